From an optimization exercise on the open Yosys and OpenROAD flow, aimed at small area and a short achievable clock period; shortcuts taken in it are not production practice.
Function was checked by simulation only, so behaviour that the tests miss may differ from the original.
Order is by start time. A run may have started before the one above it ended, and the first run may already hold edits.
The series may have gaps, and a smaller design here may also do less where the tests do not look.
The clock port is modelled as an ideal driver; clocking choices that lean on that would not hold on a real chip.
No activity file was given, so power comes from the tool's default toggle rates.

`design/flow/run.sh`:
```
#!/bin/bash
# synth_recipe.tcl (not shown) runs the flow's synth.tcl, then flattens the netlist and writes it again
# the make line also repeats each setting of config.mk as NAME=value (left out here)
make -C /OpenROAD-flow-scripts/flow DESIGN_CONFIG=/design/flow/config.mk WORK_HOME=/design/flow/orfs CLKGATE_MAP_FILE= SYNTH_SCRIPT=/design/flow/synth_recipe.tcl finish
```
`design/flow/config.mk`:
```
export PLATFORM = sky130hd
export DESIGN_NAME = mbox
export DESIGN_NICKNAME = mbox
export VERILOG_FILES = /design/flow/design.v
export SDC_FILE = /design/flow/constraint.sdc
export NUM_CORES = 4
export LEC_CHECK = 0
export CAP_MARGIN = 20
export CELL_PAD_IN_SITES_DETAIL_PLACEMENT = 1
export CELL_PAD_IN_SITES_GLOBAL_PLACEMENT = 2
export CORE_MARGIN = 2
export CORE_UTILIZATION = 35
export PLACE_DENSITY = 0.45
export SLEW_MARGIN = 20
export SYNTH_MEMORY_MAX_BITS = 8192
```
`design/flow/constraint.sdc`:
```
create_clock -name core_clock -period 5.5 [get_ports {clk}]
set_input_delay 1.1000 -clock core_clock [delete_from_list [all_inputs] [get_ports {clk}]]
set_output_delay 1.1000 -clock core_clock [all_outputs]
set_load 0.01 [all_outputs]
```
`design/flow/design.v`:
```
`timescale 1ns/1ns
package mboxPkg;
  localparam int wordW = 36;
  localparam int halfW = wordW / 2;
  localparam int mbSlots = 4;
  localparam int cfgDataW = 8;
  typedef logic [0:wordW-1] wordT;
  typedef logic [$clog2(mbSlots)-1:0] mbSlotT;
  typedef enum logic [2:0] {
    OpNone       = 3'd0,
    OpLoadMb     = 3'd1,
    OpChBufWrite = 3'd2,
    OpChBufRead  = 3'd3,
    OpChRegLoad  = 3'd4,
    OpCcwWrite   = 3'd5
  } mbOpE;
  typedef enum logic [2:0] {
    SrcCache  = 3'd0,
    SrcAr     = 3'd1,
    SrcMem    = 3'd2,
    SrcCcwMix = 3'd3,
    SrcChBuf  = 3'd4
  } mbSrcE;
  typedef enum logic [1:0] {
    MtcAr    = 2'd0,
    MtcMb    = 2'd1,
    MtcMem   = 2'd2,
    MtcChReg = 2'd3
  } memToCacheE;
  typedef enum logic [2:0] {
    CfgMbSel    = 3'd0,
    CfgMtcSel   = 3'd1,
    CfgMtcEn    = 3'd2,
    CfgPaging   = 3'd3,
    CfgChBufSrc = 3'd4,
    CfgMixSel   = 3'd5,
    CfgCcwAddr  = 3'd6
  } cfgRegE;
endpackage
`timescale 1ns/1ns
package chanPkg;
  localparam int chBufDepth = 128;
  localparam int chBufAddrW = $clog2(chBufDepth);
  typedef logic [chBufAddrW-1:0] chBufAddrT;
  localparam int ccwDepth = 4;
  localparam int ccwAddrW = $clog2(ccwDepth);
  typedef logic [ccwAddrW-1:0] ccwAddrT;
endpackage
`timescale 1ns/1ns
import mboxPkg::*;
import chanPkg::*;
module mbCfgRegs
(
  input  logic                clk,
  input  logic                rstN,
  input  logic                cfgWrEn,
  input  mboxPkg::cfgRegE     cfgAddr,
  input  logic [mboxPkg::cfgDataW-1:0] cfgData,
  output mboxPkg::mbSlotT     mbSel,
  output mboxPkg::memToCacheE mtcSel,
  output logic                mtcEn,
  output logic                pagingMode,
  output logic                chBufMbSrc,
  output logic                mixMbSel,
  output chanPkg::ccwAddrT    ccwAddr
);
  always_ff @(posedge clk) begin
    if (!rstN) begin
      mbSel      <= '0;
      mtcSel     <= MtcAr;
      mtcEn      <= 1'b0;
      pagingMode <= 1'b0;
      chBufMbSrc <= 1'b0;
      mixMbSel   <= 1'b0;
      ccwAddr    <= '0;
    end else if (cfgWrEn) begin
      case (cfgAddr)
        CfgMbSel: begin
          mbSel <= cfgData[$bits(mbSel)-1:0];
        end
        CfgMtcSel: begin
          mtcSel <= mboxPkg::memToCacheE'(cfgData[$bits(mtcSel)-1:0]);
        end
        CfgMtcEn: begin
          mtcEn <= cfgData[0];
        end
        CfgPaging: begin
          pagingMode <= cfgData[0];
        end
        CfgChBufSrc: begin
          chBufMbSrc <= cfgData[0];
        end
        CfgMixSel: begin
          mixMbSel <= cfgData[0];
        end
        CfgCcwAddr: begin
          ccwAddr <= cfgData[$bits(ccwAddr)-1:0];
        end
        default: begin
        end
      endcase
    end
  end
endmodule
`timescale 1ns/1ns
import mboxPkg::*;
module memBufBank
(
  input  logic       clk,
  input  logic       rstN,
  input  mboxPkg::mbOpE       op,
  input  mboxPkg::mbSlotT     opSlot,
  input  mboxPkg::mbSrcE      opSrc,
  input  logic       nxm,
  input  mboxPkg::wordT       arData,
  input  mboxPkg::wordT       cacheData,
  input  mboxPkg::wordT       memData,
  input  mboxPkg::wordT       chBufOut,
  input  mboxPkg::wordT       chReg,
  input  mboxPkg::wordT       ccwMix,
  input  mboxPkg::mbSlotT     mbSel,
  input  mboxPkg::memToCacheE mtcSel,
  input  logic       mtcEn,
  input  logic       pagingMode,
  output mboxPkg::wordT       mbWord,
  output logic       mbParOdd,
  output mboxPkg::wordT       memToCache,
  output mboxPkg::wordT       ptIn
);
  mboxPkg::wordT mbWords [0:mbSlots-1];
  mboxPkg::wordT mbIn;
  logic mbLoad;
  assign mbLoad = (op == OpLoadMb) && !nxm;
  always_comb begin
    case (opSrc)
      SrcCache:  mbIn = cacheData;
      SrcAr:     mbIn = arData;
      SrcMem:    mbIn = memData;
      SrcCcwMix: mbIn = ccwMix;
      SrcChBuf:  mbIn = chBufOut;
      default:   mbIn = '0;
    endcase
  end
  always_ff @(posedge clk) begin
    if (!rstN) begin
      for (int i = 0; i < mbSlots; i++) begin
        mbWords[i] <= '0;
      end
    end else if (mbLoad) begin
      mbWords[opSlot] <= mbIn;
    end
  end
  assign mbWord = mbWords[mbSel];
  assign mbParOdd = ^mbWord;
  assign ptIn = pagingMode ? mbWord : arData;
  always_comb begin
    if (mtcEn) begin
      case (mtcSel)
        MtcAr:    memToCache = arData;
        MtcMb:    memToCache = mbWord;
        MtcMem:   memToCache = memData;
        MtcChReg: memToCache = chReg;
        default:  memToCache = '0;
      endcase
    end else begin
      memToCache = '0;
    end
  end
endmodule
`timescale 1ns/1ns
import mboxPkg::*;
import chanPkg::*;
module chanBuffer
(
  input  logic      clk,
  input  logic      rstN,
  input  mboxPkg::mbOpE      op,
  input  chanPkg::chBufAddrT opAddr,
  input  mboxPkg::wordT      mbWord,
  input  mboxPkg::wordT      cbusIn,
  input  logic      chReverse,
  input  mboxPkg::wordT      ccwIn,
  input  logic      chBufMbSrc,
  input  logic      mixMbSel,
  input  chanPkg::ccwAddrT   ccwAddr,
  output mboxPkg::wordT      chBufOut,
  output mboxPkg::wordT      chReg,
  output mboxPkg::wordT      ccwMix
);
  mboxPkg::wordT chBuf [0:chBufDepth-1];
  mboxPkg::wordT ccwBuf [0:ccwDepth-1];
  mboxPkg::wordT chBufIn;
  mboxPkg::wordT chRegIn;
  logic chBufWe;
  logic chBufRe;
  logic chRegLd;
  logic ccwWe;
  assign chBufWe = (op == OpChBufWrite);
  assign chBufRe = (op == OpChBufRead);
  assign chRegLd = (op == OpChRegLoad);
  assign ccwWe   = (op == OpCcwWrite);
  assign chBufIn = chBufMbSrc ? mbWord : chReg;
  assign chRegIn = chReverse ? {cbusIn[halfW:wordW-1], cbusIn[0:halfW-1]} : cbusIn;
  always_ff @(posedge clk) begin
    if (chBufWe) begin
      chBuf[opAddr] <= chBufIn;
    end
  end
  always_ff @(posedge clk) begin
    if (!rstN) begin
      chBufOut <= '0;
      chReg    <= '0;
      for (int i = 0; i < ccwDepth; i++) begin
        ccwBuf[i] <= '0;
      end
    end else begin
      if (chBufRe) begin
        chBufOut <= chBuf[opAddr];
      end
      if (chRegLd) begin
        chReg <= chRegIn;
      end
      if (ccwWe) begin
        ccwBuf[opAddr[ccwAddrW-1:0]] <= ccwIn;
      end
    end
  end
  assign ccwMix = mixMbSel ? mbWord : ccwBuf[ccwAddr];
endmodule
`timescale 1ns/1ns
import mboxPkg::*;
import chanPkg::*;
module mbox
(
  input  logic                clk,
  input  logic                rstN,
  input  logic                cfgWrEn,
  input  mboxPkg::cfgRegE              cfgAddr,
  input  logic [mboxPkg::cfgDataW-1:0] cfgData,
  input  mboxPkg::mbOpE                op,
  input  mboxPkg::mbSlotT              opSlot,
  input  mboxPkg::mbSrcE               opSrc,
  input  chanPkg::chBufAddrT           opAddr,
  input  logic                nxm,
  input  mboxPkg::wordT                arData,
  input  mboxPkg::wordT                cacheData,
  input  mboxPkg::wordT                memData,
  input  mboxPkg::wordT                cbusIn,
  input  logic                chReverse,
  input  mboxPkg::wordT                ccwIn,
  output mboxPkg::wordT                mbWord,
  output logic                mbParOdd,
  output mboxPkg::wordT                memToCache,
  output mboxPkg::wordT                ptIn,
  output mboxPkg::wordT                cbusOut,
  output mboxPkg::wordT                ccwMix
);
  mboxPkg::mbSlotT     mbSel;
  mboxPkg::memToCacheE mtcSel;
  logic       mtcEn;
  logic       pagingMode;
  logic       chBufMbSrc;
  logic       mixMbSel;
  chanPkg::ccwAddrT    ccwAddr;
  mboxPkg::wordT chReg;
  mbCfgRegs cfgRegs (
    .clk, .rstN, .cfgWrEn, .cfgAddr, .cfgData,
    .mbSel, .mtcSel, .mtcEn, .pagingMode,
    .chBufMbSrc, .mixMbSel, .ccwAddr
  );
  memBufBank memBuf (
    .clk, .rstN, .op, .opSlot, .opSrc, .nxm,
    .arData, .cacheData, .memData,
    .chBufOut(cbusOut), .chReg, .ccwMix,
    .mbSel, .mtcSel, .mtcEn, .pagingMode,
    .mbWord, .mbParOdd, .memToCache, .ptIn
  );
  chanBuffer chanBuf (
    .clk, .rstN, .op, .opAddr, .mbWord, .cbusIn, .chReverse, .ccwIn,
    .chBufMbSrc, .mixMbSel, .ccwAddr,
    .chBufOut(cbusOut), .chReg, .ccwMix
  );
endmodule
```
==> flow_summary.toml, run 1 <==
[setup_path]
critPathKind = "register to output port"
path_buf_inv = 4
startpoint_type = "register"
cp-end-kind = "output port"
crit_cells = 10
required_ns = 4.40
cpMostUsedCell = "xnor2_1"
crit_family = "XOR/XNOR gates"
cp_cell_sequence = "buf_6, buf_8, mux4_2, xnor2_1, xnor2_1, xnor2_1, xnor2_2, xnor2_1, buf_4, buf_4"
ff2ff_setup_slack_ns = 1.80
arrival_ns = 4.21
setup.worst_path.end = "mbParOdd"
reg2regPathDepth = 6
reg2reg_to = "chanBuf.chBuf[96][3]"
cp_slowest_stage_delay_ns = 0.76
slowest_stage = "mux4_2"
cp_max_fo = 19

[synth]
ys_warn_count = 3
syn_area_per_cell_um2 = 18.03
synth_enable_flop_cells = 4896
synth.largest_area_cell = "edfxtp_1"
ys.flop_type = "edfxtp_1"
netlist_area_um2 = 196300
synth_area_leaders = "edfxtp_1 (75%), mux4_2 (5.3%), mux2i_1 (2.9%)"
synth-seq-cells = 4982
yosysUniqueCellTypes = 80
synthesis.instances = 10889
synth_top_area_share_pct = 74.89
ys_async_sr_fraction_pct = 0
ys_seq_area_share_pct = 75.77
yosysMostFrequentCell = "edfxtp_1"
synthTopCellsByCount = "edfxtp_1 (4896), nor2_1 (595), mux2i_1 (566)"

[pwr]
combPwrFrac_pct = 8.0
power_density_nw_per_um2 = 364.2
p_int_w = 0.06476
p_switching_w = 0.02112
clock_power_share_pct = 43.0
switching_share_pct = 24.59
leakagePower_nw = 73.85
vdd_drop_max_uv = 340.3
power_frac_seq_pct = 49.0

[cts]
cts.hold.buffers_added = 0
ctsHtreeMaxLevel = 6
clk_latency_ns = 1.11
cts_root_buf = "clkbuf_16"
cts_sinks = 4982
clk_path_buf_depth = 4
cts_tree = "done"
clk_pin_slew_ns = 0.06
numCtsBuffers = 575

[final_layout]
nNetsFinal = 12300
fin_util_pct = 42.12
nFillCells = 53185
area_growth_syn_to_layout_pct = 20.11
fin_area_um2 = 235800
fin_cells = 20060
drive_gt1_share_pct = 23.64

[global_routing]
grt_antenna_before_repair = 126
grt_pass1_vias = 119483
gr-usage-all-layers_pct = 31.45
grt_pass1_wl_mm = 1193
overflow = 0
grt_max_degree = 98

[place]
place_congestion = 0.8741
post_dp_cell_area_um2 = 218000
io_buffers = 385
hpwl_mm = 583.7
dp_cells = 18988

[detailed_routing]
dr.max_layer_used = "met5"
finalWirelength_mm = 911.2
ant_nets = 0
route.met3.wl_mm = 66.27
wl_met2_mm = 418.6
first_iter_violations = 15796
dr.pass1.iters = 6
num_vias = 120719
drc_errors = 0
via_per_inst = 6.018
met1_length_mm = 393.9
routedWlPerCell_um = 45.42

[run]
maxCapViolations = 0

[timing]
period_needed_ns = 5.311
fin_setup_tns_ns = 0
setup_violations = 0
period_share_pct = 96.56
worst_pin_slew_ns = 1.196
slew_headroom_pct = 19.92
rsz0062_at_grt = "false"
timing.hold.ws_ns = 0.5134
maxSlewViolCount = 0
hold_viol_final = 0
fin_worst_skew_ns = 0.04166
fmax_mhz = 188.3

[run_status]
status = "finished clean"

[floorplan]
io_pins = 392
core_area_um2 = 559800
rows = 275
die_y_um = 752.9
start_util_pct = 35.07
die-area_um2 = 566900
chipWidth_um = 752.9

[worst_hold_path]
hold_path.class = "register to register"
[through the flow]
stage / setup slack [ns] / total power [W]
after floorplan: 0.2582 / 0.04544
after global placement: -0.7069 / 0.04961
after detailed placement: -0.08985 / 0.04968
after CTS: 0.006173 / 0.08641
after global routing: 0.007814 / 0.08786
final: 0.1891 / 0.08587
[placed cells by master (no fill, tap or decap), types with 317 or more instances in the layout]
cell	instances
o21ai_0	317
edfxtp_1	4896
nor2_1	456
nand2_1	399
a221oi_1	477
mux4_2	462
clkdlybuf4s50_1	375
mux2_2	426
mux2i_1	566
buf_4	809
clkbuf_16	583
a22oi_1	319
[state kept, by name, summed over array words and instances, names as in the netlist, named ones only]
| signal | cells |
|---|---|
| cfgRegs.ccwAddr | 2 |
| chanBuf.chReg | 36 |
| cfgRegs.mixMbSel | 1 |
| cfgRegs.mbSel | 2 |
| memBuf.mbWords | 144 |
| cfgRegs.chBufMbSrc | 1 |
| chanBuf.chBufOut | 36 |
| cfgRegs.mtcEn | 1 |
| cfgRegs.mtcSel | 2 |
| chanBuf.ccwBuf | 144 |
| cfgRegs.pagingMode | 1 |
| chanBuf.chBuf | 4608 |
[power by group through the flow]
stage	logic (W)	registers (W)	clock network, W
floorplan	0.00266	0.0428	0
global placement	0.00676	0.0428	0
detailed placement	0.00682	0.0429	0
CTS	0.00685	0.0421	0.0375
global route	0.00700	0.0421	0.0388
finish	0.00687	0.0421	0.0369
[cell families after synthesis]
group                     synth area share, %
buffers and inverters                   2.036
muxes                                   10.90
xor gates and xnor gates               0.1714
AOI/OAI and AO/OA                       8.057
DFF                                     75.77
and+or+nand+nor                         3.072
[worst min-delay path by stage]
stage / startpoint / to / slack [ns] / cells past startpoint
2_1_floorplan: cfgRegs.mbSel[0] / register / 0.46 / 2
3_3_place_gp: cfgRegs.mbSel[0] / register / 0.49 / 2
3_5_place_dp: cfgRegs.mbSel[1] / register / 0.50 / 2
4_1_cts: rstN / chanBuf.chBufOut[7] / 0.49 / 3
5_1_grt: rstN / chanBuf.chBufOut[7] / 0.52 / 3
6_report: cfgRegs.mbSel[1] / cfgRegs.mbSel[1] / 0.51 / 2
[repair_timing]
| item | in CTS | in global routing |
|---|---|---|
| setup endpoints to repair | 10 | 1 |
| resized for setup | 5 | 2 |
| gates cloned | 0 | 0 |
| pin swaps | 0 | 0 |
| hold endpoints to repair | 0 | 0 |
| setup buffers | 2 | 0 |
[worst min-delay path, cell delays in order (launching register included)]
cell and delay (ns):
dfxtp_1 0.30, mux2i_1 0.06, nor2_1 0.11
[layout make-up]
type | instances | area (µm²) | share of cell area [%]
flip-flops and latches | 4982 | 148800 | 63.09
diodes | 49 | 122.6 | 0.05200
clock buffers | 734 | 15250 | 6.466
clock inverters | 286 | 2407 | 1.021
well taps | 7479 | 9358 | 3.969
inverters | 45 | 193.9 | 0.08225
multi-input cells | 5079 | 45500 | 19.29
repair buffers | 1406 | 14210 | 6.028
[metal layers]
layer	vias to the layer above	GRT usage (%)
met5	-	0
met4	32	9.472
met3	1061	5.022
met2	5450	49.62
met1	66936	44.89
li1	47240	-
==> run 2: changes to the inputs <==
--- a/design/flow/design.v
+++ b/design/flow/design.v
@@ -64,36 +64,36 @@
   output logic                mixMbSel,
-  output chanPkg::ccwAddrT    ccwAddr
+  output chanPkg::ccwAddrT    ccwAddr,
+  output mboxPkg::mbSlotT     mbSelNext,
+  output mboxPkg::memToCacheE mtcSelNext,
+  output logic                mtcEnNext,
+  output logic                pagingModeNext,
+  output logic                chBufMbSrcNext,
+  output logic                mixMbSelNext,
+  output chanPkg::ccwAddrT    ccwAddrNext
 );
-  always_ff @(posedge clk) begin
+  always_comb begin
+    mbSelNext      = mbSel;
+    mtcSelNext     = mtcSel;
+    mtcEnNext      = mtcEn;
+    pagingModeNext = pagingMode;
+    chBufMbSrcNext = chBufMbSrc;
+    mixMbSelNext   = mixMbSel;
+    ccwAddrNext    = ccwAddr;
     if (!rstN) begin
-      mbSel      <= '0;
-      mtcSel     <= MtcAr;
-      mtcEn      <= 1'b0;
-      pagingMode <= 1'b0;
-      chBufMbSrc <= 1'b0;
-      mixMbSel   <= 1'b0;
-      ccwAddr    <= '0;
+      mbSelNext      = '0;
+      mtcSelNext     = MtcAr;
+      mtcEnNext      = 1'b0;
+      pagingModeNext = 1'b0;
+      chBufMbSrcNext = 1'b0;
+      mixMbSelNext   = 1'b0;
+      ccwAddrNext    = '0;
     end else if (cfgWrEn) begin
       case (cfgAddr)
-        CfgMbSel: begin
-          mbSel <= cfgData[$bits(mbSel)-1:0];
-        end
-        CfgMtcSel: begin
-          mtcSel <= mboxPkg::memToCacheE'(cfgData[$bits(mtcSel)-1:0]);
-        end
-        CfgMtcEn: begin
-          mtcEn <= cfgData[0];
-        end
-        CfgPaging: begin
-          pagingMode <= cfgData[0];
-        end
-        CfgChBufSrc: begin
-          chBufMbSrc <= cfgData[0];
-        end
-        CfgMixSel: begin
-          mixMbSel <= cfgData[0];
-        end
-        CfgCcwAddr: begin
-          ccwAddr <= cfgData[$bits(ccwAddr)-1:0];
-        end
+        CfgMbSel:    mbSelNext      = cfgData[1:0];
+        CfgMtcSel:   mtcSelNext     = mboxPkg::memToCacheE'(cfgData[1:0]);
+        CfgMtcEn:    mtcEnNext      = cfgData[0];
+        CfgPaging:   pagingModeNext = cfgData[0];
+        CfgChBufSrc: chBufMbSrcNext = cfgData[0];
+        CfgMixSel:   mixMbSelNext   = cfgData[0];
+        CfgCcwAddr:  ccwAddrNext    = cfgData[1:0];
         default: begin
@@ -103,2 +103,11 @@
   end
+  always_ff @(posedge clk) begin
+    mbSel      <= mbSelNext;
+    mtcSel     <= mtcSelNext;
+    mtcEn      <= mtcEnNext;
+    pagingMode <= pagingModeNext;
+    chBufMbSrc <= chBufMbSrcNext;
+    mixMbSel   <= mixMbSelNext;
+    ccwAddr    <= ccwAddrNext;
+  end
 endmodule
@@ -118,9 +127,10 @@
   input  mboxPkg::wordT       chBufOut,
-  input  mboxPkg::wordT       chReg,
+  input  mboxPkg::wordT       chRegNext,
   input  mboxPkg::wordT       ccwMix,
-  input  mboxPkg::mbSlotT     mbSel,
-  input  mboxPkg::memToCacheE mtcSel,
-  input  logic       mtcEn,
-  input  logic       pagingMode,
+  input  mboxPkg::mbSlotT     mbSelNext,
+  input  mboxPkg::memToCacheE mtcSelNext,
+  input  logic       mtcEnNext,
+  input  logic       pagingModeNext,
   output mboxPkg::wordT       mbWord,
+  output mboxPkg::wordT       mbWordNext,
   output logic       mbParOdd,
@@ -131,4 +141,3 @@
   mboxPkg::wordT mbIn;
-  logic mbLoad;
-  assign mbLoad = (op == OpLoadMb) && !nxm;
+  mboxPkg::wordT mtcRegNext;
   always_comb begin
@@ -143,27 +152,90 @@
   end
+  logic [mbSlots-1:0] slotLd;
+  logic [mbSlots-1:0] slotEn;
+  logic [mbSlots-1:0] selNext;
+  logic selLd;
+  mboxPkg::wordT selWord;
+  for (genvar i = 0; i < mbSlots; i++) begin : gSlot
+    slotCtl #(.IDX(i)) u (.rstN, .op, .nxm, .opSlot, .ld(slotLd[i]), .en(slotEn[i]));
+  end
   always_ff @(posedge clk) begin
-    if (!rstN) begin
-      for (int i = 0; i < mbSlots; i++) begin
-        mbWords[i] <= '0;
+    for (int i = 0; i < mbSlots; i++) begin
+      if (slotEn[i]) begin
+        mbWords[i] <= mbIn & {wordW{rstN}};
       end
-    end else if (mbLoad) begin
-      mbWords[opSlot] <= mbIn;
     end
   end
-  assign mbWord = mbWords[mbSel];
-  assign mbParOdd = ^mbWord;
-  assign ptIn = pagingMode ? mbWord : arData;
-  always_comb begin
-    if (mtcEn) begin
-      case (mtcSel)
-        MtcAr:    memToCache = arData;
-        MtcMb:    memToCache = mbWord;
-        MtcMem:   memToCache = memData;
-        MtcChReg: memToCache = chReg;
-        default:  memToCache = '0;
-      endcase
-    end else begin
-      memToCache = '0;
+  always_comb begin
+    for (int i = 0; i < mbSlots; i++) begin
+      selNext[i] = rstN && (int'(mbSelNext) == i);
+    end
+    selLd = |(selNext & slotLd);
+    selWord = '0;
+    for (int i = 0; i < mbSlots; i++) begin
+      selWord = selWord | (mbWords[i] & {wordW{selNext[i]}});
     end
+    mbWordNext = selLd ? mbIn : selWord;
   end
+  logic [mbSlots-1:0] mbPar;
+  logic srcPar;
+  logic mbParNext;
+  always_comb begin
+    case (opSrc)
+      SrcCache:  srcPar = ^cacheData;
+      SrcAr:     srcPar = ^arData;
+      SrcMem:    srcPar = ^memData;
+      SrcCcwMix: srcPar = ^ccwMix;
+      SrcChBuf:  srcPar = ^chBufOut;
+      default:   srcPar = 1'b0;
+    endcase
+  end
+  always_ff @(posedge clk) begin
+    for (int i = 0; i < mbSlots; i++) begin
+      if (slotEn[i]) begin
+        mbPar[i] <= srcPar && rstN;
+      end
+    end
+  end
+  assign mbParNext = selLd ? srcPar : |(mbPar & selNext);
+  logic mtcArNext;
+  logic mtcMemNext;
+  logic mtcRegSelNext;
+  mboxPkg::wordT mtcA;
+  mboxPkg::wordT mtcM;
+  mboxPkg::wordT mtcR;
+  mboxPkg::wordT ptA;
+  mboxPkg::wordT ptR;
+  assign mtcArNext     = mtcEnNext && mtcSelNext == MtcAr;
+  assign mtcMemNext    = mtcEnNext && mtcSelNext == MtcMem;
+  assign mtcRegSelNext = mtcEnNext && (mtcSelNext == MtcMb || mtcSelNext == MtcChReg);
+  always_comb begin
+    mtcRegNext = (mtcSelNext == MtcMb) ? mbWordNext : chRegNext;
+    mtcRegNext = mtcRegNext & {wordW{mtcRegSelNext}};
+  end
+  always_ff @(posedge clk) begin
+    mbWord   <= mbWordNext;
+    mbParOdd <= mbParNext;
+    mtcA     <= mtcRegNext | {wordW{mtcArNext}};
+    mtcM     <= mtcRegNext | {wordW{mtcMemNext}};
+    mtcR     <= mtcRegNext;
+    ptA      <= pagingModeNext ? mbWordNext : '1;
+    ptR      <= pagingModeNext ? mbWordNext : '0;
+  end
+  assign ptIn = (arData & ptA) | ptR;
+  assign memToCache = (arData & mtcA) | (memData & mtcM) | mtcR;
+endmodule
+module slotCtl
+#(
+  parameter int IDX = 0
+)
+(
+  input  logic            rstN,
+  input  mboxPkg::mbOpE   op,
+  input  logic            nxm,
+  input  mboxPkg::mbSlotT opSlot,
+  output logic            ld,
+  output logic            en
+);
+  assign ld = rstN && (op == mboxPkg::OpLoadMb) && !nxm && (int'(opSlot) == IDX);
+  assign en = ld || !rstN;
 endmodule
@@ -179,2 +251,3 @@
   input  mboxPkg::wordT      mbWord,
+  input  mboxPkg::wordT      mbWordNext,
   input  mboxPkg::wordT      cbusIn,
@@ -183,12 +256,16 @@
   input  logic      chBufMbSrc,
-  input  logic      mixMbSel,
-  input  chanPkg::ccwAddrT   ccwAddr,
+  input  logic      mixMbSelNext,
+  input  chanPkg::ccwAddrT   ccwAddrNext,
   output mboxPkg::wordT      chBufOut,
-  output mboxPkg::wordT      chReg,
+  output mboxPkg::wordT      chRegNext,
   output mboxPkg::wordT      ccwMix
 );
-  mboxPkg::wordT chBuf [0:chBufDepth-1];
+  logic [chBufDepth-1:0][0:wordW-1] chBuf;
   mboxPkg::wordT ccwBuf [0:ccwDepth-1];
+  mboxPkg::wordT ccwNext [0:ccwDepth-1];
+  mboxPkg::wordT chReg;
   mboxPkg::wordT chBufIn;
   mboxPkg::wordT chRegIn;
+  mboxPkg::wordT rdWord;
+  logic [chBufDepth-1:0] addrDec;
   logic chBufWe;
@@ -198,12 +275,47 @@
   assign chBufWe = (op == OpChBufWrite);
-  assign chBufRe = (op == OpChBufRead);
-  assign chRegLd = (op == OpChRegLoad);
-  assign ccwWe   = (op == OpCcwWrite);
+  assign chBufRe = rstN && (op == OpChBufRead);
+  assign chRegLd = rstN && (op == OpChRegLoad);
+  assign ccwWe   = rstN && (op == OpCcwWrite);
   assign chBufIn = chBufMbSrc ? mbWord : chReg;
   assign chRegIn = chReverse ? {cbusIn[halfW:wordW-1], cbusIn[0:halfW-1]} : cbusIn;
+  logic [7:0]  addrLo;
+  logic [15:0] addrHi;
+  logic [chBufDepth-1:0] wrEn;
+  always_comb begin
+    for (int i = 0; i < 8; i++) begin
+      addrLo[i] = (int'(opAddr[2:0]) == i);
+    end
+    for (int i = 0; i < 16; i++) begin
+      addrHi[i] = (int'(opAddr[6:3]) == i);
+    end
+  end
+  for (genvar w = 0; w < chBufDepth; w++) begin : gWordLine
+    wordLine u (.lo(addrLo[w % 8]), .hi(addrHi[w / 8]), .we(chBufWe),
+                .sel(addrDec[w]), .wrEn(wrEn[w]));
+  end
   always_ff @(posedge clk) begin
-    if (chBufWe) begin
-      chBuf[opAddr] <= chBufIn;
+    for (int w = 0; w < chBufDepth; w++) begin
+      if (wrEn[w]) begin
+        chBuf[w] <= chBufIn;
+      end
     end
   end
+  mboxPkg::wordT rdL1 [0:42];
+  mboxPkg::wordT rdL2 [0:10];
+  mboxPkg::wordT rdL3 [0:2];
+  for (genvar g = 0; g < 42; g++) begin : gRdL1
+    rdAoi3 u (.a(chBuf[3*g]), .b(chBuf[3*g+1]), .c(chBuf[3*g+2]),
+              .sa(addrDec[3*g]), .sb(addrDec[3*g+1]), .sc(addrDec[3*g+2]),
+              .y(rdL1[g]));
+  end
+  rdAoi2 uRdL1Last (.a(chBuf[126]), .b(chBuf[127]), .sa(addrDec[126]), .sb(addrDec[127]),
+                    .y(rdL1[42]));
+  for (genvar g = 0; g < 10; g++) begin : gRdL2
+    rdNand4 u (.a(rdL1[4*g]), .b(rdL1[4*g+1]), .c(rdL1[4*g+2]), .d(rdL1[4*g+3]), .y(rdL2[g]));
+  end
+  rdNand3 uRdL2Last (.a(rdL1[40]), .b(rdL1[41]), .c(rdL1[42]), .y(rdL2[10]));
+  rdNor4 uRdL3a (.a(rdL2[0]), .b(rdL2[1]), .c(rdL2[2]), .d(rdL2[3]), .y(rdL3[0]));
+  rdNor4 uRdL3b (.a(rdL2[4]), .b(rdL2[5]), .c(rdL2[6]), .d(rdL2[7]), .y(rdL3[1]));
+  rdNor3 uRdL3c (.a(rdL2[8]), .b(rdL2[9]), .c(rdL2[10]), .y(rdL3[2]));
+  rdNand3 uRdL4 (.a(rdL3[0]), .b(rdL3[1]), .c(rdL3[2]), .y(rdWord));
   always_ff @(posedge clk) begin
@@ -211,15 +323,21 @@
       chBufOut <= '0;
-      chReg    <= '0;
-      for (int i = 0; i < ccwDepth; i++) begin
-        ccwBuf[i] <= '0;
-      end
+    end else if (chBufRe) begin
+      chBufOut <= rdWord;
+    end
+  end
+  always_comb begin
+    if (!rstN) begin
+      chRegNext = '0;
+    end else if (chRegLd) begin
+      chRegNext = chRegIn;
     end else begin
-      if (chBufRe) begin
-        chBufOut <= chBuf[opAddr];
-      end
-      if (chRegLd) begin
-        chReg <= chRegIn;
-      end
-      if (ccwWe) begin
-        ccwBuf[opAddr[ccwAddrW-1:0]] <= ccwIn;
+      chRegNext = chReg;
+    end
+    for (int i = 0; i < ccwDepth; i++) begin
+      if (!rstN) begin
+        ccwNext[i] = '0;
+      end else if (ccwWe && int'(opAddr[ccwAddrW-1:0]) == i) begin
+        ccwNext[i] = ccwIn;
+      end else begin
+        ccwNext[i] = ccwBuf[i];
       end
@@ -227,3 +345,80 @@
   end
-  assign ccwMix = mixMbSel ? mbWord : ccwBuf[ccwAddr];
+  always_ff @(posedge clk) begin
+    chReg <= chRegNext;
+    for (int i = 0; i < ccwDepth; i++) begin
+      ccwBuf[i] <= ccwNext[i];
+    end
+    ccwMix <= mixMbSelNext ? mbWordNext : ccwNext[ccwAddrNext];
+  end
+endmodule
+module rdAoi3
+(
+  input  mboxPkg::wordT a,
+  input  mboxPkg::wordT b,
+  input  mboxPkg::wordT c,
+  input  logic          sa,
+  input  logic          sb,
+  input  logic          sc,
+  output mboxPkg::wordT y
+);
+  assign y = ~((a & {mboxPkg::wordW{sa}}) | (b & {mboxPkg::wordW{sb}}) | (c & {mboxPkg::wordW{sc}}));
+endmodule
+module rdAoi2
+(
+  input  mboxPkg::wordT a,
+  input  mboxPkg::wordT b,
+  input  logic          sa,
+  input  logic          sb,
+  output mboxPkg::wordT y
+);
+  assign y = ~((a & {mboxPkg::wordW{sa}}) | (b & {mboxPkg::wordW{sb}}));
+endmodule
+module rdNand4
+(
+  input  mboxPkg::wordT a,
+  input  mboxPkg::wordT b,
+  input  mboxPkg::wordT c,
+  input  mboxPkg::wordT d,
+  output mboxPkg::wordT y
+);
+  assign y = ~(a & b & c & d);
+endmodule
+module rdNand3
+(
+  input  mboxPkg::wordT a,
+  input  mboxPkg::wordT b,
+  input  mboxPkg::wordT c,
+  output mboxPkg::wordT y
+);
+  assign y = ~(a & b & c);
+endmodule
+module rdNor4
+(
+  input  mboxPkg::wordT a,
+  input  mboxPkg::wordT b,
+  input  mboxPkg::wordT c,
+  input  mboxPkg::wordT d,
+  output mboxPkg::wordT y
+);
+  assign y = ~(a | b | c | d);
+endmodule
+module rdNor3
+(
+  input  mboxPkg::wordT a,
+  input  mboxPkg::wordT b,
+  input  mboxPkg::wordT c,
+  output mboxPkg::wordT y
+);
+  assign y = ~(a | b | c);
+endmodule
+module wordLine
+(
+  input  logic lo,
+  input  logic hi,
+  input  logic we,
+  output logic sel,
+  output logic wrEn
+);
+  assign sel  = lo & hi;
+  assign wrEn = lo & hi & we;
 endmodule
@@ -264,3 +459,11 @@
   chanPkg::ccwAddrT    ccwAddr;
-  mboxPkg::wordT chReg;
+  mboxPkg::mbSlotT     mbSelNext;
+  mboxPkg::memToCacheE mtcSelNext;
+  logic       mtcEnNext;
+  logic       pagingModeNext;
+  logic       chBufMbSrcNext;
+  logic       mixMbSelNext;
+  chanPkg::ccwAddrT    ccwAddrNext;
+  mboxPkg::wordT mbWordNext;
+  mboxPkg::wordT chRegNext;
   mbCfgRegs cfgRegs (
@@ -268,3 +471,5 @@
     .mbSel, .mtcSel, .mtcEn, .pagingMode,
-    .chBufMbSrc, .mixMbSel, .ccwAddr
+    .chBufMbSrc, .mixMbSel, .ccwAddr,
+    .mbSelNext, .mtcSelNext, .mtcEnNext, .pagingModeNext,
+    .chBufMbSrcNext, .mixMbSelNext, .ccwAddrNext
   );
@@ -273,10 +478,10 @@
     .arData, .cacheData, .memData,
-    .chBufOut(cbusOut), .chReg, .ccwMix,
-    .mbSel, .mtcSel, .mtcEn, .pagingMode,
-    .mbWord, .mbParOdd, .memToCache, .ptIn
+    .chBufOut(cbusOut), .chRegNext, .ccwMix,
+    .mbSelNext, .mtcSelNext, .mtcEnNext, .pagingModeNext,
+    .mbWord, .mbWordNext, .mbParOdd, .memToCache, .ptIn
   );
   chanBuffer chanBuf (
-    .clk, .rstN, .op, .opAddr, .mbWord, .cbusIn, .chReverse, .ccwIn,
-    .chBufMbSrc, .mixMbSel, .ccwAddr,
-    .chBufOut(cbusOut), .chReg, .ccwMix
+    .clk, .rstN, .op, .opAddr, .mbWord, .mbWordNext, .cbusIn, .chReverse, .ccwIn,
+    .chBufMbSrc, .mixMbSelNext, .ccwAddrNext,
+    .chBufOut(cbusOut), .chRegNext, .ccwMix
   );
==> design/flow/flow/run.sh (new file) <==
#!/bin/bash
# The standard layout (standard.sh, with the standard synthesis unchanged),
# with three of its steps tuned through ORFS variables:
#  - clock tree: larger sink clusters and no dummy loads
#  - port buffers: buf_2 instead of the library's slow delay buffer
#  - floorplan: the pre-placement timing repair is skipped (it only sees an
#    ideal clock, and upsizes input paths that meet timing once the clock
#    tree exists); later repairs are as standard
# Each tool's full output stays in orfs/logs/; make's own output goes to
# flow_make.log in this folder.
set -euo pipefail
export CTS_ARGS="-sink_clustering_enable -repair_clock_nets -dont_use_dummy_load -sink_clustering_size 24 -sink_clustering_max_diameter 80"
export BUFFER_PORTS_ARGS="-buffer_cell sky130_fd_sc_hd__buf_2"
export REMOVE_ABC_BUFFERS=1
bash standard.sh > flow_make.log 2>&1
==> design/flow/standard.sh (new file) <==
#!/bin/bash
# synth_recipe.tcl (not shown) runs the flow's synth.tcl, then flattens the netlist and writes it again
# the make line also repeats each setting of config.mk as NAME=value (left out here)
make -C /OpenROAD-flow-scripts/flow DESIGN_CONFIG=/design/flow/config.mk WORK_HOME=/design/flow/orfs CLKGATE_MAP_FILE= SYNTH_SCRIPT=/design/flow/synth_recipe.tcl "${@:-finish}"
==> design/flow/config.mk (replaced) <==
export PLATFORM = sky130hd
export DESIGN_NAME = mbox
export DESIGN_NICKNAME = mbox
export VERILOG_FILES = /design/flow/design.v
export SDC_FILE = /design/flow/constraint.sdc
export NUM_CORES = 4
export LEC_CHECK = 0
export CAP_MARGIN = 20
export CELL_PAD_IN_SITES_DETAIL_PLACEMENT = 0
export CELL_PAD_IN_SITES_GLOBAL_PLACEMENT = 1
export CORE_MARGIN = 2
export CORE_UTILIZATION = 45
export CTS_CLUSTER_DIAMETER = 80
export CTS_CLUSTER_SIZE = 24
export PLACE_DENSITY = 0.58
export SETUP_SLACK_MARGIN = 2.5
export SLEW_MARGIN = 20
export SYNTH_HIERARCHICAL = 1
export SYNTH_MEMORY_MAX_BITS = 8192
removed: design/flow/run.sh
==> flow_summary.toml, run 2 <==
[cts]
cts_sinks = 5235
cts_root_buf = "clkbuf_16"
clk_path_buf_depth = 4
cts_tree = "done"
clk_pin_slew_ns = 0.09
ctsHtreeMaxLevel = 5
clk_latency_ns = 0.98
numCtsBuffers = 265

[global_routing]
grt_antenna_before_repair = 85
grt_max_degree = 129
overflow = 0
grt_pass1_vias = 106076
grt_pass1_wl_mm = 922.1
gr-usage-all-layers_pct = 31.24

[floorplan]
io_pins = 392
start_util_pct = 45.19
die_y_um = 656.1
core_area_um2 = 423400
rows = 239
chipWidth_um = 656.1
die-area_um2 = 430500

[timing]
timing.hold.ws_ns = 0.4351
period_needed_ns = 3.442
period_share_pct = 62.59
slew_headroom_pct = 19.73
maxSlewViolCount = 0
fmax_mhz = 290.5
worst_pin_slew_ns = 1.204
rsz0062_at_grt = "true"
hold_viol_final = 0
fin_worst_skew_ns = 0.05942
setup_violations = 0

[detailed_routing]
dr.pass1.iters = 13
via_per_inst = 6.743
first_iter_violations = 21515
ant_nets = 0
drc_errors = 0
finalWirelength_mm = 698.9
routedWlPerCell_um = 41.58
num_vias = 113342

[pwr]
finalPower_w = 0.06741
power_density_nw_per_um2 = 313.7
vdd_drop_max_uv = 248.6
leakagePower_nw = 75.79

[final_layout]
fin_area_um2 = 214900
final_common_cell = "edfxtp_1"
final_cell_mix = "edfxtp_1 (4756), a222oi_1 (1512), buf_4 (657), dfxtp_1 (435), nand4_1 (362)"
top_register = "chanBuf.chBuf"
drive_gt1_share_pct = 21.25
area_growth_syn_to_layout_pct = 12.29
nNetsFinal = 11289
largest_reg_flops = 4608
top_regs = "chanBuf.chBuf (4608), chanBuf.ccwBuf (144), memBuf.mbWords (144)"

[setup_path]
reg2regPathDepth = 8
r2r_start = "chanBuf.ccwMix[0]"
arrival_ns = 4.26
critPathKind = "input port to register"
ff2ff_setup_slack_ns = 2.60
reg2reg_to = "memBuf.mbPar[2]"
startpoint_type = "input port"
required_ns = 6.32
cp_max_fo = 8
cp-end-kind = "register"

[place]
post_dp_cell_area_um2 = 200600
place_congestion = 0.9452
io_buffers = 385
hpwl_mm = 413.4

[run]
maxCapViolations = 0

[worst_hold_path]
hold_end = "chanBuf.ccwBuf[1][6]"
hold_path.class = "input port to register"
hold_path.startpoint = "ccwIn[6]"
hold_depth = 3

[synth]
synthesis.instances = 10173
ys_warn_count = 17
yosysUniqueCellTypes = 67
synth_area_leaders = "edfxtp_1 (75%), a222oi_1 (7.9%), dfxtp_1 (5.0%)"
netlist_area_um2 = 191400
synth_top_area_share_pct = 74.64
yosysMostFrequentCell = "edfxtp_1"
synth-seq-cells = 5235
synthTopCellsByCount = "edfxtp_1 (4756), a222oi_1 (1512), dfxtp_1 (479)"
ys_seq_area_share_pct = 79.65
ys.flop_type = "edfxtp_1"
ys_async_sr_fraction_pct = 0
syn_area_per_cell_um2 = 18.81
synth_enable_flop_cells = 4756
synth.largest_area_cell = "edfxtp_1"

[run_status]
status = "finished clean"
run 2: Yosys stat by module (local to each module, per instance), a selection:
| module | times used | flip-flops and latches |
|---|---|---|
| chanBuffer | 1 | 4860 |
| mbCfgRegs | 1 | 10 |
| memBufBank | 1 | 365 |
| rdAoi2 | 1 | 0 |
| rdAoi3 | 42 | 0 |
| rdNand3 | 2 | 0 |
| rdNand4 | 10 | 0 |
| rdNor3 | 1 | 0 |
| rdNor4 | 2 | 0 |
| wordLine | 128 | 0 |
run 2: critical path: stages:
cell and delay (ns):
buf_16 0.13, nor2b_4 0.14, and2_4 0.24, and2_4 0.24, buf_12 0.16, buf_4 0.17
a222oi_1 0.41, nand4_1 0.51, nor4_4 0.75, nand3_1 0.19, nand2_1 0.10, o21ai_0 0.09
run 2: metrics by stage:
step | TNS [ns] | utilization [%] | instances | setup slack (ns)
2_1_floorplan | -9010.08 | - | 9453 | -2.812
3_3_place_gp | 0 | 47.36 | 16026 | 0.3424
3_5_place_dp | 0 | 47.36 | 16028 | 0.3376
4_1_cts | 0 | 50.25 | 16625 | 2.303
5_1_grt | 0 | 50.72 | 16762 | 2.129
6_report | 0 | 50.74 | 16808 | 2.058
run 2: repair_timing:
item / 4_1_cts / 5_1_grt
setup buffers: 264 / 96
endpoints found under the setup margin: 723 / 200
endpoints found under the hold margin: 0 / 0
resized for setup: 592 / 212
pin swaps: 323 / 210
hold buffers: 0 / 0
gates cloned: 68 / 13
run 2: report_power, final:
group / internal, W / switching (W) / leakage, nW
sequential: 0.0433 / 0.000169 / 54.2
clock: 0.00866 / 0.0122 / 3.27
combinational: 0.000938 / 0.00216 / 18.3
total: 0.0529 / 0.0145 / 75.8
run 2: logic make-up (layout without fill, tap and decap cells):
| logic type | after synthesis | count (layout) | share of synthesized area [%] |
|---|---|---|---|
| compound gates | 2217 | 2217 | 10.41 |
| xor+xnor | 170 | 170 | 0.8180 |
| buf+inv | 785 | 1647 | 3.082 |
| flops | 5235 | 5235 | 79.65 |
| mux | 263 | 263 | 1.535 |
| other cells | 0 | 69 | 0 |
| simple gates | 1503 | 1544 | 4.509 |
run 2: final cells by class:
type / instances / area [µm²]
fill: 34443 / 208600
sequential: 5235 / 152500
multi-input combinational: 4194 / 35760
timing repair buffer: 1317 / 12450
tap: 5663 / 7086
clock buffer: 265 / 6631
inverter: 65 / 294.0
antenna: 69 / 172.7
run 2: how the worst max path moves through the flow:
stage                     startpoint              endpoint  slack, ns  depth (start not counted)
after global placement     opAddr[1]   chanBuf.chBufOut[1]       0.34                         11
final                      opAddr[1]  chanBuf.chBufOut[22]       2.06                         12
after CTS                  opAddr[1]   chanBuf.chBufOut[6]       2.30                         13
after detailed placement   opAddr[1]  chanBuf.chBufOut[23]       0.34                         12
after global routing       opAddr[1]  chanBuf.chBufOut[29]       2.13                         12
after floorplan           cfgAddr[2]        memBuf.mtcM[2]      -2.81                          8
run 2: per-layer routing:
| layer | track usage, % | wire [µm] |
|---|---|---|
| met2 | 49.29 | 324800 |
| met5 | 0 | 153 |
| met1 | 41.57 | 258900 |
| met3 | 5.699 | 73010 |
| met4 | 16.31 | 41970 |
==> run 3: changes to the inputs <==
--- a/design/flow/design.v
+++ b/design/flow/design.v
@@ -129,3 +129,6 @@
   input  mboxPkg::wordT       ccwMix,
-  input  mboxPkg::mbSlotT     mbSelNext,
+  input  logic       cfgWrEn,
+  input  mboxPkg::cfgRegE     cfgAddr,
+  input  logic [mboxPkg::cfgDataW-1:0] cfgData,
+  input  mboxPkg::mbSlotT     mbSel,
   input  mboxPkg::memToCacheE mtcSelNext,
@@ -154,3 +157,3 @@
   logic [mbSlots-1:0] slotEn;
-  logic [mbSlots-1:0] selNext;
+  logic mbSelWr;
   logic selLd;
@@ -167,12 +170,18 @@
   end
+  assign mbSelWr = cfgWrEn && cfgAddr == CfgMbSel;
   always_comb begin
-    for (int i = 0; i < mbSlots; i++) begin
-      selNext[i] = rstN && (int'(mbSelNext) == i);
+    if (mbSelWr) begin
+      selLd   = |slotLd && opSlot == cfgData[1:0];
+      selWord = mbWords[cfgData[1:0]];
+    end else begin
+      selLd   = |slotLd && opSlot == mbSel;
+      selWord = mbWord;
     end
-    selLd = |(selNext & slotLd);
-    selWord = '0;
-    for (int i = 0; i < mbSlots; i++) begin
-      selWord = selWord | (mbWords[i] & {wordW{selNext[i]}});
+    if (!rstN) begin
+      mbWordNext = '0;
+    end else if (selLd) begin
+      mbWordNext = mbIn;
+    end else begin
+      mbWordNext = selWord;
     end
-    mbWordNext = selLd ? mbIn : selWord;
   end
@@ -180,10 +189,21 @@
   logic srcPar;
+  logic selPar;
   logic mbParNext;
+  logic parCacheData;
+  logic parArData;
+  logic parMemData;
+  logic parCcwMix;
+  logic parChBufOut;
+  par36 uParCache (.d(cacheData), .p(parCacheData));
+  par36 uParAr    (.d(arData),    .p(parArData));
+  par36 uParMem   (.d(memData),   .p(parMemData));
+  par36 uParCcw   (.d(ccwMix),    .p(parCcwMix));
+  par36 uParChBuf (.d(chBufOut),  .p(parChBufOut));
   always_comb begin
     case (opSrc)
-      SrcCache:  srcPar = ^cacheData;
-      SrcAr:     srcPar = ^arData;
-      SrcMem:    srcPar = ^memData;
-      SrcCcwMix: srcPar = ^ccwMix;
-      SrcChBuf:  srcPar = ^chBufOut;
+      SrcCache:  srcPar = parCacheData;
+      SrcAr:     srcPar = parArData;
+      SrcMem:    srcPar = parMemData;
+      SrcCcwMix: srcPar = parCcwMix;
+      SrcChBuf:  srcPar = parChBufOut;
       default:   srcPar = 1'b0;
@@ -198,3 +218,12 @@
   end
-  assign mbParNext = selLd ? srcPar : |(mbPar & selNext);
+  always_comb begin
+    selPar = mbSelWr ? mbPar[cfgData[1:0]] : mbParOdd;
+    if (!rstN) begin
+      mbParNext = 1'b0;
+    end else if (selLd) begin
+      mbParNext = srcPar;
+    end else begin
+      mbParNext = selPar;
+    end
+  end
   logic mtcArNext;
@@ -241,2 +270,38 @@
 endmodule
+module par36
+(
+  input  mboxPkg::wordT d,
+  output logic          p
+);
+  logic [17:0] l1;
+  logic [8:0]  l2;
+  logic [4:0]  l3;
+  logic [2:0]  l4;
+  logic [1:0]  l5;
+  for (genvar i = 0; i < 18; i++) begin : gL1
+    xor2m u (.a(d[2*i]), .b(d[2*i+1]), .y(l1[i]));
+  end
+  for (genvar i = 0; i < 9; i++) begin : gL2
+    xor2m u (.a(l1[2*i]), .b(l1[2*i+1]), .y(l2[i]));
+  end
+  for (genvar i = 0; i < 4; i++) begin : gL3
+    xor2m u (.a(l2[2*i]), .b(l2[2*i+1]), .y(l3[i]));
+  end
+  assign l3[4] = l2[8];
+  for (genvar i = 0; i < 2; i++) begin : gL4
+    xor2m u (.a(l3[2*i]), .b(l3[2*i+1]), .y(l4[i]));
+  end
+  assign l4[2] = l3[4];
+  xor2m uL5 (.a(l4[0]), .b(l4[1]), .y(l5[0]));
+  assign l5[1] = l4[2];
+  xor2m uL6 (.a(l5[0]), .b(l5[1]), .y(p));
+endmodule
+module xor2m
+(
+  input  logic a,
+  input  logic b,
+  output logic y
+);
+  assign y = a ^ b;
+endmodule
 `timescale 1ns/1ns
@@ -255,6 +320,10 @@
   input  mboxPkg::wordT      ccwIn,
-  input  logic      chBufMbSrc,
+  input  logic      chBufMbSrcNext,
   input  logic      mixMbSelNext,
-  input  chanPkg::ccwAddrT   ccwAddrNext,
+  input  chanPkg::ccwAddrT   ccwAddr,
+  input  logic      cfgWrEn,
+  input  mboxPkg::cfgRegE    cfgAddr,
+  input  logic [mboxPkg::cfgDataW-1:0] cfgData,
   output mboxPkg::wordT      chBufOut,
+  output mboxPkg::wordT      chBufOutInt,
   output mboxPkg::wordT      chRegNext,
@@ -268,3 +337,2 @@
   mboxPkg::wordT chRegIn;
-  mboxPkg::wordT rdWord;
   logic [chBufDepth-1:0] addrDec;
@@ -278,3 +346,5 @@
   assign ccwWe   = rstN && (op == OpCcwWrite);
-  assign chBufIn = chBufMbSrc ? mbWord : chReg;
+  always_ff @(posedge clk) begin
+    chBufIn <= chBufMbSrcNext ? mbWordNext : chRegNext;
+  end
   assign chRegIn = chReverse ? {cbusIn[halfW:wordW-1], cbusIn[0:halfW-1]} : cbusIn;
@@ -302,27 +372,30 @@
   end
-  mboxPkg::wordT rdL1 [0:42];
-  mboxPkg::wordT rdL2 [0:10];
-  mboxPkg::wordT rdL3 [0:2];
-  for (genvar g = 0; g < 42; g++) begin : gRdL1
-    rdAoi3 u (.a(chBuf[3*g]), .b(chBuf[3*g+1]), .c(chBuf[3*g+2]),
-              .sa(addrDec[3*g]), .sb(addrDec[3*g+1]), .sc(addrDec[3*g+2]),
-              .y(rdL1[g]));
-  end
-  rdAoi2 uRdL1Last (.a(chBuf[126]), .b(chBuf[127]), .sa(addrDec[126]), .sb(addrDec[127]),
-                    .y(rdL1[42]));
-  for (genvar g = 0; g < 10; g++) begin : gRdL2
-    rdNand4 u (.a(rdL1[4*g]), .b(rdL1[4*g+1]), .c(rdL1[4*g+2]), .d(rdL1[4*g+3]), .y(rdL2[g]));
-  end
-  rdNand3 uRdL2Last (.a(rdL1[40]), .b(rdL1[41]), .c(rdL1[42]), .y(rdL2[10]));
-  rdNor4 uRdL3a (.a(rdL2[0]), .b(rdL2[1]), .c(rdL2[2]), .d(rdL2[3]), .y(rdL3[0]));
-  rdNor4 uRdL3b (.a(rdL2[4]), .b(rdL2[5]), .c(rdL2[6]), .d(rdL2[7]), .y(rdL3[1]));
-  rdNor3 uRdL3c (.a(rdL2[8]), .b(rdL2[9]), .c(rdL2[10]), .y(rdL3[2]));
-  rdNand3 uRdL4 (.a(rdL3[0]), .b(rdL3[1]), .c(rdL3[2]), .y(rdWord));
+  mboxPkg::wordT rdL1 [0:3][0:10];
+  mboxPkg::wordT rdL2 [0:3][0:2];
+  mboxPkg::wordT rdL3 [0:3];
+  for (genvar q = 0; q < 4; q++) begin : gRdQ
+    for (genvar g = 0; g < 10; g++) begin : gRdL1
+      rdAoi3 u (.a(chBuf[32*q+3*g]), .b(chBuf[32*q+3*g+1]), .c(chBuf[32*q+3*g+2]),
+                .sa(addrDec[32*q+3*g]), .sb(addrDec[32*q+3*g+1]), .sc(addrDec[32*q+3*g+2]),
+                .y(rdL1[q][g]));
+    end
+    rdAoi2 uRdL1Last (.a(chBuf[32*q+30]), .b(chBuf[32*q+31]),
+                      .sa(addrDec[32*q+30]), .sb(addrDec[32*q+31]), .y(rdL1[q][10]));
+    rdNand4 uRdL2a (.a(rdL1[q][0]), .b(rdL1[q][1]), .c(rdL1[q][2]), .d(rdL1[q][3]), .y(rdL2[q][0]));
+    rdNand4 uRdL2b (.a(rdL1[q][4]), .b(rdL1[q][5]), .c(rdL1[q][6]), .d(rdL1[q][7]), .y(rdL2[q][1]));
+    rdNand3 uRdL2c (.a(rdL1[q][8]), .b(rdL1[q][9]), .c(rdL1[q][10]), .y(rdL2[q][2]));
+    rdNor3 uRdL3 (.a(rdL2[q][0]), .b(rdL2[q][1]), .c(rdL2[q][2]), .y(rdL3[q]));
+  end
+  mboxPkg::wordT rdHold [0:1];
   always_ff @(posedge clk) begin
-    if (!rstN) begin
-      chBufOut <= '0;
-    end else if (chBufRe) begin
-      chBufOut <= rdWord;
+    for (int k = 0; k < 2; k++) begin
+      if (!rstN) begin
+        rdHold[k] <= '1;
+      end else if (chBufRe) begin
+        rdHold[k] <= rdL3[2*k] & rdL3[2*k+1];
+      end
     end
   end
+  rdNand2 uRdL4 (.a(rdHold[0]), .b(rdHold[1]), .y(chBufOut));
+  rdNand2 uRdL4Int (.a(rdHold[0]), .b(rdHold[1]), .y(chBufOutInt));
   always_comb begin
@@ -345,2 +418,25 @@
   end
+  logic ccwSelWr;
+  logic ccwHit;
+  mboxPkg::wordT ccwSel;
+  mboxPkg::wordT ccwMixNext;
+  assign ccwSelWr = cfgWrEn && cfgAddr == CfgCcwAddr;
+  always_comb begin
+    if (ccwSelWr) begin
+      ccwHit = ccwWe && opAddr[ccwAddrW-1:0] == cfgData[ccwAddrW-1:0];
+      ccwSel = ccwBuf[cfgData[ccwAddrW-1:0]];
+    end else begin
+      ccwHit = ccwWe && opAddr[ccwAddrW-1:0] == ccwAddr;
+      ccwSel = ccwBuf[ccwAddr];
+    end
+    if (!rstN) begin
+      ccwMixNext = '0;
+    end else if (mixMbSelNext) begin
+      ccwMixNext = mbWordNext;
+    end else if (ccwHit) begin
+      ccwMixNext = ccwIn;
+    end else begin
+      ccwMixNext = ccwSel;
+    end
+  end
   always_ff @(posedge clk) begin
@@ -350,3 +446,3 @@
     end
-    ccwMix <= mixMbSelNext ? mbWordNext : ccwNext[ccwAddrNext];
+    ccwMix <= ccwMixNext;
   end
@@ -424,2 +520,10 @@
 endmodule
+module rdNand2
+(
+  input  mboxPkg::wordT a,
+  input  mboxPkg::wordT b,
+  output mboxPkg::wordT y
+);
+  assign y = ~(a & b);
+endmodule
 `timescale 1ns/1ns
@@ -468,2 +572,3 @@
   mboxPkg::wordT chRegNext;
+  mboxPkg::wordT cbusOutInt;
   mbCfgRegs cfgRegs (
@@ -478,4 +583,4 @@
     .arData, .cacheData, .memData,
-    .chBufOut(cbusOut), .chRegNext, .ccwMix,
-    .mbSelNext, .mtcSelNext, .mtcEnNext, .pagingModeNext,
+    .chBufOut(cbusOutInt), .chRegNext, .ccwMix,
+    .cfgWrEn, .cfgAddr, .cfgData, .mbSel, .mtcSelNext, .mtcEnNext, .pagingModeNext,
     .mbWord, .mbWordNext, .mbParOdd, .memToCache, .ptIn
@@ -484,4 +589,4 @@
     .clk, .rstN, .op, .opAddr, .mbWord, .mbWordNext, .cbusIn, .chReverse, .ccwIn,
-    .chBufMbSrc, .mixMbSelNext, .ccwAddrNext,
-    .chBufOut(cbusOut), .chRegNext, .ccwMix
+    .chBufMbSrcNext, .mixMbSelNext, .ccwAddr, .cfgWrEn, .cfgAddr, .cfgData,
+    .chBufOut(cbusOut), .chBufOutInt(cbusOutInt), .chRegNext, .ccwMix
   );
--- a/design/flow/flow/run.sh
+++ b/design/flow/flow/run.sh
@@ -2,3 +2,3 @@
 # The standard layout (standard.sh, with the standard synthesis unchanged),
-# with three of its steps tuned through ORFS variables:
+# with some of its steps tuned through ORFS variables:
 #  - clock tree: larger sink clusters and no dummy loads
@@ -8,2 +8,5 @@
 #    tree exists); later repairs are as standard
+#  - pin placement: the data pins of each bit (the five 36-bit inputs and
+#    the five 36-bit outputs) are kept together, so the one-gate paths
+#    between them stay short
 # Each tool's full output stays in orfs/logs/; make's own output goes to
@@ -14,2 +17,11 @@
 export REMOVE_ABC_BUFFERS=1
+groups=""
+for b in $(seq 0 35); do
+  g=""
+  for p in arData cacheData memData cbusIn ccwIn mbWord ptIn memToCache cbusOut ccwMix; do
+    g="$g $p[$b]"
+  done
+  groups="$groups -group_pins {${g# }}"
+done
+export PLACE_PINS_ARGS="${groups# }"
 bash standard.sh > flow_make.log 2>&1
--- a/design/flow/config.mk
+++ b/design/flow/config.mk
@@ -14,4 +14,4 @@
 export CTS_CLUSTER_SIZE = 24
-export PLACE_DENSITY = 0.58
-export SETUP_SLACK_MARGIN = 2.5
+export PLACE_DENSITY = 0.6
+export SETUP_SLACK_MARGIN = 2.6
 export SLEW_MARGIN = 20
==> flow_summary.toml, run 3 <==
[place]
hpwl_mm = 388.1
pre_cts_slack_ns = 0.3378
io_buffers = 385
dp_cells = 16572
place_congestion = 0.8769

[setup_path]
arrival_ns = 4.06
cp-end-kind = "register"
critPathKind = "input port to register"
r2r_start = "chanBuf.rdHold[0][21]"
required_ns = 6.37
cp_max_fo = 7
slowest_stage = "nor3_4"
reg2regPathDepth = 11
cp_cell_sequence = "buf_16, nand2b_4, buf_6, nor3_4, buf_6, and2_4, buf_12, bufbuf_16, a222oi_1, nand4_1, nor3_4, nand2_1, o21ai_1"
reg2reg_to = "memBuf.mbParOdd"
startpoint_type = "input port"
ff2ff_setup_slack_ns = 2.61
cp_slowest_stage_delay_ns = 0.63

[cts]
clk_pin_slew_ns = 0.11
cts_root_buf = "clkbuf_16"
cts.hold.buffers_added = 0
numCtsBuffers = 268
cts_sinks = 5307
clk_latency_ns = 0.96
ctsHtreeMaxLevel = 5
clk_path_buf_depth = 4
cts_tree = "done"

[pwr]
vdd_drop_max_uv = 260.5
power_density_nw_per_um2 = 315.5
leakagePower_nw = 65.26

[floorplan]
io_pins = 392
rows = 242
die-area_um2 = 441100
die_y_um = 664.1
core_area_um2 = 434200
chipWidth_um = 664.1
start_util_pct = 45.16

[timing]
fin_setup_tns_ns = 0
fin_ws_ns = 2.307
rsz0062_at_grt = "true"
fmax_mhz = 313.2
period_needed_ns = 3.193
maxSlewViolCount = 0
setup_violations = 0
slew_headroom_pct = 21.30
period_share_pct = 58.06
hold_viol_final = 0
worst_pin_slew_ns = 1.181
fin_worst_skew_ns = 0.1018

[synth]
yosysUniqueCellTypes = 76
synth_top_area_share_pct = 72.83
synth-seq-cells = 5307
ys.flop_type = "edfxtp_1"
synth.largest_area_cell = "edfxtp_1"
synth_area_leaders = "edfxtp_1 (73%), a222oi_1 (7.4%), dfxtp_1 (5.6%)"
ys_async_sr_fraction_pct = 0
yosysMostFrequentCell = "edfxtp_1"
synthTopCellsByCount = "edfxtp_1 (4756), a222oi_1 (1440), nand2_1 (694)"
synthesis.instances = 10704
ys_seq_area_share_pct = 78.45
syn_area_per_cell_um2 = 18.32
ys_warn_count = 19
netlist_area_um2 = 196100
synth_enable_flop_cells = 4756

[detailed_routing]
ant_nets = 0
drc_errors = 0
routedWlPerCell_um = 38.93
finalWirelength_mm = 666.5
via_per_inst = 6.714
first_iter_violations = 22007
num_vias = 114947
dr.pass1.iters = 12

[global_routing]
grt_max_degree = 145
grt_pass1_vias = 108904
grt_pass1_wl_mm = 894.3
grt_antenna_before_repair = 79
overflow = 0
gr-usage-all-layers_pct = 28.98

[worst_hold_path]
hold_path.class = "input port to register"
hold_path.startpoint = "ccwIn[23]"
hold_end = "chanBuf.ccwBuf[3][23]"
hold_depth = 3

[final_layout]
fin_util_pct = 50.08
nFillCells = 35445
fin_cells = 17121
top_regs = "chanBuf.chBuf (4608), chanBuf.ccwBuf (144), memBuf.mbWords (144)"
area_growth_syn_to_layout_pct = 10.89
nNetsFinal = 11544
drive_gt1_share_pct = 21.48
final_common_cell = "edfxtp_1"
top_register = "chanBuf.chBuf"
largest_reg_flops = 4608
final_cell_mix = "edfxtp_1 (4756), a222oi_1 (1440), nand2_1 (617), dfxtp_1 (429), buf_4 (425)"

[run_status]
status = "finished clean"

[run]
maxCapViolations = 0
==> run 3: changes by cell type after synthesis, sizes merged, moves of 110 or more <==
| cell | previous run | this run |
|---|---|---|
| nor3 | 47 | 157 |
| nand3 | 146 | 293 |
| a22oi | 106 | 218 |
| xor2 | 16 | 176 |
| nor2 | 246 | 61 |
| nand2 | 275 | 694 |
| xnor2 | 149 | 1 |
| mux2i | 163 | 50 |
==> run 3: routing by layer <==
layer / vias to the layer above / track usage, % / wire length [µm]
met5: - / 0 / 113
met4: 12 / 11.29 / 30050
met3: 909 / 4.656 / 67810
met2: 6850 / 46.04 / 311100
met1: 60422 / 40.25 / 257400
li1: 46754 / - / -
==> run 3: cell type report <==
cell class	count	area, µm²	area share, %
Tap cell	5734	7174	3.299
Multi-Input combinational cell	4666	38800	17.84
Sequential cell	5307	154200	70.89
Inverter	8	41.29	0.01899
Clock buffer	268	6706	3.084
Antenna cell	56	140.1	0.06444
Timing Repair Buffer	1082	10450	4.804
==> run 3: worst max-delay path, delay by kind of cell <==
| kind | cells | cell delay (ns) |
|---|---|---|
| and+or+nand+nor | 6 | 1.66 |
| buffers and inverters | 5 | 0.79 |
| AOI/OAI and AO/OA | 2 | 0.46 |
==> run 3: stage by stage <==
stage	hold WS, ns	instance area [µm²]	power (W)
after floorplan	0.4360	190300	0.04625
after detailed placement	0.4477	205300	0.04811
after CTS	0.3508	215900	0.06869
after global routing	0.3964	217400	0.07020
final	0.4120	217500	0.06861
after global placement	0.4410	205200	0.04805
==> run 3: power by group <==
| group | switching (W) | internal (W) | total [W] |
|---|---|---|---|
| Clock | 0.0122 | 0.00875 | 0.0210 |
| Sequential | 0.000349 | 0.0438 | 0.0442 |
| Combinational | 0.00245 | 0.00103 | 0.00348 |
| Total | 0.0150 | 0.0536 | 0.0686 |
==> run 3: what timing repair did <==
action	4_1_cts	5_1_grt
gates cloned	42	15
gates resized for setup	537	156
pin swaps	311	196
setup buffers	118	41
endpoints found under the setup margin	1787	491
==> run 3: worst max-delay path by stage <==
| stage | slack (ns) | start | endpoint |
|---|---|---|---|
| after floorplan | -6.22 | rstN | chanBuf.chBufIn[0] |
| after global placement | 0.43 | opAddr[0] | chanBuf.rdHold[0][1] |
| after detailed placement | 0.34 | opAddr[0] | chanBuf.rdHold[0][1] |
| after CTS | 2.48 | opAddr[5] | chanBuf.rdHold[1][23] |
| after global routing | 2.34 | opAddr[2] | chanBuf.rdHold[0][4] |
| final | 2.31 | opAddr[4] | chanBuf.rdHold[0][24] |
==> run 3: kinds of logic after synthesis <==
| logic type | share of synthesized area, % |
|---|---|
| compound gates | 11.39 |
| xor+xnor | 0.7905 |
| buf+inv | 2.983 |
| flops | 78.45 |
| mux | 1.215 |
| simple gates | 5.167 |
==> run 3: per-module statistics from Yosys (local to each module, per instance), a selection <==
module,times used,flops+latches
chanBuffer,1,4932
rdAoi2,4,0
rdAoi3,40,0
mbCfgRegs,1,10
rdNor3,4,0
rdNand4,8,0
rdNand3,4,0
==> run 4: changes to the inputs <==
--- a/design/flow/config.mk
+++ b/design/flow/config.mk
@@ -11,6 +11,6 @@
 export CORE_MARGIN = 2
-export CORE_UTILIZATION = 45
+export CORE_UTILIZATION = 50
 export CTS_CLUSTER_DIAMETER = 80
 export CTS_CLUSTER_SIZE = 24
-export PLACE_DENSITY = 0.6
+export PLACE_DENSITY = 0.65
 export SETUP_SLACK_MARGIN = 2.6
==> flow_summary.toml, run 4 <==
[worst_hold_path]
hold_depth = 3
hold_path.class = "input port to register"

[detailed_routing]
via_per_inst = 6.891
drc_errors = 0
routedWlPerCell_um = 38.06
finalWirelength_mm = 632.0
first_iter_violations = 21990
dr.pass1.iters = 9
num_vias = 114432
ant_nets = 0

[final_layout]
top_register = "chanBuf.chBuf"
drive_gt1_share_pct = 21.32
fin_util_pct = 55.57
final_common_cell = "edfxtp_1"
nNetsFinal = 11579
area_growth_syn_to_layout_pct = 10.43
top_regs = "chanBuf.chBuf (4608), chanBuf.ccwBuf (144), memBuf.mbWords (144)"
largest_reg_flops = 4608
final_cell_mix = "edfxtp_1 (4756), a222oi_1 (1440), nand2_1 (642), buf_4 (477), dfxtp_1 (433)"

[cts]
cts_sinks = 5307
numCtsBuffers = 267
cts.hold.buffers_added = 0
ctsHtreeMaxLevel = 5
cts_tree = "done"
clk_path_buf_depth = 4
clk_pin_slew_ns = 0.10
cts_root_buf = "clkbuf_16"
clk_latency_ns = 0.95

[timing]
timing.hold.ws_ns = 0.4382
worst_pin_slew_ns = 1.156
hold_viol_final = 0
fmax_mhz = 319.1
setup_violations = 0
rsz0062_at_grt = "true"
fin_ws_ns = 2.366
fin_worst_skew_ns = 0.09555
maxSlewViolCount = 0
period_needed_ns = 3.134
slew_headroom_pct = 22.93
period_share_pct = 56.97

[pwr]
finalPower_w = 0.06834
leakagePower_nw = 65.44
vdd_drop_max_uv = 272.8
power_density_nw_per_um2 = 315.6

[global_routing]
grt_max_degree = 125
gr-usage-met2_pct = 48.01
gr-usage-all-layers_pct = 30.54
overflow = 0
grt_pass1_vias = 108056
grt-busiest-layer = "met2"
grt_antenna_before_repair = 67
met3_usage_pct = 5.930
grt_pass1_wl_mm = 854.9
gr-usage-met1_pct = 42.36

[synth]
ys_seq_area_share_pct = 78.45
ys.flop_type = "edfxtp_1"
synthesis.instances = 10704
yosysUniqueCellTypes = 76
synth.largest_area_cell = "edfxtp_1"
synth_top_area_share_pct = 72.83
ys_warn_count = 19
synthTopCellsByCount = "edfxtp_1 (4756), a222oi_1 (1440), nand2_1 (694)"
synth_area_leaders = "edfxtp_1 (73%), a222oi_1 (7.4%), dfxtp_1 (5.6%)"
yosysMostFrequentCell = "edfxtp_1"
synth_enable_flop_cells = 4756
synth-seq-cells = 5307
syn_area_per_cell_um2 = 18.32
netlist_area_um2 = 196100
ys_async_sr_fraction_pct = 0

[floorplan]
rows = 229
core_area_um2 = 389700
start_util_pct = 50.32
die_y_um = 630.3
die-area_um2 = 397200
chipWidth_um = 630.3
io_pins = 392

[setup_path]
required_ns = 6.37
startpoint_type = "input port"
cp_max_fo = 36
reg2regPathDepth = 10
ff2ff_setup_slack_ns = 2.69
critPathKind = "input port to register"
cp-end-kind = "register"
arrival_ns = 4.01

[place]
io_buffers = 385
place_congestion = 0.8705
pre_cts_slack_ns = 0.2849
hpwl_mm = 375.4

[run]
maxCapViolations = 0

[run_status]
status = "finished clean"
==> run 4: cell counts after synthesis <==
No cell type changed its count.
==> run 4: timing repair <==
action                     in CTS  in global routing
gates cloned                   24                 34
setup endpoints to repair    2605                215
setup buffers                  54                 92
resized for setup             390                275
pin swaps                     184                301
==> run 4: path summary, 6_finish.rpt <==
path / to / startpoint
hold reg to reg: chanBuf.ccwBuf[0][14] / chanBuf.ccwBuf[0][14]
setup reg to reg: memBuf.mbParOdd / chanBuf.rdHold[1][28]
hold / removal: chanBuf.ccwBuf[1][12] / ccwIn[12]
setup / recovery: chanBuf.rdHold[0][0] / opAddr[0]
==> run 4: report_power, final <==
| part | total [W] | internal (W) | switching, W |
|---|---|---|---|
| combinational | 0.00344 | 0.00103 | 0.00241 |
| sequential | 0.0441 | 0.0438 | 0.000321 |
| clock | 0.0208 | 0.00872 | 0.0120 |
==> run 4: worst max-delay path: stages <==
cell and delay [ns]:
buf_16 0.11, nand2b_4 0.21, nor2_4 0.11, buf_12 0.16
and2_1 0.18, buf_8 0.21, a222oi_1 0.50, nand4_1 0.45
nor3_4 0.60, nand2_4 0.16, o21ai_1 0.15
==> run 4: layer usage <==
layer	vias to the layer above	share of wire [%]
met3	924	11
met4	16	4.6
met5	-	0.016
met1	59596	38
li1	46825	-
met2	7071	46
==> run 4: kinds of logic (layout without fill, tap and decap cells) <==
| family | Yosys count | count (layout) | synth area share [%] |
|---|---|---|---|
| compound gates | 2451 | 2452 | 11.39 |
| flops | 5307 | 5307 | 78.45 |
| simple gates | 1842 | 1851 | 5.167 |
| mux | 171 | 171 | 1.215 |
| xor+xnor | 177 | 177 | 0.7905 |
| other cells | 0 | 44 | 0 |
| buf+inv | 756 | 1408 | 2.983 |
==> run 4: final cells by class <==
class,instances,area (µm²)
fill,29880,173100
tap,5197,6502
inverter,8,46.29
antenna,44,110.1
timing repair buffer,1133,10690
clock buffer,267,6681
sequential,5307,154100
multi-input combinational,4651,38370
==> run 4: modules after synthesis (local to each module, per instance), a selection <==
module / cells inside / cell area (µm²) / flops+latches
chanBuffer: 6128 / 151800 / 4932
mbCfgRegs: 40 / 441.7 / 10
memBufBank: 1343 / 15520 / 365
rdAoi2: 44 / 510.5 / 0
rdAoi3: 48 / 470.5 / 0
rdNand2: 36 / 135.1 / 0
rdNand3: 36 / 180.2 / 0
rdNand4: 36 / 225.2 / 0
rdNor3: 36 / 360.3 / 0
wordLine: 2 / 12.51 / 0
xor2m: 1 / 8.758 / 0
==> run 4: stage by stage <==
stage	instances	area, µm²	TNS, ns
CTS	16430	213900	0
detailed placement	16085	204700	0
global route	16581	216500	0
floorplan	9956	190300	-9591.80
global placement	16078	204600	0
finish	16607	216600	0

## afterwards: timing with drivers on the ports
Ports are ideal in the flow. The routed layouts listed here were re-timed in OpenROAD. Step 1, drivers: a clkbuf_16 drives clk and a buf_2 each remaining input, both assumed. Step 2 adds t to the input delays and takes it off the output delays; t is the mean of the earliest and latest rising clock arrival at the registers after step 1. Input paths then give back, and output paths get back, about the clock's delay inside the block. Slacks: ideal / step 1 / step 2; pairs: ideal / step 1.
| run | t (ns) | setup slack, ns | worst setup path after step 2 | clock arrival spread, ns | worst register clock-pin slew, ns |
|---|---|---|---|---|---|
| run 1 | 1.210 | 0.189 / 0.065 / -0.202 | input to register | 0.043 / 0.043 | 0.07 / 0.07 |
| run 2 | 1.070 | 2.058 / 1.912 / 0.842 | input to register | 0.077 / 0.077 | 0.10 / 0.10 |
| run 3 | 1.034 | 2.307 / 2.208 / 1.173 | input to register | 0.120 / 0.119 | 0.11 / 0.11 |
| run 4 | 1.008 | 2.366 / 2.247 / 1.239 | input to register | 0.109 / 0.109 | 0.10 / 0.10 |
With both steps, setup timing fails in run 1, where it was met with ideal ports. The setup slack of run 2, which loses most, moves by -0.146 ns with the drivers and by -1.216 ns with both steps.
